From an optimization exercise on the open Yosys and OpenROAD flow, aimed at small area; shortcuts taken in it are not production practice.
Where RTL was checked, it was by simulation tests only, not by an equivalence proof against the original.
Order is by start time. A run may have started before the one above it ended, and the first run may already hold edits.
Not every run is shown, and edits may drop behaviour that the tests do not exercise.
For runs 4 and 5, only the layout was checked, not whether the RTL still works.

File: design/flow/run.sh
#!/bin/bash
# synth_recipe.tcl (not shown) runs the flow's synth.tcl, then flattens the netlist and writes it again
# the make line also repeats each setting of config.mk as NAME=value (left out here)
make -C /OpenROAD-flow-scripts/flow DESIGN_CONFIG=/design/flow/config.mk WORK_HOME=/design/flow/orfs CLKGATE_MAP_FILE= SYNTH_SCRIPT=/design/flow/synth_recipe.tcl finish
File: design/flow/config.mk
export PLATFORM = sky130hd
export DESIGN_NAME = byte_pack_fifo_hs
export DESIGN_NICKNAME = byte_pack_fifo_hs
export VERILOG_FILES = /design/flow/design.v
export SDC_FILE = /design/flow/constraint.sdc
export NUM_CORES = 4
export LEC_CHECK = 0
export CAP_MARGIN = 30
export CORE_MARGIN = 2
export CORE_UTILIZATION = 40
export SLEW_MARGIN = 40
File: design/flow/constraint.sdc
create_clock -name core_clock -period 10.0 [get_ports {clk}]
set_input_delay 2.0000 -clock core_clock [delete_from_list [all_inputs] [get_ports {clk}]]
set_output_delay 2.0000 -clock core_clock [all_outputs]
set_load 0.01 [all_outputs]
File: design/flow/design.v
package byte_pack_fifo_hs_pkg;
    typedef enum logic {
        ST_FILL  = 1'b0,
        ST_DRAIN = 1'b1
    } state_e;
    function automatic logic lane_kept(input logic [31:0] lane, input logic [31:0] nbytes);
        lane_kept = lane < nbytes;
    endfunction
endpackage
module byte_pack_fifo_hs_shifter #(
    parameter int NBYTES     = 32,
    parameter int SH_W       = 6,
    parameter bit SHIFT_LEFT = 1'b0
) (
    input  logic [NBYTES*8-1:0] data_i,
    input  logic [SH_W-1:0]     sh_i,
    output logic [NBYTES*8-1:0] data_o
);
    logic [SH_W+2:0] sh_bits;
    assign sh_bits = {sh_i, 3'b000};
    if (SHIFT_LEFT) begin : g_left
        assign data_o = data_i << sh_bits;
    end else begin : g_right
        assign data_o = data_i >> sh_bits;
    end
endmodule
module byte_pack_fifo_hs #(
    parameter  int IN_BYTES   = 16,
    parameter  int OUT_BYTES  = 16,
    parameter  int FIFO_BYTES = 32,
    localparam int IN_W       = $clog2(IN_BYTES + 1),
    localparam int OUT_W      = $clog2(OUT_BYTES + 1),
    localparam int LVL_W      = $clog2(FIFO_BYTES + 1)
) (
    input  logic                clk,
    input  logic                rst_n,
    input  logic                sync_rst_i,
    input  logic                drain_i,
    input  logic                in_valid,
    output logic                in_ready,
    input  logic [IN_BYTES*8-1:0] in_data,
    input  logic [IN_W-1:0]     in_nbytes,
    input  logic [OUT_W-1:0]    out_req,
    output logic                out_valid,
    input  logic                out_ready,
    output logic [OUT_BYTES*8-1:0] out_data,
    output logic [OUT_W-1:0]    out_nbytes,
    output logic [LVL_W-1:0]    level_o,
    output logic                draining_o,
    output logic                err_len_o
);
    localparam int FB8 = FIFO_BYTES * 8;
    if (FIFO_BYTES < IN_BYTES + OUT_BYTES - 1) begin : g_depth_chk
        $error("byte_pack_fifo_hs: FIFO_BYTES must be >= IN_BYTES+OUT_BYTES-1");
    end
    byte_pack_fifo_hs_pkg::state_e             state_q, state_d;
    logic [LVL_W-1:0]   level_q, level_d, lvl_nxt;
    logic [FB8-1:0]     stor_q, stor_d;
    logic               err_q, err_d;
    logic               in_len_ok, req_ok, would_valid;
    logic               in_rdy, out_vld, push, pop;
    logic [OUT_W-1:0]   out_n, out_nb;
    logic [LVL_W-1:0]   req_l, push_n, pop_n, ins_off;
    logic [FB8-1:0]     ins_raw, head_sh, ins_sh;
    assign in_len_ok = (in_nbytes != '0) && (in_nbytes <= IN_W'(IN_BYTES));
    assign req_ok    = (out_req != '0) && (out_req <= OUT_W'(OUT_BYTES));
    assign req_l     = LVL_W'(out_req);
    always_comb begin
        in_rdy    = 1'b0;
        would_valid = 1'b0;
        out_n       = '0;
        case (state_q)
            byte_pack_fifo_hs_pkg::ST_FILL: begin
                in_rdy    = level_q <= LVL_W'(FIFO_BYTES - IN_BYTES);
                would_valid = level_q >= req_l;
                out_n       = out_req;
            end
            byte_pack_fifo_hs_pkg::ST_DRAIN: begin
                would_valid = level_q != '0;
                out_n       = (level_q < req_l) ? OUT_W'(level_q) : out_req;
            end
            default: ;
        endcase
    end
    assign out_vld  = would_valid & req_ok;
    assign out_nb = out_vld ? out_n : '0;
    assign push       = in_valid & in_rdy & in_len_ok;
    assign pop        = out_vld & out_ready;
    assign push_n     = push ? LVL_W'(in_nbytes) : '0;
    assign pop_n      = pop ? LVL_W'(out_n) : '0;
    assign ins_off    = level_q - pop_n;
    assign lvl_nxt    = level_q - pop_n + push_n;
    for (genvar b = 0; b < FIFO_BYTES; b++) begin : g_ins
        if (b < IN_BYTES) begin : g_lane
            assign ins_raw[b*8 +: 8] = byte_pack_fifo_hs_pkg::lane_kept(b, 32'(push_n)) ? in_data[b*8 +: 8] : 8'h00;
        end else begin : g_pad
            assign ins_raw[b*8 +: 8] = 8'h00;
        end
    end
    byte_pack_fifo_hs_shifter #(.NBYTES(FIFO_BYTES), .SH_W(LVL_W), .SHIFT_LEFT(1'b0)) u_pop_sh (
        .data_i (stor_q),
        .sh_i   (pop_n),
        .data_o (head_sh)
    );
    byte_pack_fifo_hs_shifter #(.NBYTES(FIFO_BYTES), .SH_W(LVL_W), .SHIFT_LEFT(1'b1)) u_ins_sh (
        .data_i (ins_raw),
        .sh_i   (ins_off),
        .data_o (ins_sh)
    );
    assign stor_d  = sync_rst_i ? '0 : (head_sh | ins_sh);
    assign level_d = sync_rst_i ? '0 : lvl_nxt;
    assign err_d   = sync_rst_i ? 1'b0
                   : err_q | (in_valid & in_rdy & ~in_len_ok) | (would_valid & ~req_ok);
    always_comb begin
        state_d = state_q;
        if (sync_rst_i) begin
            state_d = byte_pack_fifo_hs_pkg::ST_FILL;
        end else begin
            case (state_q)
                byte_pack_fifo_hs_pkg::ST_FILL:  if (drain_i && lvl_nxt != '0) state_d = byte_pack_fifo_hs_pkg::ST_DRAIN;
                byte_pack_fifo_hs_pkg::ST_DRAIN: if (lvl_nxt == '0)            state_d = byte_pack_fifo_hs_pkg::ST_FILL;
                default:                                state_d = byte_pack_fifo_hs_pkg::ST_FILL;
            endcase
        end
    end
    always_ff @(posedge clk or negedge rst_n) begin
        if (!rst_n) state_q <= byte_pack_fifo_hs_pkg::ST_FILL;
        else        state_q <= state_d;
    end
    always_ff @(posedge clk or negedge rst_n) begin
        if (!rst_n) begin
            level_q <= '0;
            stor_q  <= '0;
            err_q   <= 1'b0;
        end else begin
            level_q <= level_d;
            stor_q  <= stor_d;
            err_q   <= err_d;
        end
    end
    for (genvar b = 0; b < OUT_BYTES; b++) begin : g_out
        assign out_data[b*8 +: 8] = byte_pack_fifo_hs_pkg::lane_kept(b, 32'(out_nb)) ? stor_q[b*8 +: 8] : 8'h00;
    end
    assign in_ready       = in_rdy;
    assign out_valid      = out_vld;
    assign out_nbytes     = out_nb;
    assign level_o        = level_q;
    assign draining_o     = (state_q == byte_pack_fifo_hs_pkg::ST_DRAIN);
    assign err_len_o      = err_q;
endmodule
==> results of run 1 <==
synthesized netlist by cell type, drive strengths merged (71+ instances only):
cell type / instances / area share [%]
o22ai: 86 / 1.6
nand3: 135 / 2.1
a31oi: 73 / 1.4
nor2: 273 / 3.1
mux2: 113 / 3.9
mux2i: 405 / 12
o211ai: 71 / 1.6
dfrtp: 264 / 20
buf: 185 / 2.9
a21oi: 350 / 5.3
o21ai: 273 / 4.2
clkbuf: 237 / 2.7
a22oi: 129 / 2.9
nand2: 538 / 6.1
and2: 91 / 1.7
sequential cells by signal, indices dropped and copies added, names as in the netlist:
name,count
level_q,6
stor_q,256
state_q,1
err_q,1
metrics by stage:
stage	utilization, %	area (um^2)	hold WS [ns]	worst slack [ns]
after global placement	45.3	37200	0.600	1.02
after global routing	47.1	38600	0.652	1.18
final	47.1	38600	0.631	1.35
after detailed placement	45.6	37400	0.604	1.19
after CTS	47.0	38500	0.616	1.47
after floorplan	-	33000	0.542	2.12
how the worst max path moves through the flow:
stage / startpoint / endpoint / slack (ns) / cells after the start
after floorplan: out_req[3] / state_q / 2.12 / 27
after global placement: out_req[1] / stor_q[33] / 1.02 / 18
after detailed placement: out_req[1] / stor_q[6] / 1.19 / 22
after CTS: out_req[2] / out_data[117] / 1.47 / 16
after global routing: out_req[2] / out_data[117] / 1.18 / 16
final: out_req[2] / out_data[117] / 1.35 / 16
cells by family (layout without fill, tap and decap cells):
family / Yosys count / after routing
AND/OR/NAND/NOR: 1322 / 1322
flip-flops: 264 / 264
adder cells (fa/ha/maj): 17 / 17
buffers and inverters: 467 / 590
multiplexers: 555 / 555
AO/OA/AOI/OAI: 1666 / 1666
other: 0 / 8
XOR/XNOR: 13 / 13
per-layer routing:
metal  share of wire [%]  up-vias
li1                    -    16800
met2                  37     4605
met3                  18      876
met5                0.19        -
met1                  38    20600
met4                 6.9       36
worst min-delay path, stage by stage (launching register included):
cell and delay (ns):
dfrtp_1 0.44, nand2_1 0.09, a21oi_1 0.06
final cells by class:
cell class	count	area [um^2]	area share [%]
inverters	45	190	0.492
diodes	8	20.0	0.0518
clock inverters	5	57.6	0.149
multi-input cells	3573	24800	64.3
well taps	1070	1340	3.47
repair buffers	482	4490	11.6
flip-flops and latches	264	6610	17.1
clock buffers	58	1090	2.83
==> summary.txt, run 1 <==
Global routing
  – Grt met1 use: between 70 and 80%
  – GR Util All Layers: between 50% and 60%
  – Initial antenna violation count: 16
  – Vias in the first global route: 38700
  – GRT overflow: 0
  – GR peak layer: met1
  – Largest net degree at the start of global routing: around 130
  – GR Util met2: between 60 and 70%
  – First-pass GRT wire length: ~330 mm
  – Routing usage on met3: a little under a third

Critical path
  – FF-to-FF End: stor_q[124]
  – Cell chain of the critical path: clkdlybuf4s50_1 -> inv_1 -> ha_1 -> nand4b_1 -> o211ai_1 -> and2_1 -> nand2_1 -> inv_1 -> and2_1 -> a21oi_1 -> nor2b_1 -> buf_4 -> a21boi_1 -> buf_4 -> and2_1 -> clkdlybuf4s50_1
  – CP max FO: 11
  – Worst R2R Start: level_q[3]
  – CP startpoint kind: input pin
  – CP most frequent cell: and2_1
  – R2r setup slk: 3.02 ns
  – Worst Path Arrival: roughly 6.7 ns
  – Endpoint type of the worst setup path: output port
  – Slowest stage delay, CP: around 0.67 ns
  – FF-to-FF path depth: 16
  – CP Buf/Inv Count: 6
  – CP top delay family: buffers and inverters
  – Crit Path Class: input pin to output port
  – Slowest CP cell: clkdlybuf4s50_1
  – Required time of the critical path: 8.00 ns

Timing
  – Final setup TNS: 0 ns
  – Fin. Hold Viols: 0
  – RSZ-0062 raised after global routing: false
  – Setup violators final: 0
  – Minimum clock period: 8.65 ns
  – Skew final: 0.0410 ns
  – Max Slew Vio Count: 0
  – Relative slew slack: roughly 30%
  – Achievable Freq: ~120 MHz
  – Period utilization: roughly 86%
  – Slew @ Worst Pin: ~1.0 ns

CTS
  – Clock latency on the worst-skew pair: approximately 0.60 ns
  – Post-CTS setup buffers: 0
  – Clock sinks: 264
  – CTS tree: done
  – CTS root buf: clkbuf_16
  – Clk slew on worst S/H paths: 0.06 ns
  – Num CTS Buffers: 37
  – H-tree levels: 2
  – Hold_buf cts: 0
  – Post-CTS resize count: 0
  – Clk buf depth: 3

Placement
  – Routability Congestion: roughly 1.1
  – Dpl cells: 5432
  – IO Port Bufs: about 290
  – Post-DP HPWL: 182 mm

Synthesis
  – Compound-cell area share of the yosys netlist: a little over a third
  – Average size of a mapped cell: about 7.7 um^2
  – Main synth FF type: dfrtp_1
  – Synthesized area: 33000 um^2
  – Async set or reset register ratio after synthesis: between 90% and 100%
  – Seq cells post-synth: around 260
  – EDFF count, synth: 0
  – XOR/XNOR share of the synthesized area: less than 1%
  – Simple-gate portion of the synthesized area: between 10% and 20%
  – Sequential area share after synthesis: 20.0%
  – Largest family of logic cells by synthesized area: compound AO/OA/AOI/OAI gates
  – Cell count after synthesis: 4304
  – Synth warnings: 1
  – Netlist cell types: 104
  – Syn_nets: about 4500
  – Post-synthesis adder-cell area fraction: 0.682%
  – Post-synthesis mux area share: 18.6%

Hold path
  – Hold endpoint: stor_q[251]
  – WHS Path Cells: 2
  – Hold_sp: stor_q[251]
  – Worst min path class: flip-flop to flip-flop

Floorplan
  – Die area: 84900 um^2
  – Row cnt: around 110
  – Die height: between 200 and 300 um
  – IO Count: 287
  – Core area: 82000 um^2
  – Starting Density: 40.3%
  – Die X: approximately 290 um

Detailed routing
  – Via-to-Cell Ratio: 7.80
  – Total Routed Length: between 200 and 250 mm
  – DR vias: 42900
  – Initial DRT Pass Iterations: 8
  – DR WL/cell: 43.7 um
  – Drt drc: 0
  – Antenna viol nets, final: 0
  – Drt initial violations: 8178

Finish
  – Share of layout cells above drive strength 1: roughly 12%
  – Layout Nets: ~4600
  – Most common cell after layout, fill and taps aside: nand2_1
  – Commonest cells after routing, fill and taps aside: nand2_1 (531), mux2i_1 (403), a21oi_1 (344), clkdlybuf4s50_1 (283), dfrtp_1 (263)
  – Area Growth Syn to Fin: 16.9%
  – # fillers: 8278
  – Finished Layout Cells: 5505

Status
  – Run status: complete, no violations

Run
  – Max Cap Viol: 0
Power of run 1 is not shown: the default activity estimate is doubtful for this run.
==> inputs of run 2 (changes only) <==
==> design/flow/design.v (replaced) <==
package byte_pack_fifo_hs_pkg;
    typedef enum logic {
        ST_FILL  = 1'b0,
        ST_DRAIN = 1'b1
    } state_e;
    function automatic logic lane_kept(input logic [31:0] lane, input logic [31:0] nbytes);
        lane_kept = lane < nbytes;
    endfunction
endpackage
module byte_pack_fifo_hs_shifter #(
    parameter int NBYTES     = 32,
    parameter int SH_W       = 6,
    parameter bit SHIFT_LEFT = 1'b0
) (
    input  logic [NBYTES*8-1:0] data_i,
    input  logic [SH_W-1:0]     sh_i,
    output logic [NBYTES*8-1:0] data_o
);
    logic [SH_W+2:0] sh_bits;
    assign sh_bits = {sh_i, 3'b000};
    if (SHIFT_LEFT) begin : g_left
        assign data_o = data_i << sh_bits;
    end else begin : g_right
        assign data_o = data_i >> sh_bits;
    end
endmodule
module byte_pack_fifo_hs #(
    parameter  int IN_BYTES   = 16,
    parameter  int OUT_BYTES  = 16,
    parameter  int FIFO_BYTES = 32,
    localparam int IN_W       = $clog2(IN_BYTES + 1),
    localparam int OUT_W      = $clog2(OUT_BYTES + 1),
    localparam int LVL_W      = $clog2(FIFO_BYTES + 1)
) (
    input  logic                clk,
    input  logic                rst_n,
    input  logic                sync_rst_i,
    input  logic                drain_i,
    input  logic                in_valid,
    output logic                in_ready,
    input  logic [IN_BYTES*8-1:0] in_data,
    input  logic [IN_W-1:0]     in_nbytes,
    input  logic [OUT_W-1:0]    out_req,
    output logic                out_valid,
    input  logic                out_ready,
    output logic [OUT_BYTES*8-1:0] out_data,
    output logic [OUT_W-1:0]    out_nbytes,
    output logic [LVL_W-1:0]    level_o,
    output logic                draining_o,
    output logic                err_len_o
);
    logic [5:0]   level_q, lvl_nxt;
    logic [4:0]   rd_q, wr;
    logic         drn_q, err_q;
    logic [7:0]   stor_q [32];
    logic         in_len_ok, req_ok, would_valid, in_rdy, out_vld, push, pop;
    logic [4:0]   out_n, out_nb, pop_n, push_n;
    assign in_len_ok = (in_nbytes != 5'd0) && (in_nbytes <= 5'd16);
    assign req_ok    = (out_req != 5'd0) && (out_req <= 5'd16);
    assign in_rdy    = !drn_q && (level_q <= 6'd16);
    assign would_valid = drn_q ? (level_q != 6'd0) : (level_q >= {1'b0, out_req});
    assign out_n     = (drn_q && (level_q < {1'b0, out_req})) ? level_q[4:0] : out_req;
    assign out_vld   = would_valid & req_ok;
    assign out_nb    = out_vld ? out_n : 5'd0;
    assign push      = in_valid & in_rdy & in_len_ok;
    assign pop       = out_vld & out_ready;
    assign pop_n     = pop ? out_n : 5'd0;
    assign push_n    = push ? in_nbytes : 5'd0;
    assign lvl_nxt   = level_q - {1'b0, pop_n} + {1'b0, push_n};
    assign wr        = rd_q + level_q[4:0];
    logic [127:0] in_rot;
    logic [255:0] in_rot2;
    assign in_rot2 = {in_data, in_data} << {wr[3:0], 3'b000};
    assign in_rot  = in_rot2[255:128];
    logic [15:0] therm;
    logic [63:0] we2;
    logic [31:0] we;
    for (genvar j = 0; j < 16; j++) begin : g_th
        assign therm[j] = (5'(j) < push_n);
    end
    assign we2 = {48'b0, therm} << wr;
    assign we  = we2[31:0] | we2[63:32];
    always_ff @(posedge clk) begin
        for (int s = 0; s < 32; s++)
            if (we[s]) stor_q[s] <= in_rot[(s%16)*8 +: 8];
    end
    logic [127:0] mid, out_rot;
    logic [255:0] out_rot2;
    for (genvar i = 0; i < 16; i++) begin : g_mid
        logic [4:0] d;
        assign d = 5'(i) - rd_q;
        assign mid[i*8 +: 8] = d[4] ? stor_q[i+16] : stor_q[i];
    end
    assign out_rot2 = {mid, mid} >> {rd_q[3:0], 3'b000};
    assign out_rot  = out_rot2[127:0];
    for (genvar k = 0; k < 16; k++) begin : g_out
        assign out_data[k*8 +: 8] = (5'(k) < out_nb) ? out_rot[k*8 +: 8] : 8'h00;
    end
    always_ff @(posedge clk or negedge rst_n) begin
        if (!rst_n) begin
            level_q <= '0;
            rd_q    <= '0;
            drn_q   <= 1'b0;
            err_q   <= 1'b0;
        end else if (sync_rst_i) begin
            level_q <= '0;
            rd_q    <= '0;
            drn_q   <= 1'b0;
            err_q   <= 1'b0;
        end else begin
            level_q <= lvl_nxt;
            rd_q    <= rd_q + pop_n;
            err_q   <= err_q | (in_valid & in_rdy & ~in_len_ok) | (would_valid & ~req_ok);
            if (!drn_q) drn_q <= drain_i && (lvl_nxt != 6'd0);
            else        drn_q <= (lvl_nxt != 6'd0);
        end
    end
    assign in_ready   = in_rdy;
    assign out_valid  = out_vld;
    assign out_nbytes = out_nb;
    assign level_o    = level_q;
    assign draining_o = drn_q;
    assign err_len_o  = err_q;
endmodule
--- a/design/flow/config.mk
+++ b/design/flow/config.mk
@@ -6,4 +6,5 @@
 export NUM_CORES = 4
 export LEC_CHECK = 0
+export ABC_AREA = 1
 export CAP_MARGIN = 30
 export CORE_MARGIN = 2
==> run 2 against run 1 <==
Core utilization shrank 0.32 points. Critical path depth is 2 lower. Wire length is 58% lower. Fmax up 12%. Sequential cell count is 5 higher. Setup slack improved by 0.94 ns. Count of clock-buffer cells in the layout shrank 23. Non-clock buffer count decreased by 171. Area after synthesis down 25%. Die area down 25%. Synthesized cell count shrank 9.5%. Critical endpoint is now out_data[71]. Largest cell class unchanged.
==> summary.txt, run 2 <==
Synthesis
  – Largest family of logic cells by synthesized area: simple AND/OR/NAND/NOR gates
  – Sequential area share after synthesis: 32.3% (+12 points)
  – XOR/XNOR share of the synthesized area: 0.423% (-0.00099 points)
  – Area contributors post-synth: edfxtp_1 (31%), nand2_1 (19%), nand3_1 (13%)
  – Seq cells post-synth: 269 (+1.9%)
  – Syn_nets: 4065 (-8.9%)
  – Async set or reset register ratio after synthesis: 4.83% (-95 points)
  – Synthesized area: 24800 um^2 (-25%)
  – Post-synthesis mux area share: 0.922% (-18 points)
  – Simple-gate portion of the synthesized area: 38.4% (+19 points)
  – Top-area cell type share of the netlist area: 31.0% (+11 points)
  – Main synth FF type: edfxtp_1
  – Netlist cell types: 44 (-58%)
  – EDFF count, synth: 256 (+256)
  – Post-synthesis adder-cell area fraction: 1.52% (+0.84 points)
  – Cell count after synthesis: 3895 (-9.5%)
  – Count leader, synth: nand2_1
  – Average size of a mapped cell: 6.38 um^2 (-17%)
  – Cell taking the most area after synthesis: edfxtp_1
  – Compound-cell area share of the yosys netlist: 18.2% (-17 points)
  – Synth top cells by count: nand2_1 (1272), nand3_1 (638), o21ai_0 (411), nor2_1 (264), edfxtp_1 (256)
  – Synth warnings: 2 (+1)

Timing
  – Minimum clock period: 7.71 ns (-0.943 ns)
  – Relative slew slack: 36.2% (+6.1 points)
  – Fin. Hold Viols: 0 (unchanged)
  – RSZ-0062 raised after global routing: false
  – Setup violators final: 0 (unchanged)
  – Max Slew Vio Count: 0 (unchanged)
  – Period utilization: 77.1% (-9.4 points)
  – Skew final: 0.0159 ns (-0.0250 ns)
  – Final setup TNS: 0 ns (unchanged)
  – Slew @ Worst Pin: 0.947 ns (-0.0991 ns)
  – Achievable Freq: 130 MHz (+12%)
  – Fin worst setup slack: 2.29 ns (+0.943 ns)

CTS
  – CTS root buf: clkbuf_16
  – Clk buf depth: 3 (unchanged)
  – CTS tree: done
  – Num CTS Buffers: 27 (-27%)
  – H-tree levels: 1 (-1)
  – Post-CTS resize count: 0 (unchanged)
  – Clock latency on the worst-skew pair: 0.57 ns (-0.03 ns)
  – Clk slew on worst S/H paths: 0.06 ns (about the same)
  – Hold_buf cts: 0 (unchanged)
  – Clock sinks: 269 (+1.9%)
  – Post-CTS setup buffers: 0 (unchanged)

Critical path
  – Required time of the critical path: 8.00 ns (about the same)
  – CP startpoint: out_req[3]
  – FF-to-FF End: stor_q[18][2]
  – R2r setup slk: 5.47 ns (+2.45 ns)
  – CP max FO: 12 (+1)
  – Endpoint type of the worst setup path: output port
  – Worst Path Arrival: 5.71 ns (-0.94 ns)
  – Cell chain of the critical path: clkdlybuf4s50_1 -> inv_1 -> ha_1 -> a21o_1 -> a211oi_2 -> nand3_1 -> nand2_1 -> o21ai_2 -> inv_1 -> nand2_1 -> nand2_1 -> nand2_1 -> nor2_1 -> clkdlybuf4s50_1
  – FF-to-FF path depth: 12 (-4)
  – CP top delay family: simple AND/OR/NAND/NOR gates
  – Crit Path Class: input pin to output port
  – Worst R2R Start: rd_q[0]
  – CP startpoint kind: input pin
  – CP most frequent cell: nand2_1
  – Slowest CP cell: clkdlybuf4s50_1
  – CP Buf/Inv Count: 4 (-2)
  – Slowest stage delay, CP: 0.56 ns (-0.11 ns)

Finish
  – Commonest cells after routing, fill and taps aside: nand2_1 (1272), nand3_1 (638), o21ai_0 (406), clkdlybuf4s50_1 (286), nor2_1 (262)
  – # diodes: 0 (-8)
  – Max reg flops: 256 (unchanged)
  – Most common cell after layout, fill and taps aside: nand2_1
  – Share of layout cells above drive strength 1: 3.57% (-8.7 points)
  – Layout Nets: 4132 (-9.4%)
  – # fillers: 6399 (-23%)
  – Largest regs: stor_q: 256 flops, level_q: 6 flops, rd_q: 5 flops
  – Design Area, Final: 28800 um^2 (-25%)
  – Final core occ: 46.8% (-0.32 points)
  – Biggest register: stor_q
  – Area Growth Syn to Fin: 16.0%

Floorplan
  – Die area: 64100 um^2 (-25%)
  – Row cnt: 91 (-13%)
  – IO Count: 287 (unchanged)
  – Starting Density: 40.3% (about the same)
  – Die X: 253 um (-13%)
  – Die height: 253 um (-13%)
  – Core area: 61600 um^2 (-25%)

Detailed routing
  – Initial DRT Pass Iterations: 7 (-1)
  – Drt initial violations: 3785 (-54%)
  – Antenna viol nets, final: 0 (unchanged)
  – DR vias: 27100 (-37%)
  – Drt drc: 0 (unchanged)
  – DR WL/cell: 21.2 um (-51%)
  – Total Routed Length: 102 mm (-58%)
  – Via-to-Cell Ratio: 5.63 (-28%)

Hold path
  – Worst min path class: flip-flop to flip-flop
  – WHS Path Cells: 2 (unchanged)
  – Hold endpoint: err_q
  – Hold_sp: err_q

Placement
  – IO Port Bufs: 286 (unchanged)
  – Placed cell area: 27900 um^2 (-25%)
  – Post-Place Worst Slack: 2.32 ns (+1.13 ns)
  – Routability Congestion: 1.03 (-8.2%)
  – Post-DP HPWL: 83.0 mm (-54%)

Global routing
  – First-pass GRT wire length: 151 mm (-54%)
  – GR Util All Layers: 31.4% (-23 points)
  – GRT overflow: 0 (unchanged)
  – Largest net degree at the start of global routing: 124 (-3.1%)
  – Vias in the first global route: 23800 (-38%)
  – Initial antenna violation count: 5 (-11)

Status
  – Run status: complete, no violations

Run
  – Max Cap Viol: 0 (unchanged)
## run 2: cell count changes after synthesis, moves of 165 or more
cell	delta
a21oi_1	-333
dfrtp_1	-251
edfxtp_1	+256
inv_1	+213
mux2i_1	-390
nand2_1	+734
nand3_1	+504
o21ai_0	+165
## run 2: final cells by class
cell class | count | area (um^2) | share of cell area (%)
Multi-Input combinational cell | 3097 | 14800 | 51.5
Sequential cell | 269 | 8030 | 27.9
Timing Repair Buffer | 311 | 3070 | 10.7
Tap cell | 837 | 1050 | 3.63
Inverter | 256 | 978 | 3.39
Clock buffer | 35 | 706 | 2.45
Clock inverter | 14 | 156 | 0.543
## run 2: per-stage QoR
stage	std cells	hold WS, ns
floorplan	3895	0.583
global placement	4770	0.579
detailed placement	4770	0.568
CTS	4819	0.614
global route	4819	0.678
finish	4819	0.621
## run 2: per-layer routing
metal | wire [um] | up-vias | global-route usage, %
li1 | - | 13400 | -
met1 | 43800 | 12400 | 42.6
met2 | 44700 | 1237 | 49.5
met3 | 9560 | 167 | 6.28
met4 | 4220 | 4 | 11.4
met5 | 24 | - | 0
## run 2: worst min-delay path, cell delays in order (launching register included)
cell	delay [ns]
dfrtp_1	0.36
a31oi_1	0.07
a21oi_1	0.14
## run 2: how the worst max path moves through the flow
stage	endpoint	slack, ns	depth (start not counted)
after floorplan	out_data[111]	4.01	13
after global placement	out_data[66]	2.37	14
after detailed placement	out_data[71]	2.32	14
after CTS	out_data[83]	2.30	16
after global routing	out_data[71]	1.91	14
final	out_data[71]	2.29	14
## run 2: cell families (layout without fill, tap and decap cells)
family	Yosys count	count (layout)
buffers and inverters	529	616
multiplexers	22	22
XOR/XNOR	12	12
flip-flops	269	269
adder cells (fa/ha/maj)	26	26
AND/OR/NAND/NOR	2259	2259
AO/OA/AOI/OAI	778	778
Power of run 2 is not shown: the default activity estimate is doubtful for this run.
==> inputs of run 3 (changes only) <==
==> design/flow/flow/run.sh (new file) <==
#!/bin/bash
# Own layout flow: the standard ORFS flow, with
#  - synthesis as standard, except that ABC maps with its area-only mapper (amap);
#    registers are mapped by Yosys before ABC runs, so they are the standard synthesis's;
#  - the port buffers made from the smallest buffer cell;
#  - clock tree synthesis without dummy loads.
set -euo pipefail
W=$(pwd)
# Copy of the ORFS scripts whose only change is the ABC area script.
rm -rf "$W/scripts_own"
cp -r "$FLOW_HOME/scripts" "$W/scripts_own"
cp "$W/flow/abc_area.script" "$W/scripts_own/abc_area.script"

bash standard.sh SCRIPTS_DIR="$W/scripts_own" synth > "$W/synth.log" 2>&1

bash standard.sh \
  BUFFER_PORTS_ARGS="-buffer_cell sky130_fd_sc_hd__buf_1" \
  CTS_ARGS="-sink_clustering_enable -repair_clock_nets -dont_use_dummy_load" \
  finish > "$W/layout.log" 2>&1
==> design/flow/flow/abc_area.script (new file) <==
strash
dch
amap
topo
==> design/flow/standard.sh (new file) <==
#!/bin/bash
# synth_recipe.tcl (not shown) runs the flow's synth.tcl, then flattens the netlist and writes it again
# the make line also repeats each setting of config.mk as NAME=value (left out here)
make -C /OpenROAD-flow-scripts/flow DESIGN_CONFIG=/design/flow/config.mk WORK_HOME=/design/flow/orfs CLKGATE_MAP_FILE= SYNTH_SCRIPT=/design/flow/synth_recipe.tcl "${@:-finish}"
--- a/design/flow/config.mk
+++ b/design/flow/config.mk
@@ -7,6 +7,7 @@
 export LEC_CHECK = 0
 export ABC_AREA = 1
-export CAP_MARGIN = 30
+export CAP_MARGIN = 20
 export CORE_MARGIN = 2
-export CORE_UTILIZATION = 40
-export SLEW_MARGIN = 40
+export CORE_UTILIZATION = 60
+export GPL_TIMING_DRIVEN = 0
+export SLEW_MARGIN = 20
removed: design/flow/run.sh
==> run 3 against run 2 <==
Core utilization grew 24 points. Non-clock buffer count grew 5. Sequential cell count is the same. Sequential share of layout area grew 6.7 points. Via count shrank 24%. First-iteration DRC count shrank 30%. Global-route usage grew 8.3 points. Area after synthesis shrank 19%. Register-to-register slack lost 1.3 ns. Fmax shrank 15%. Critical endpoint is now out_data[20].
==> summary.txt, run 3 <==
Synthesis
  – XOR/XNOR share of the synthesized area: 0% (-0.42 points)
  – Largest family of logic cells by synthesized area: compound AO/OA/AOI/OAI gates
  – Count leader, synth: o22a_1
  – Sequential area share after synthesis: 40.0% (+7.7 points)
  – Compound-cell area share of the yosys netlist: 49.4% (+31 points)
  – Simple-gate portion of the synthesized area: 7.41% (-31 points)
  – Main synth FF type: edfxtp_1
  – Async set or reset register ratio after synthesis: 4.83% (unchanged)
  – Syn_nets: 2127 (-48%)
  – Synth warnings: 2 (unchanged)
  – Top-area cell type share of the netlist area: 38.4% (+7.4 points)
  – Area contributors post-synth: edfxtp_1 (38%), o22a_1 (33%), o22ai_1 (11%)
  – Post-synthesis mux area share: 0% (-0.92 points)
  – Cell count after synthesis: 1957 (-50%)
  – Synthesized area: 20000 um^2 (-19%)
  – Post-synthesis adder-cell area fraction: 1.89% (+0.36 points)
  – Synth top cells by count: o22a_1 (751), o22ai_1 (354), edfxtp_1 (256), nor2_1 (209), clkinv_1 (71)
  – Seq cells post-synth: 269 (unchanged)
  – Cell taking the most area after synthesis: edfxtp_1
  – Netlist cell types: 33 (-25%)
  – EDFF count, synth: 256 (unchanged)
  – Average size of a mapped cell: 10.2 um^2 (+61%)

Detailed routing
  – Via-to-Cell Ratio: 7.57 (+34%)
  – Total Routed Length: 72.2 mm (-29%)
  – Antenna viol nets, final: 0 (unchanged)
  – DR WL/cell: 26.3 um (+24%)
  – Drt initial violations: 2643 (-30%)
  – Drt drc: 0 (unchanged)
  – DR vias: 20700 (-24%)
  – Initial DRT Pass Iterations: 6 (-1)

Finish
  – # diodes: 0 (unchanged)
  – Biggest register: stor_q
  – Layout Nets: 2472 (-40%)
  – Commonest cells after routing, fill and taps aside: o22a_1 (751), o22ai_1 (338), buf_1 (286), edfxtp_1 (256), nor2_1 (208)
  – Seq. cell area: 8030 um^2 (unchanged)
  – Area of the multi-input gates: 11900 um^2 (-20%)
  – Max reg flops: 256 (unchanged)
  – # fillers: 2540 (-60%)
  – Share of layout cells above drive strength 1: 4.04% (+0.48 points)
  – Area Growth Syn to Fin: 15.9%
  – Largest regs: stor_q: 256 flops, level_q: 6 flops, rd_q: 5 flops
  – Most common cell after layout, fill and taps aside: o22a_1

CTS
  – Num CTS Buffers: 27 (unchanged)
  – Post-CTS setup buffers: 0 (unchanged)
  – H-tree levels: 1 (unchanged)
  – Clock latency on the worst-skew pair: 0.54 ns (-0.03 ns)
  – Clk slew on worst S/H paths: 0.05 ns (about the same)
  – CTS tree: done
  – Hold_buf cts: 0 (unchanged)
  – Post-CTS resize count: 0 (unchanged)
  – Clock sinks: 269 (unchanged)
  – CTS root buf: clkbuf_16
  – Clk buf depth: 3 (unchanged)

Floorplan
  – Die X: 187 um (-26%)
  – Starting Density: 61.3% (+21 points)
  – Row cnt: 66 (-27%)
  – Core area: 32700 um^2 (-47%)
  – Die area: 34900 um^2 (-46%)
  – Die height: 187 um (-26%)
  – IO Count: 287 (unchanged)

Critical path
  – Cell chain of the critical path: buf_1 -> clkinv_1 -> ha_1 -> nand4_1 -> o221ai_1 -> nor2_1 -> clkinv_1 -> o221ai_2 -> clkinv_1 -> nor2_2 -> nand2_1 -> nor2_1 -> nor3_1 -> buf_1
  – Crit Path Class: input pin to output port
  – CP max FO: 13 (+1)
  – Critical Path Stages: 14 (unchanged)
  – Required time of the critical path: 8.00 ns (about the same)
  – CP startpoint kind: input pin
  – CP top delay family: simple AND/OR/NAND/NOR gates
  – Endpoint type of the worst setup path: output port
  – CP Buf/Inv Count: 5 (+1)
  – Slowest stage delay, CP: 0.90 ns (+0.34 ns)
  – Worst Path Arrival: 7.02 ns (+1.31 ns)
  – CP most frequent cell: clkinv_1
  – Slowest CP cell: nor2_1
  – FF-to-FF path depth: 7 (-5)

Global routing
  – Initial antenna violation count: 0 (-5)
  – First-pass GRT wire length: 108 mm (-29%)
  – GRT overflow: 0 (unchanged)
  – Vias in the first global route: 19000 (-21%)
  – Largest net degree at the start of global routing: 133 (+7.3%)
  – GR Util All Layers: 39.7% (+8.3 points)

Timing
  – Fin. Hold Viols: 0 (unchanged)
  – Slew @ Worst Pin: 1.22 ns (+0.270 ns)
  – Max Slew Vio Count: 0 (unchanged)
  – Relative slew slack: 18.9% (-17 points)
  – Setup violators final: 0 (unchanged)
  – Skew final: 0.0271 ns (+0.0112 ns)
  – Worst hold slack: 0.536 ns (-0.0848 ns)
  – RSZ-0062 raised after global routing: false
  – Achievable Freq: 111 MHz (-15%)
  – Period utilization: 90.2% (+13 points)
  – Minimum clock period: 9.02 ns (+1.31 ns)

Hold path
  – Worst min path class: flip-flop to flip-flop
  – WHS Path Cells: 2 (unchanged)

Placement
  – IO Port Bufs: 286 (unchanged)
  – Routability Congestion: 0.952 (-7.5%)
  – Post-DP HPWL: 54.5 mm (-34%)

Run
  – Max Cap Viol: 0 (unchanged)

Status
  – Run status: complete, no violations
## run 3: worst paths after layout
check / startpoint / to / slack, ns
setup reg to reg: rd_q[4] / stor_q[4][7] / 4.18
hold reg to reg: err_q / err_q / 0.54
setup / recovery: out_req[4] / out_data[20] / 0.98
max in group asynchronous: rst_n / rd_q[0] / 7.90
min in group asynchronous: rst_n / rd_q[3] / 1.54
hold / removal: err_q / err_q / 0.54
## run 3: per-stage QoR
step | instance area, um^2 | std cells | util, % | setup WS, ns | setup TNS [ns]
2_1_floorplan | 20100 | 1957 | - | 0.198 | 0
5_1_grt | 23200 | 2742 | 71.0 | 0.860 | 0
3_5_place_dp | 22400 | 2714 | 68.6 | 1.27 | 0
4_1_cts | 23100 | 2741 | 70.6 | 1.25 | 0
6_report | 23200 | 2742 | 71.0 | 0.982 | 0
3_3_place_gp | 21700 | 2685 | 66.3 | -2.55 | -1103.16
## run 3: layout make-up
type                            count  share of cell area, %
Clock buffer                       27                   2.91
Tap cell                          442                   2.38
Sequential cell                   269                   34.6
Inverter                           71                   1.32
Multi-Input combinational cell   1617                   51.3
Timing Repair Buffer              316                   7.48
## run 3: layer usage
layer / global-route usage [%] / share of wire [%]
met1: 47.6 / 36
met2: 68.7 / 48
met3: 5.13 / 9.1
met4: 23.2 / 6.7
met5: 0 / 0
## run 3: logic make-up after synthesis
kind of cell	Yosys count
AOI/OAI and AO/OA	1245
adders and majority gates	26
buffers and inverters	71
DFF	269
and+or+nand+nor	346
## run 3: worst reg2reg max path, cell delays in order, from the launching register on
cell and delay, ns:
dfrtp_1 0.98, clkinv_1 0.92, o22ai_1 0.65, nor2_1 0.13, a21oi_4 0.78, clkinv_1 0.67
buf_16 0.34, o22ai_1 0.95
Power of run 3 is not shown: the default activity estimate is doubtful for this run.
==> inputs of run 4 (changes only) <==
--- a/design/flow/design.v
+++ b/design/flow/design.v
@@ -9,19 +9,13 @@
 endpackage
 module byte_pack_fifo_hs_shifter #(
-    parameter int NBYTES     = 32,
-    parameter int SH_W       = 6,
-    parameter bit SHIFT_LEFT = 1'b0
+    parameter int W = 8
 ) (
-    input  logic [NBYTES*8-1:0] data_i,
-    input  logic [SH_W-1:0]     sh_i,
-    output logic [NBYTES*8-1:0] data_o
+    input  logic [W-1:0] a,
+    input  logic [W-1:0] b,
+    input  logic         s,
+    input  logic         sn,
+    output logic [W-1:0] y
 );
-    logic [SH_W+2:0] sh_bits;
-    assign sh_bits = {sh_i, 3'b000};
-    if (SHIFT_LEFT) begin : g_left
-        assign data_o = data_i << sh_bits;
-    end else begin : g_right
-        assign data_o = data_i >> sh_bits;
-    end
+    assign y = ~((a | {W{s}}) & (b | {W{sn}}));
 endmodule
 module byte_pack_fifo_hs #(
@@ -69,31 +63,58 @@
     assign lvl_nxt   = level_q - {1'b0, pop_n} + {1'b0, push_n};
     assign wr        = rd_q + level_q[4:0];
-    logic [127:0] in_rot;
-    logic [255:0] in_rot2;
-    assign in_rot2 = {in_data, in_data} << {wr[3:0], 3'b000};
-    assign in_rot  = in_rot2[255:128];
-    logic [15:0] therm;
-    logic [63:0] we2;
+    logic [127:0] ix0, ix1, ix2, ix3, ix4;
+    assign ix0 = in_data;
+    for (genvar i = 0; i < 16; i++) begin : g_irot
+        byte_pack_fifo_hs_shifter #(.W(8)) u_s0 (.a(ix0[i*8 +: 8]), .b(ix0[((i + 15) % 16)*8 +: 8]),
+            .s(wr[0]), .sn(~wr[0]), .y(ix1[i*8 +: 8]));
+        byte_pack_fifo_hs_shifter #(.W(8)) u_s1 (.a(ix1[i*8 +: 8]), .b(ix1[((i + 14) % 16)*8 +: 8]),
+            .s(wr[1]), .sn(~wr[1]), .y(ix2[i*8 +: 8]));
+        byte_pack_fifo_hs_shifter #(.W(8)) u_s2 (.a(ix2[i*8 +: 8]), .b(ix2[((i + 12) % 16)*8 +: 8]),
+            .s(wr[2]), .sn(~wr[2]), .y(ix3[i*8 +: 8]));
+        byte_pack_fifo_hs_shifter #(.W(8)) u_s3 (.a(ix3[i*8 +: 8]), .b(ix3[((i + 8) % 16)*8 +: 8]),
+            .s(wr[3]), .sn(~wr[3]), .y(ix4[i*8 +: 8]));
+    end
+    logic [15:0] th0, th1, th2, th3, th4;
+    for (genvar d = 0; d < 16; d++) begin : g_th
+        assign th0[d] = (5'(d) < push_n);
+    end
+    byte_pack_fifo_hs_shifter #(.W(16)) u_th0 (.a(th0), .b({th0[14:0], th0[15]}),
+        .s(wr[0]), .sn(~wr[0]), .y(th1));
+    byte_pack_fifo_hs_shifter #(.W(16)) u_th1 (.a(th1), .b({th1[13:0], th1[15:14]}),
+        .s(wr[1]), .sn(~wr[1]), .y(th2));
+    byte_pack_fifo_hs_shifter #(.W(16)) u_th2 (.a(th2), .b({th2[11:0], th2[15:12]}),
+        .s(wr[2]), .sn(~wr[2]), .y(th3));
+    byte_pack_fifo_hs_shifter #(.W(16)) u_th3 (.a(th3), .b({th3[7:0], th3[15:8]}),
+        .s(wr[3]), .sn(~wr[3]), .y(th4));
     logic [31:0] we;
-    for (genvar j = 0; j < 16; j++) begin : g_th
-        assign therm[j] = (5'(j) < push_n);
+    for (genvar i = 0; i < 16; i++) begin : g_we
+        logic lo;
+        assign lo        = (4'(i) >= wr[3:0]) ^ wr[4];
+        assign we[i]     = th4[i] & lo;
+        assign we[i+16]  = th4[i] & ~lo;
     end
-    assign we2 = {48'b0, therm} << wr;
-    assign we  = we2[31:0] | we2[63:32];
     always_ff @(posedge clk) begin
         for (int s = 0; s < 32; s++)
-            if (we[s]) stor_q[s] <= in_rot[(s%16)*8 +: 8];
+            if (we[s]) stor_q[s] <= ix4[(s%16)*8 +: 8];
     end
-    logic [127:0] mid, out_rot;
-    logic [255:0] out_rot2;
-    for (genvar i = 0; i < 16; i++) begin : g_mid
-        logic [4:0] d;
-        assign d = 5'(i) - rd_q;
-        assign mid[i*8 +: 8] = d[4] ? stor_q[i+16] : stor_q[i];
+    logic [127:0] ox0, ox1, ox2, ox3, ox4;
+    for (genvar i = 0; i < 16; i++) begin : g_bank
+        logic cov;
+        assign cov = (4'(i) >= rd_q[3:0]) ^ rd_q[4];
+        byte_pack_fifo_hs_shifter #(.W(8)) u_sel (.a(stor_q[i]), .b(stor_q[i+16]),
+            .s(~cov), .sn(cov), .y(ox0[i*8 +: 8]));
     end
-    assign out_rot2 = {mid, mid} >> {rd_q[3:0], 3'b000};
-    assign out_rot  = out_rot2[127:0];
+    for (genvar k = 0; k < 16; k++) begin : g_orot
+        byte_pack_fifo_hs_shifter #(.W(8)) u_s0 (.a(ox0[k*8 +: 8]), .b(ox0[((k + 1) % 16)*8 +: 8]),
+            .s(rd_q[0]), .sn(~rd_q[0]), .y(ox1[k*8 +: 8]));
+        byte_pack_fifo_hs_shifter #(.W(8)) u_s1 (.a(ox1[k*8 +: 8]), .b(ox1[((k + 2) % 16)*8 +: 8]),
+            .s(rd_q[1]), .sn(~rd_q[1]), .y(ox2[k*8 +: 8]));
+        byte_pack_fifo_hs_shifter #(.W(8)) u_s2 (.a(ox2[k*8 +: 8]), .b(ox2[((k + 4) % 16)*8 +: 8]),
+            .s(rd_q[2]), .sn(~rd_q[2]), .y(ox3[k*8 +: 8]));
+        byte_pack_fifo_hs_shifter #(.W(8)) u_s3 (.a(ox3[k*8 +: 8]), .b(ox3[((k + 8) % 16)*8 +: 8]),
+            .s(rd_q[3]), .sn(~rd_q[3]), .y(ox4[k*8 +: 8]));
+    end
     for (genvar k = 0; k < 16; k++) begin : g_out
-        assign out_data[k*8 +: 8] = (5'(k) < out_nb) ? out_rot[k*8 +: 8] : 8'h00;
+        assign out_data[k*8 +: 8] = (5'(k) < out_nb) ? ~ox4[k*8 +: 8] : 8'h00;
     end
     always_ff @(posedge clk or negedge rst_n) begin
--- a/design/flow/config.mk
+++ b/design/flow/config.mk
@@ -12,2 +12,4 @@
 export GPL_TIMING_DRIVEN = 0
 export SLEW_MARGIN = 20
+export SYNTH_HIERARCHICAL = 1
+export SYNTH_MINIMUM_KEEP_SIZE = 0
==> run 4 against run 3 <==
Final area down 9.9%. Wire length down 3.1%. Sequential share of layout area up 3.8 points. Sequential cell count unchanged. Fmax down 2.5%.
==> summary.txt, run 4 <==
Critical path
  – Slowest stage delay, CP: 0.87 ns (-0.03 ns)
  – Required time of the critical path: 8.00 ns (about the same)
  – CP startpoint kind: input pin
  – Slowest CP cell: nor2_1
  – Worst Path Arrival: 7.25 ns (+0.23 ns)
  – FF-to-FF End: stor_q[17][0]
  – CP startpoint: out_req[4]
  – Worst R2R Start: rd_q[4]
  – Endpoint type of the worst setup path: output port
  – R2r setup slk: 3.75 ns (-0.43 ns)
  – CP max FO: 11 (-2)
  – Cell chain of the critical path: buf_1 -> clkinv_1 -> ha_1 -> nand4_1 -> o221ai_1 -> nor2_1 -> clkinv_1 -> o221ai_1 -> clkinv_1 -> nor2_1 -> clkinv_1 -> nor2_1 -> o21a_1 -> nor2_1 -> buf_1
  – FF-to-FF path depth: 9 (+2)
  – Crit Path Class: input pin to output port

Global routing
  – Largest net degree at the start of global routing: 133 (unchanged)
  – Initial antenna violation count: 0 (unchanged)
  – Vias in the first global route: 17400 (-8.4%)
  – GR Util All Layers: 42.5% (+2.8 points)
  – First-pass GRT wire length: 102 mm (-5.4%)
  – GRT overflow: 0 (unchanged)

Floorplan
  – IO Count: 287 (unchanged)
  – Die X: 177 um (-5.1%)
  – Row cnt: 63 (-4.5%)
  – Core area: 29600 um^2 (-9.6%)
  – Die height: 177 um (-5.1%)
  – Starting Density: 60.9% (-0.41 points)
  – Die area: 31400 um^2 (-10%)

CTS
  – Post-CTS setup buffers: 0 (unchanged)
  – Clock latency on the worst-skew pair: 0.55 ns (about the same)
  – CTS tree: done
  – Clk slew on worst S/H paths: 0.06 ns (about the same)
  – CTS root buf: clkbuf_16
  – Clock sinks: 269 (unchanged)
  – Post-CTS resize count: 0 (unchanged)
  – Num CTS Buffers: 26 (-3.7%)
  – H-tree levels: 1 (unchanged)
  – Hold_buf cts: 0 (unchanged)
  – Clk buf depth: 3 (unchanged)

Synthesis
  – Cell count after synthesis: 1965 (+0.41%)
  – Syn_nets: 2135 (+0.38%)
  – Sequential area share after synthesis: 44.5% (+4.5 points)
  – Area contributors post-synth: o22ai_1 (43%), edfxtp_1 (43%), nor2_1 (4.3%)
  – Average size of a mapped cell: 9.15 um^2 (-11%)
  – Seq cells post-synth: 269 (unchanged)
  – Count leader, synth: o22ai_1
  – Async set or reset register ratio after synthesis: 4.83% (unchanged)
  – EDFF count, synth: 256 (unchanged)
  – Cell taking the most area after synthesis: o22ai_1
  – Top-area cell type share of the netlist area: 42.9% (+4.5 points)
  – Main synth FF type: edfxtp_1
  – Synth warnings: 9 (+7)
  – Synthesized area: 18000 um^2 (-10%)
  – Synth top cells by count: o22ai_1 (1233), edfxtp_1 (256), nor2_1 (207), clkinv_1 (92), a21oi_1 (33)
  – Netlist cell types: 27 (-18%)

Timing
  – Slew @ Worst Pin: 1.16 ns (-0.0580 ns)
  – Fin. Hold Viols: 0 (unchanged)
  – Setup violators final: 0 (unchanged)
  – Max Slew Vio Count: 0 (unchanged)
  – Minimum clock period: 9.25 ns (+0.229 ns)
  – Final setup TNS: 0 ns (unchanged)
  – Relative slew slack: 22.7% (+3.9 points)
  – Period utilization: 92.5% (+2.3 points)
  – Worst hold slack: 0.545 ns (+0.00861 ns)
  – Achievable Freq: 108 MHz (-2.5%)
  – Skew final: 0.0373 ns (+0.0102 ns)
  – RSZ-0062 raised after global routing: false

Detailed routing
  – Via-to-Cell Ratio: 7.96 (+5.2%)
  – DR vias: 21500 (+3.4%)
  – DR WL/cell: 26.0 um (-1.4%)
  – Total Routed Length: 70.0 mm (-3.1%)
  – Antenna viol nets, final: 0 (unchanged)
  – Drt drc: 0 (unchanged)
  – Initial DRT Pass Iterations: 9 (+3)
  – Drt initial violations: 3817 (+44%)

Finish
  – Design Area, Final: 20900 um^2 (-9.9%)
  – Biggest register: stor_q
  – Layout Nets: 2477 (+0.20%)
  – # diodes: 0 (unchanged)
  – Most common cell after layout, fill and taps aside: o22ai_1
  – Commonest cells after routing, fill and taps aside: o22ai_1 (1233), buf_1 (286), edfxtp_1 (256), nor2_1 (207), clkinv_1 (84)
  – Share of layout cells above drive strength 1: 3.21% (-0.83 points)
  – Max reg flops: 256 (unchanged)
  – # fillers: 2349 (-7.5%)
  – Seq. cell area: 8030 um^2 (unchanged)
  – Largest regs: stor_q: 256 flops, level_q: 6 flops, rd_q: 5 flops
  – Area Growth Syn to Fin: 16.3%
  – Area of the multi-input gates: 9700 um^2 (-19%)

Hold path
  – Hold endpoint: err_q
  – Hold_sp: err_q
  – Worst min path class: flip-flop to flip-flop
  – WHS Path Cells: 2 (unchanged)

Placement
  – Placed cell area: 20200 um^2 (-9.7%)
  – Routability Congestion: 0.992 (+4.2%)
  – IO Port Bufs: 286 (unchanged)
  – Post-DP HPWL: 52.6 mm (-3.5%)

Run
  – Max Cap Viol: 0 (unchanged)

Status
  – Run status: complete, no violations
[run 4: worst max-delay path by stage]
stage	endpoint	slack, ns	cells past startpoint
finish	out_data[18]	0.75	15
global route	out_data[18]	0.52	15
floorplan	stor_q[12][0]	0.13	10
CTS	out_data[18]	0.92	15
global placement	stor_q[25][6]	-2.33	7
detailed placement	out_data[18]	0.94	15
[run 4: per-stage QoR]
step	instances	worst slack [ns]	util [%]
floorplan	1965	0.126	-
global placement	2641	-2.33	66.3
detailed placement	2667	0.939	68.5
CTS	2693	0.919	70.7
global route	2695	0.522	70.8
finish	2695	0.752	70.8
[run 4: worst max-delay path: cells and delay by family]
kind                       cells  cell delay [ns]
adders and majority gates      1             0.33
and+or+nand+nor                5             2.36
buffers and inverters          6             1.43
AOI/OAI and AO/OA              3             1.12
[run 4: cell families (layout without fill, tap and decap cells)]
| kind of cell | after synthesis | count (layout) | share of synthesized area [%] |
|---|---|---|---|
| simple gates | 272 | 272 | 6.22 |
| buf+inv | 92 | 432 | 1.92 |
| fa+ha+maj | 26 | 26 | 2.10 |
| compound gates | 1306 | 1306 | 45.2 |
| flops | 269 | 269 | 44.5 |
[run 4: metal layers]
| layer | part of all wire (%) | GRT usage [%] | vias to the layer above |
|---|---|---|---|
| li1 | - | - | 9506 |
| met1 | 38 | 62.9 | 9789 |
| met2 | 42 | 62.8 | 1905 |
| met3 | 16 | 8.68 | 259 |
| met4 | 4.0 | 13.5 | 0 |
| met5 | 0 | 0 | - |
[run 4: cell type report]
cell class	count	share of cell area, %
repair buffers	314	8.00
flip-flops and latches	269	38.4
well taps	390	2.33
inverters	92	1.84
multi-input cells	1604	46.4
clock buffers	26	3.11
Power of run 4 is not shown: default switching activity piles up to over one toggle a cycle in this logic, so the estimate is an artifact.
==> inputs of run 5 (changes only) <==
--- a/design/flow/config.mk
+++ b/design/flow/config.mk
@@ -7,9 +7,10 @@
 export LEC_CHECK = 0
 export ABC_AREA = 1
-export CAP_MARGIN = 20
+export CAP_MARGIN = 10
 export CORE_MARGIN = 2
 export CORE_UTILIZATION = 60
+export CTS_BUF_LIST = sky130_fd_sc_hd__clkbuf_4 sky130_fd_sc_hd__clkbuf_8
 export GPL_TIMING_DRIVEN = 0
-export SLEW_MARGIN = 20
+export SLEW_MARGIN = 10
 export SYNTH_HIERARCHICAL = 1
 export SYNTH_MINIMUM_KEEP_SIZE = 0
==> run 5 against run 4 <==
Still clean. Fmax down 4.8%. Core utilization down 0.77 points. Wire length down 0.38%. Clock skew up 0.0023 ns. Worst hold slack worse by 0.0066 ns. Critical endpoint unchanged.
==> summary.txt, run 5 <==
CTS
  – CTS tree: done
  – CTS root buf: clkbuf_16
  – Clock sinks: 269 (unchanged)
  – Hold_buf cts: 0 (unchanged)
  – Clock latency on the worst-skew pair: 0.54 ns (about the same)
  – H-tree levels: 1 (unchanged)
  – Num CTS Buffers: 26 (unchanged)
  – Clk buf depth: 3 (unchanged)
  – Post-CTS setup buffers: 0 (unchanged)
  – Post-CTS resize count: 0 (unchanged)
  – Clk slew on worst S/H paths: 0.06 ns (about the same)

Timing
  – Worst hold slack: 0.538 ns (-0.00659 ns)
  – Period utilization: 97.2% (+4.7 points)
  – Fin. Hold Viols: 0 (unchanged)
  – Skew final: 0.0396 ns (+0.00229 ns)
  – Setup violators final: 0 (unchanged)
  – RSZ-0062 raised after global routing: false
  – Achievable Freq: 103 MHz (-4.8%)
  – Max Slew Vio Count: 0 (unchanged)
  – Minimum clock period: 9.72 ns (+0.469 ns)
  – Slew @ Worst Pin: 1.29 ns (+0.135 ns)
  – Relative slew slack: 13.7% (-9.0 points)

Placement
  – IO Port Bufs: 286 (unchanged)
  – Post-DP HPWL: 52.0 mm (-1.1%)
  – Routability Congestion: 0.992 (unchanged)
  – Dpl cells: 2659 (-0.30%)

Global routing
  – Largest net degree at the start of global routing: 149 (+12%)
  – GRT overflow: 0 (unchanged)
  – Vias in the first global route: 17100 (-1.8%)
  – GR Util All Layers: 42.5% (-0.071 points)
  – Initial antenna violation count: 0 (unchanged)
  – First-pass GRT wire length: 102 mm (-0.10%)

Critical path
  – Worst Path Arrival: 7.72 ns (+0.47 ns)
  – Crit Path Class: input pin to output port
  – Endpoint type of the worst setup path: output port
  – Required time of the critical path: 8.00 ns (about the same)
  – CP startpoint kind: input pin
  – CP max FO: 13 (+2)

Synthesis
  – Seq cells post-synth: 269 (unchanged)
  – Netlist cell types: 27 (unchanged)
  – Top-area cell type share of the netlist area: 42.9% (unchanged)
  – Sequential area share after synthesis: 44.5% (unchanged)
  – Area contributors post-synth: o22ai_1 (43%), edfxtp_1 (43%), nor2_1 (4.3%)
  – Synthesized area: 18000 um^2 (unchanged)
  – Synth top cells by count: o22ai_1 (1233), edfxtp_1 (256), nor2_1 (207), clkinv_1 (92), a21oi_1 (33)
  – Main synth FF type: edfxtp_1
  – Count leader, synth: o22ai_1
  – Async set or reset register ratio after synthesis: 4.83% (unchanged)
  – Cell count after synthesis: 1965 (unchanged)
  – Average size of a mapped cell: 9.15 um^2 (unchanged)
  – Cell taking the most area after synthesis: o22ai_1
  – EDFF count, synth: 256 (unchanged)
  – Synth warnings: 9 (unchanged)
  – Syn_nets: 2135 (unchanged)

Detailed routing
  – DR WL/cell: 25.9 um (about the same)
  – Antenna viol nets, final: 0 (unchanged)
  – Drt initial violations: 3991 (+4.6%)
  – DR vias: 21200 (-1.3%)
  – Total Routed Length: 69.7 mm (-0.38%)
  – Via-to-Cell Ratio: 7.88 (-0.99%)
  – Drt drc: 0 (unchanged)
  – Initial DRT Pass Iterations: 8 (-1)

Floorplan
  – IO Count: 287 (unchanged)
  – Starting Density: 60.9% (unchanged)
  – Die area: 31400 um^2 (unchanged)
  – Die X: 177 um (unchanged)
  – Core area: 29600 um^2 (unchanged)
  – Row cnt: 63 (unchanged)
  – Die height: 177 um (unchanged)

Finish
  – Area Growth Syn to Fin: 15.1%
  – # fillers: 2385 (+1.5%)
  – Finished Layout Cells: 2686 (-0.33%)
  – Seq. cell area: 8030 um^2 (unchanged)
  – Share of layout cells above drive strength 1: 2.79% (-0.42 points)
  – Biggest register: stor_q
  – Max reg flops: 256 (unchanged)
  – Most common cell after layout, fill and taps aside: o22ai_1
  – Area of the multi-input gates: 9690 um^2 (about the same)
  – Final core occ: 70.0% (-0.77 points)
  – # diodes: 0 (unchanged)
  – Layout Nets: 2468 (-0.36%)
  – Largest regs: stor_q: 256 flops, level_q: 6 flops, rd_q: 5 flops
  – Commonest cells after routing, fill and taps aside: o22ai_1 (1233), buf_1 (286), edfxtp_1 (256), nor2_1 (207), clkinv_1 (84)

Run
  – Max Cap Viol: 0 (unchanged)

Hold path
  – Worst min path class: flip-flop to flip-flop

Status
  – Run status: complete, no violations
-- run 5: cell count changes in the layout (fill, tap and decap cells not counted) --
cell	change
clkbuf_2	-1
o31ai_1	+1
buf_6	-1
o31ai_2	-1
buf_16	-11
buf_4	-1
buf_12	+6
buf_8	-1
-- run 5: kinds of logic (layout without fill, tap and decap cells) --
| group | Yosys count | count (layout) | share of synthesized area (%) |
|---|---|---|---|
| AO/OA/AOI/OAI | 1306 | 1306 | 45.2 |
| adder cells (fa/ha/maj) | 26 | 26 | 2.10 |
| buffers and inverters | 92 | 423 | 1.92 |
| flip-flops | 269 | 269 | 44.5 |
| AND/OR/NAND/NOR | 272 | 272 | 6.22 |
-- run 5: cell type report --
type	instances	share of cell area, %
Tap cell	390	2.36
Sequential cell	269	38.8
Timing Repair Buffer	305	7.01
Inverter	92	1.86
Clock buffer	26	3.14
Multi-Input combinational cell	1604	46.8
-- run 5: worst paths after layout --
kind	start	slack [ns]	endpoint	cells after the start
setup / recovery	out_req[1]	0.28	out_data[18]	15
hold / removal	err_q	0.54	err_q	2
setup reg to reg	rd_q[4]	3.67	stor_q[17][0]	9
hold reg to reg	err_q	0.54	err_q	2
max in group asynchronous	rst_n	7.99	rd_q[2]	1
min in group asynchronous	rst_n	1.51	err_q	1
-- run 5: metal layers --
| metal | GRT usage (%) | vias to the layer above | wire [um] |
|---|---|---|---|
| li1 | - | 9473 | - |
| met1 | 63.3 | 9670 | 27000 |
| met2 | 62.5 | 1834 | 29400 |
| met3 | 9.66 | 198 | 11200 |
| met4 | 11.3 | 0 | 2160 |
| met5 | 0 | - | 0 |
-- run 5: metrics by stage --
stage | cell area [um^2] | TNS [ns] | worst slack (ns)
after floorplan | 18000 | 0 | 0.126
after global routing | 20700 | 0 | 0.0643
after global placement | 19600 | -1150.14 | -2.33
final | 20700 | 0 | 0.283
after detailed placement | 20000 | 0 | 0.539
after CTS | 20700 | 0 | 0.519
-- run 5: critical path: stages --
cell and delay [ns]:
buf_1 0.14, clkinv_1 0.09, ha_1 0.31, a21oi_1 0.17
o221ai_1 0.14, nor2_1 0.36, clkinv_1 0.25, o221ai_2 0.79
clkinv_1 0.22, nor2_1 0.93, clkinv_1 0.52, nor2_1 0.85
o21a_1 0.57, nor2_1 0.19, buf_1 0.17
Power of run 5 is left out for the same reason.
==> inputs of run 6 (changes only) <==
--- a/design/flow/design.v
+++ b/design/flow/design.v
@@ -115,6 +115,10 @@
             .s(rd_q[3]), .sn(~rd_q[3]), .y(ox4[k*8 +: 8]));
     end
+    logic [15:0] keep;
+    logic        short_beat;
+    assign short_beat = drn_q & (level_q < {1'b0, out_req});
     for (genvar k = 0; k < 16; k++) begin : g_out
-        assign out_data[k*8 +: 8] = (5'(k) < out_nb) ? ~ox4[k*8 +: 8] : 8'h00;
+        assign keep[k] = out_vld & (short_beat ? (6'(k) < level_q) : (5'(k) < out_req));
+        assign out_data[k*8 +: 8] = keep[k] ? ~ox4[k*8 +: 8] : 8'h00;
     end
     always_ff @(posedge clk or negedge rst_n) begin
--- a/design/flow/flow/run.sh
+++ b/design/flow/flow/run.sh
@@ -16,4 +16,4 @@
 bash standard.sh \
   BUFFER_PORTS_ARGS="-buffer_cell sky130_fd_sc_hd__buf_1" \
-  CTS_ARGS="-sink_clustering_enable -repair_clock_nets -dont_use_dummy_load" \
+  CTS_ARGS="-sink_clustering_enable -repair_clock_nets -dont_use_dummy_load -buf_list {sky130_fd_sc_hd__clkbuf_4 sky130_fd_sc_hd__clkbuf_8}" \
   finish > "$W/layout.log" 2>&1
--- a/design/flow/config.mk
+++ b/design/flow/config.mk
@@ -10,6 +10,6 @@
 export CORE_MARGIN = 2
 export CORE_UTILIZATION = 60
-export CTS_BUF_LIST = sky130_fd_sc_hd__clkbuf_4 sky130_fd_sc_hd__clkbuf_8
 export GPL_TIMING_DRIVEN = 0
+export SETUP_SLACK_MARGIN = 0.6
 export SLEW_MARGIN = 10
 export SYNTH_HIERARCHICAL = 1
==> run 6 against run 5 <==
Sequential share of layout area is 0.18 points lower. Die area is 1.0% higher. Final area is 0.46% higher. Wire length is 1.0% lower. Setup slack better by 0.61 ns. Global-route usage is 1.2 points lower. Non-clock buffer count is 4 lower. Final cell count is 1.7% higher. Register-to-register slack worse by 0.10 ns. Fmax is 6.7% higher. Critical path depth is 2 lower. Critical endpoint is now out_data[125]. Highest routed layer unchanged.
==> summary.txt, run 6 <==
Run
  – Max Cap Viol: 0 (unchanged)

Critical path
  – R2r setup slk: 3.57 ns (-0.10 ns)
  – FF-to-FF path depth: 9 (unchanged)
  – Endpoint type of the worst setup path: output port
  – Worst Path Arrival: 7.11 ns (-0.61 ns)
  – Crit Path Class: flip-flop to output port
  – Worst R2R Start: rd_q[4]
  – CP max FO: 133 (+120)
  – FF-to-FF End: stor_q[6][7]
  – CP startpoint kind: flip-flop
  – Required time of the critical path: 8.00 ns (about the same)

Global routing
  – Largest net degree at the start of global routing: 149 (unchanged)
  – First-pass GRT wire length: 99.5 mm (-2.2%)
  – GRT overflow: 0 (unchanged)
  – GR Util All Layers: 41.3% (-1.2 points)
  – Initial antenna violation count: 0 (unchanged)
  – Vias in the first global route: 17100 (+0.38%)

Hold path
  – Hold_sp: err_q
  – Hold endpoint: err_q
  – Worst min path class: flip-flop to flip-flop
  – WHS Path Cells: 2 (unchanged)

Synthesis
  – Cell count after synthesis: 2001 (+1.8%)
  – Synthesized area: 18200 um^2 (+1.1%)
  – Cell taking the most area after synthesis: o22ai_1
  – Top-area cell type share of the netlist area: 42.4% (-0.52 points)
  – Syn_nets: 2171 (+1.7%)
  – Count leader, synth: o22ai_1
  – Netlist cell types: 31 (+15%)
  – Synth warnings: 9 (unchanged)
  – Main synth FF type: edfxtp_1
  – Area contributors post-synth: o22ai_1 (42%), edfxtp_1 (42%), nor2_1 (4.5%)
  – Synth top cells by count: o22ai_1 (1231), edfxtp_1 (256), nor2_1 (220), clkinv_1 (98), a21oi_1 (36)
  – EDFF count, synth: 256 (unchanged)
  – Sequential area share after synthesis: 44.1% (-0.47 points)
  – Seq cells post-synth: 269 (unchanged)
  – Average size of a mapped cell: 9.09 um^2 (-0.75%)
  – Async set or reset register ratio after synthesis: 4.83% (unchanged)

Timing
  – Skew final: 0.0465 ns (+0.00689 ns)
  – Achievable Freq: 110 MHz (+6.7%)
  – Fin worst setup slack: 0.892 ns (+0.608 ns)
  – Setup violators final: 0 (unchanged)
  – Minimum clock period: 9.11 ns (-0.608 ns)
  – Fin. Hold Viols: 0 (unchanged)
  – Relative slew slack: 9.55% (-4.2 points)
  – Max Slew Vio Count: 0 (unchanged)
  – RSZ-0062 raised after global routing: false
  – Period utilization: 91.1% (-6.1 points)
  – Slew @ Worst Pin: 1.36 ns (+0.0625 ns)

Finish
  – Area Growth Syn to Fin: 14.4%
  – Largest regs: stor_q: 256 flops, level_q: 6 flops, rd_q: 5 flops
  – Layout Nets: 2514 (+1.9%)
  – Design Area, Final: 20800 um^2 (+0.46%)
  – Final core occ: 70.0% (about the same)
  – Share of layout cells above drive strength 1: 3.07% (+0.29 points)
  – Biggest register: stor_q
  – Commonest cells after routing, fill and taps aside: o22ai_1 (1230), buf_1 (286), edfxtp_1 (256), nor2_1 (220), clkinv_1 (90)
  – Finished Layout Cells: 2732 (+1.7%)
  – Most common cell after layout, fill and taps aside: o22ai_1
  – # fillers: 2440 (+2.3%)
  – # diodes: 0 (unchanged)
  – Max reg flops: 256 (unchanged)

CTS
  – Clk buf depth: 3 (unchanged)
  – H-tree levels: 2 (+1)
  – Num CTS Buffers: 40 (+54%)
  – Post-CTS setup buffers: 0 (unchanged)
  – CTS tree: done
  – Clock latency on the worst-skew pair: 0.53 ns (about the same)
  – CTS root buf: clkbuf_8
  – Clock sinks: 269 (unchanged)
  – Clk slew on worst S/H paths: 0.05 ns (about the same)

Detailed routing
  – Total Routed Length: 69.0 mm (-1.0%)
  – DR vias: 21300 (+0.55%)
  – Drt initial violations: 3347 (-16%)
  – Via-to-Cell Ratio: 7.79 (-1.1%)
  – Drt drc: 0 (unchanged)
  – Antenna viol nets, final: 0 (unchanged)
  – Initial DRT Pass Iterations: 9 (+1)
  – DR WL/cell: 25.2 um (-2.7%)

Status
  – Run status: complete, no violations

Floorplan
  – Die height: 178 um (+0.52%)
  – Core area: 29700 um^2 (+0.53%)
  – Die X: 178 um (+0.52%)
  – Die area: 31700 um^2 (+1.0%)
  – IO Count: 287 (unchanged)
  – Row cnt: 63 (unchanged)
  – Starting Density: 61.2% (+0.33 points)

Placement
  – Routability Congestion: 1.02 (+3.1%)
  – Post-DP HPWL: 52.0 mm (about the same)
  – Post-Place Worst Slack: 1.23 ns (+0.695 ns)
  – Placed cell area: 20200 um^2 (+0.67%)
  – Dpl cells: 2689 (+1.1%)
  – IO Port Bufs: 286 (unchanged)
-- run 6: cell count changes after synthesis, moves of 3 or more --
cell,delta
nor2_1,+13
clkinv_1,+6
o211ai_1,+4
o221ai_1,+4
a21oi_1,+3
nor3_1,+3
o21ai_0,-3
-- run 6: layer usage --
metal  up-vias  routed length (um)  global-route usage [%]
met4         0                1830                    11.8
li1       9637                   -                       -
met5         -                   0                       0
met1      9710               26800                    60.9
met3       160               11300                    10.5
met2      1784               29000                    60.1
-- run 6: worst max path at each step --
stage / endpoint / startpoint / slack (ns) / cells past startpoint
final: out_data[125] / rd_q[3] / 0.89 / 13
after global routing: out_data[13] / rd_q[4] / 0.71 / 12
after CTS: out_data[125] / rd_q[2] / 0.61 / 12
after detailed placement: out_data[125] / rd_q[2] / 1.23 / 12
after global placement: stor_q[5][2] / rd_q[3] / -2.04 / 7
after floorplan: stor_q[3][0] / rd_q[3] / 0.65 / 7
-- run 6: cells by family after synthesis --
kind of cell / share of synthesized area (%)
AO/OA/AOI/OAI: 45.2
AND/OR/NAND/NOR: 6.59
flip-flops: 44.1
buffers and inverters: 2.02
adder cells (fa/ha/maj): 2.08
-- run 6: stage by stage --
stage	TNS, ns	hold WS [ns]
floorplan	0	0.541
global placement	-589.90	0.519
detailed placement	0	0.511
CTS	0	0.521
global route	0	0.567
finish	0	0.521
-- run 6: area by class of cell --
cell class	count	area, um^2	share of cell area (%)
sequential	269	8030	38.6
multi-input combinational	1634	9850	47.4
tap	390	488	2.35
clock buffer	40	551	2.65
inverter	98	408	1.96
timing repair buffer	301	1460	7.04
-- run 6: worst max-delay path, cell delays in order (launching register included) --
cell and delay (ns):
dfrtp_4 0.70, buf_16 0.35, clkinv_4 0.71, nor2_1 0.37, o22ai_1 0.45, o22ai_1 1.19, clkinv_1 0.74, o22ai_1 0.71
o22ai_1 0.23, o22ai_1 0.26, o22ai_1 0.16, o22ai_1 0.31, nor2_1 0.13, buf_1 0.19
-- run 6: repair_timing --
action,CTS,global route
hold buffers,0,0
endpoints found under the setup margin,1,0
resized for setup,1,0
Power of run 6 is left out for the same reason.
==> inputs of run 7 (changes only) <==
--- a/design/flow/design.v
+++ b/design/flow/design.v
@@ -75,22 +75,22 @@
             .s(wr[3]), .sn(~wr[3]), .y(ix4[i*8 +: 8]));
     end
-    logic [15:0] th0, th1, th2, th3, th4;
+    logic [15:0] thn0, th1, thn2, th3, thn4;
     for (genvar d = 0; d < 16; d++) begin : g_th
-        assign th0[d] = (5'(d) < push_n);
+        assign thn0[d] = (5'(d) >= push_n);
     end
-    byte_pack_fifo_hs_shifter #(.W(16)) u_th0 (.a(th0), .b({th0[14:0], th0[15]}),
+    byte_pack_fifo_hs_shifter #(.W(16)) u_th0 (.a(thn0), .b({thn0[14:0], thn0[15]}),
         .s(wr[0]), .sn(~wr[0]), .y(th1));
     byte_pack_fifo_hs_shifter #(.W(16)) u_th1 (.a(th1), .b({th1[13:0], th1[15:14]}),
-        .s(wr[1]), .sn(~wr[1]), .y(th2));
-    byte_pack_fifo_hs_shifter #(.W(16)) u_th2 (.a(th2), .b({th2[11:0], th2[15:12]}),
+        .s(wr[1]), .sn(~wr[1]), .y(thn2));
+    byte_pack_fifo_hs_shifter #(.W(16)) u_th2 (.a(thn2), .b({thn2[11:0], thn2[15:12]}),
         .s(wr[2]), .sn(~wr[2]), .y(th3));
     byte_pack_fifo_hs_shifter #(.W(16)) u_th3 (.a(th3), .b({th3[7:0], th3[15:8]}),
-        .s(wr[3]), .sn(~wr[3]), .y(th4));
+        .s(wr[3]), .sn(~wr[3]), .y(thn4));
     logic [31:0] we;
     for (genvar i = 0; i < 16; i++) begin : g_we
         logic lo;
         assign lo        = (4'(i) >= wr[3:0]) ^ wr[4];
-        assign we[i]     = th4[i] & lo;
-        assign we[i+16]  = th4[i] & ~lo;
+        assign we[i]     = ~(thn4[i] | ~lo);
+        assign we[i+16]  = ~(thn4[i] | lo);
     end
     always_ff @(posedge clk) begin
@@ -115,10 +115,6 @@
             .s(rd_q[3]), .sn(~rd_q[3]), .y(ox4[k*8 +: 8]));
     end
-    logic [15:0] keep;
-    logic        short_beat;
-    assign short_beat = drn_q & (level_q < {1'b0, out_req});
     for (genvar k = 0; k < 16; k++) begin : g_out
-        assign keep[k] = out_vld & (short_beat ? (6'(k) < level_q) : (5'(k) < out_req));
-        assign out_data[k*8 +: 8] = keep[k] ? ~ox4[k*8 +: 8] : 8'h00;
+        assign out_data[k*8 +: 8] = (5'(k) < out_nb) ? ~ox4[k*8 +: 8] : 8'h00;
     end
     always_ff @(posedge clk or negedge rst_n) begin
--- a/design/flow/flow/run.sh
+++ b/design/flow/flow/run.sh
@@ -16,4 +16,4 @@
 bash standard.sh \
   BUFFER_PORTS_ARGS="-buffer_cell sky130_fd_sc_hd__buf_1" \
-  CTS_ARGS="-sink_clustering_enable -repair_clock_nets -dont_use_dummy_load -buf_list {sky130_fd_sc_hd__clkbuf_4 sky130_fd_sc_hd__clkbuf_8}" \
+  CTS_ARGS="-sink_clustering_enable -repair_clock_nets -dont_use_dummy_load -buf_list {sky130_fd_sc_hd__clkbuf_4 sky130_fd_sc_hd__clkbuf_8} -sink_clustering_size 16 -sink_clustering_max_diameter 50" \
   finish > "$W/layout.log" 2>&1
==> run 7 against run 6 <==
Sequential share of layout area increased by 0.85 points. Fmax fell by 1.0%. Count of clock-buffer cells in the layout decreased by 17. Die area decreased by 1.4%. Worst hold slack improved by 0.023 ns.
==> summary.txt, run 7 <==
Finish
  – Commonest cells after routing, fill and taps aside: o22ai_1 (1234), buf_1 (286), edfxtp_1 (256), nor2_1 (212), clkinv_1 (72)
  – Finished Layout Cells: 2667 (-2.4%)
  – Most common cell after layout, fill and taps aside: o22ai_1
  – Biggest register: stor_q
  – Area Growth Syn to Fin: 13.5%
  – Share of layout cells above drive strength 1: 2.90% (-0.18 points)
  – Max reg flops: 256 (unchanged)
  – Largest regs: stor_q: 256 flops, level_q: 6 flops, rd_q: 5 flops
  – Layout Nets: 2449 (-2.6%)
  – # diodes: 0 (unchanged)
  – Design Area, Final: 20300 um^2 (-2.2%)

Synthesis
  – Synthesized area: 17900 um^2 (-1.4%)
  – Simple-gate portion of the synthesized area: 6.18% (-0.41 points)
  – XOR/XNOR share of the synthesized area: 0% (unchanged)
  – Synth warnings: 9 (unchanged)
  – Sequential area share after synthesis: 44.7% (+0.62 points)
  – Main synth FF type: edfxtp_1
  – Count leader, synth: o22ai_1
  – Async set or reset register ratio after synthesis: 4.83% (unchanged)
  – Average size of a mapped cell: 9.20 um^2 (+1.3%)
  – Synth top cells by count: o22ai_1 (1234), edfxtp_1 (256), nor2_1 (216), clkinv_1 (80), a21oi_1 (30)
  – Area contributors post-synth: o22ai_1 (43%), edfxtp_1 (43%), nor2_1 (4.5%)
  – Cell taking the most area after synthesis: o22ai_1
  – Compound-cell area share of the yosys netlist: 45.3% (+0.11 points)
  – Seq cells post-synth: 269 (unchanged)
  – Netlist cell types: 30 (-3.2%)
  – EDFF count, synth: 256 (unchanged)
  – Syn_nets: 2118 (-2.4%)
  – Cell count after synthesis: 1948 (-2.6%)
  – Largest family of logic cells by synthesized area: compound AO/OA/AOI/OAI gates
  – Post-synthesis adder-cell area fraction: 2.11% (+0.029 points)
  – Top-area cell type share of the netlist area: 43.1% (+0.70 points)
  – Post-synthesis mux area share: 0% (unchanged)

Floorplan
  – Die height: 177 um (-0.68%)
  – Row cnt: 63 (unchanged)
  – Starting Density: 60.7% (-0.53 points)
  – Core area: 29600 um^2 (-0.53%)
  – Die X: 177 um (-0.68%)
  – IO Count: 287 (unchanged)
  – Die area: 31300 um^2 (-1.4%)

Critical path
  – CP top delay family: compound AO/OA/AOI/OAI gates
  – FF-to-FF path depth: 9 (unchanged)
  – Required time of the critical path: 8.00 ns (about the same)
  – Cell chain of the critical path: clkinv_1 -> o22ai_1 -> clkinv_1 -> o22ai_1 -> clkinv_1 -> o22ai_1 -> o22ai_1 -> o22ai_1 -> o22ai_1 -> o22ai_1 -> nor2_1 -> buf_1
  – Slowest CP cell: o22ai_1
  – CP most frequent cell: o22ai_1
  – CP startpoint kind: flip-flop
  – R2r setup slk: 3.74 ns (+0.17 ns)
  – CP Buf/Inv Count: 4 (unchanged)
  – Endpoint type of the worst setup path: output port
  – CP max FO: 30 (-77%)
  – Worst Path Arrival: 7.20 ns (+0.09 ns)
  – Critical Path Stages: 12 (-1)
  – Slowest stage delay, CP: 1.05 ns (-0.14 ns)
  – Crit Path Class: flip-flop to output port

Detailed routing
  – DR WL/cell: 25.4 um (+0.77%)
  – Drt drc: 0 (unchanged)
  – Antenna viol nets, final: 0 (unchanged)
  – Drt initial violations: 3669 (+9.6%)
  – Initial DRT Pass Iterations: 6 (-3)
  – Via-to-Cell Ratio: 7.80 (about the same)
  – Total Routed Length: 67.8 mm (-1.6%)
  – DR vias: 20800 (-2.3%)

Placement
  – IO Port Bufs: 286 (unchanged)
  – Placed cell area: 19900 um^2 (-1.2%)
  – Dpl cells: 2640 (-1.8%)
  – Routability Congestion: 0.970 (-5.1%)
  – Post-DP HPWL: 51.1 mm (-1.7%)

Global routing
  – Initial antenna violation count: 0 (unchanged)
  – Largest net degree at the start of global routing: 146 (-2.0%)
  – First-pass GRT wire length: 98.2 mm (-1.3%)
  – GR Util All Layers: 41.0% (-0.22 points)
  – Vias in the first global route: 16900 (-1.4%)
  – GRT overflow: 0 (unchanged)

Status
  – Run status: complete, no violations

CTS
  – H-tree levels: 1 (-1)
  – Clk buf depth: 3 (unchanged)
  – Hold_buf cts: 0 (unchanged)
  – Clock latency on the worst-skew pair: 0.58 ns (+0.05 ns)
  – Clk slew on worst S/H paths: 0.09 ns (+0.04 ns)
  – CTS tree: done
  – Num CTS Buffers: 23 (-43%)
  – Clock sinks: 269 (unchanged)
  – CTS root buf: clkbuf_8

Timing
  – Setup violators final: 0 (unchanged)
  – Slew @ Worst Pin: 1.33 ns (-0.0260 ns)
  – Period utilization: 92.0% (+0.92 points)
  – Achievable Freq: 109 MHz (-1.0%)
  – Fin. Hold Viols: 0 (unchanged)
  – Max Slew Vio Count: 0 (unchanged)
  – RSZ-0062 raised after global routing: false
  – Relative slew slack: 11.1% (+1.5 points)
  – Skew final: 0.0697 ns (+0.0231 ns)
  – Minimum clock period: 9.20 ns (+0.0915 ns)

Hold path
  – Worst min path class: flip-flop to flip-flop
  – WHS Path Cells: 2 (unchanged)

Run
  – Max Cap Viol: 0 (unchanged)
-- run 7: changes by cell type in the layout (fill, tap and decap cells not counted), moves of 4 or more --
cell	delta
clkinv_1	-18
clkbuf_8	-17
nand2_1	-11
nor2_1	-8
o221ai_1	-6
a21oi_1	-5
buf_4	+5
nand3_1	-4
nor3_1	-4
o211ai_1	-4
o22ai_1	+4
-- run 7: routing by layer --
layer	track usage [%]	up-vias	routed length (um)
li1	-	9436	-
met5	0	-	0
met2	59.9	1738	28300
met3	8.44	158	11500
met1	61.7	9466	26000
met4	12.2	0	2030
-- run 7: final cells by class --
class | instances | area [um^2]
clock buffers | 23 | 317
flip-flops and latches | 269 | 8030
repair buffers | 306 | 1480
multi-input cells | 1599 | 9690
inverters | 80 | 340
well taps | 390 | 488
fillers | 2466 | 9220
-- run 7: final timing paths --
path                          from           end
min in group asynchronous    rst_n         err_q
min reg2reg                  err_q         err_q
max reg2reg                rd_q[4]  stor_q[1][3]
max in group asynchronous    rst_n       rd_q[3]
max                        rd_q[4]  out_data[45]
min                          err_q         err_q
-- run 7: what timing repair did --
action                                  CTS  global route
endpoints found under the setup margin   16            16
endpoints found under the hold margin     0             0
setup buffers                             0             0
gates resized for setup                   2             3
cloned                                    0             0
-- run 7: worst min-delay path: cells and delay by family, from the launching register on --
family	cells	cell delay (ns)
buf+inv	1	0.05
compound gates	1	0.06
flops	1	0.39
-- run 7: kinds of logic after synthesis --
family / count (synthesis)
buffers and inverters: 80
and+or+nand+nor: 269
AOI/OAI and AO/OA: 1304
DFF: 269
adders and majority gates: 26
-- run 7: stage by stage --
step                      hold slack, ns  worst slack, ns  utilization, %  setup TNS, ns
after floorplan                    0.541            0.620               -              0
after global placement             0.534            -2.05            66.1        -538.30
after detailed placement           0.531           0.0647            67.3              0
after CTS                          0.545            0.739            68.4              0
after global routing               0.566            0.694            68.8              0
final                              0.544            0.800            68.8              0
Power of run 7 is left out for the same reason.
==> inputs of run 8 (changes only) <==
--- a/design/flow/config.mk
+++ b/design/flow/config.mk
@@ -9,5 +9,5 @@
 export CAP_MARGIN = 10
 export CORE_MARGIN = 2
-export CORE_UTILIZATION = 60
+export CORE_UTILIZATION = 70
 export GPL_TIMING_DRIVEN = 0
 export SETUP_SLACK_MARGIN = 0.6
==> run 8 against run 7 <==
Sequential cell count unchanged. Worst hold slack improved by 0.027 ns. Synthesized cell count did not move. Via count rose by 4.4%. Register-to-register slack improved by 0.31 ns. Die area decreased by 14%. Largest cell class unchanged.
==> summary.txt, run 8 <==
Critical path
  – CP max FO: 30 (unchanged)
  – Endpoint type of the worst setup path: output port
  – Critical path capture point: out_data[53]
  – Worst R2R Start: rd_q[0]
  – CP startpoint kind: flip-flop
  – CP most frequent cell: o22ai_1
  – Crit Path Class: flip-flop to output port
  – CP startpoint: rd_q[4]
  – Slowest CP cell: o22ai_1
  – R2r setup slk: 4.05 ns (+0.31 ns)
  – Required time of the critical path: 8.00 ns (about the same)
  – FF-to-FF End: stor_q[30][3]
  – Cell chain of the critical path: clkinvlp_4 -> o22ai_1 -> clkinv_1 -> o22ai_1 -> clkinv_1 -> o22ai_1 -> o22ai_1 -> o22ai_1 -> o22ai_1 -> o22ai_1 -> nor2_1 -> buf_1
  – Slowest stage delay, CP: 1.04 ns (about the same)
  – Worst Path Arrival: 7.35 ns (+0.15 ns)
  – FF-to-FF path depth: 10 (+1)

Synthesis
  – Sequential area share after synthesis: 44.7% (unchanged)
  – EDFF count, synth: 256 (unchanged)
  – Cell taking the most area after synthesis: o22ai_1
  – Seq cells post-synth: 269 (unchanged)
  – Area contributors post-synth: o22ai_1 (43%), edfxtp_1 (43%), nor2_1 (4.5%)
  – Synthesized area: 17900 um^2 (unchanged)
  – Cell count after synthesis: 1948 (unchanged)
  – Netlist cell types: 30 (unchanged)
  – Synth top cells by count: o22ai_1 (1234), edfxtp_1 (256), nor2_1 (216), clkinv_1 (80), a21oi_1 (30)
  – Count leader, synth: o22ai_1
  – Async set or reset register ratio after synthesis: 4.83% (unchanged)
  – Syn_nets: 2118 (unchanged)
  – Average size of a mapped cell: 9.20 um^2 (unchanged)
  – Main synth FF type: edfxtp_1
  – Top-area cell type share of the netlist area: 43.1% (unchanged)
  – Synth warnings: 9 (unchanged)

CTS
  – Clk slew on worst S/H paths: 0.09 ns (about the same)
  – H-tree levels: 1 (unchanged)
  – Hold_buf cts: 0 (unchanged)
  – Post-CTS setup buffers: 0 (unchanged)
  – Clk buf depth: 3 (unchanged)
  – CTS tree: done
  – CTS root buf: clkbuf_8
  – Clock sinks: 269 (unchanged)
  – Clock latency on the worst-skew pair: 0.54 ns (-0.04 ns)
  – Num CTS Buffers: 21 (-8.7%)

Finish
  – Share of layout cells above drive strength 1: 2.77% (-0.13 points)
  – Finished Layout Cells: 2603 (-2.4%)
  – Largest regs: stor_q: 256 flops, level_q: 6 flops, rd_q: 5 flops
  – Seq. cell area: 8030 um^2 (unchanged)
  – Layout Nets: 2445 (-0.16%)
  – # diodes: 0 (unchanged)
  – Commonest cells after routing, fill and taps aside: o22ai_1 (1233), buf_1 (286), edfxtp_1 (256), nor2_1 (213), clkinv_1 (71)
  – Biggest register: stor_q
  – Max reg flops: 256 (unchanged)
  – Design Area, Final: 20200 um^2 (-0.55%)
  – Area Growth Syn to Fin: 12.8%
  – Area of the multi-input gates: 9690 um^2 (about the same)
  – # fillers: 1636 (-34%)
  – Most common cell after layout, fill and taps aside: o22ai_1

Timing
  – RSZ-0062 raised after global routing: false
  – Skew final: 0.0274 ns (-0.0423 ns)
  – Final setup TNS: 0 ns (unchanged)
  – Minimum clock period: 9.35 ns (+0.151 ns)
  – Slew @ Worst Pin: 1.21 ns (-0.126 ns)
  – Setup violators final: 0 (unchanged)
  – Achievable Freq: 107 MHz (-1.6%)
  – Max Slew Vio Count: 0 (unchanged)
  – Relative slew slack: 19.7% (+8.6 points)
  – Period utilization: 93.5% (+1.5 points)
  – Fin. Hold Viols: 0 (unchanged)

Detailed routing
  – DR WL/cell: 26.4 um (+3.8%)
  – Via-to-Cell Ratio: 8.34 (+7.0%)
  – Top Layer Used: met4
  – Drt drc: 0 (unchanged)
  – WL met2: 28.1 mm (-0.57%)
  – Routed wl met3: 13.4 mm (+16%)
  – DRT met1 WL: 23.4 mm (-10%)
  – DR vias: 21700 (+4.4%)
  – Initial DRT Pass Iterations: 11 (+5)
  – Drt initial violations: 4848 (+32%)
  – Antenna viol nets, final: 0 (unchanged)
  – Total Routed Length: 68.8 mm (+1.3%)

Global routing
  – GR Util All Layers: 48.3% (+7.3 points)
  – Initial antenna violation count: 2 (+2)
  – First-pass GRT wire length: 98.5 mm (+0.34%)
  – GRT overflow: 0 (unchanged)
  – Vias in the first global route: 17500 (+3.5%)
  – Largest net degree at the start of global routing: 146 (unchanged)

Status
  – Run status: complete, no violations

Floorplan
  – Row cnt: 58 (-7.9%)
  – Die area: 26900 um^2 (-14%)
  – Die X: 164 um (-7.3%)
  – IO Count: 287 (unchanged)
  – Starting Density: 71.2% (+11 points)
  – Core area: 25200 um^2 (-15%)
  – Die height: 164 um (-7.3%)

Placement
  – Placed cell area: 19800 um^2 (-0.55%)
  – Routability Congestion: 1.01 (+3.8%)
  – Dpl cells: 2576 (-2.4%)
  – Post-DP HPWL: 50.3 mm (-1.6%)
  – IO Port Bufs: 286 (unchanged)

Hold path
  – Worst min path class: flip-flop to flip-flop
  – WHS Path Cells: 2 (unchanged)
  – Hold_sp: err_q

Run
  – Max Cap Viol: 0 (unchanged)
==> run 8: cell types whose count changed in the layout (fill, tap and decap cells not counted), sizes merged <==
cell / delta
buf: -2
clkinv: -1
clkinvlp: +1
clkbuf: -2
==> run 8: layer usage <==
metal	vias to the layer above	track usage (%)
li1	9419	-
met1	9580	66.2
met2	2287	70.6
met3	429	16.7
met4	0	19.9
met5	-	0
==> run 8: worst min path at each step <==
stage / slack [ns] / end
floorplan: 0.54 / err_q
global placement: 0.53 / err_q
detailed placement: 0.54 / err_q
CTS: 0.56 / err_q
global route: 0.61 / err_q
finish: 0.57 / err_q
==> run 8: worst max-delay path: cells and delay by family, from the launching register on <==
kind | cells | cell delay (ns)
compound gates | 7 | 3.49
buf+inv | 4 | 2.25
flops | 1 | 0.91
simple gates | 1 | 0.12
==> run 8: cells by family after synthesis <==
kind of cell               share of synthesized area [%]
AOI/OAI and AO/OA                                   45.3
and+or+nand+nor                                     6.18
DFF                                                 44.7
buffers and inverters                               1.67
adders and majority gates                           2.11
==> run 8: area by class of cell <==
| class | count | share of cell area [%] |
|---|---|---|
| Tap cell | 330 | 2.04 |
| Sequential cell | 269 | 39.7 |
| Timing Repair Buffer | 304 | 7.25 |
| Multi-Input combinational cell | 1599 | 47.9 |
| Inverter | 80 | 1.70 |
| Clock buffer | 21 | 1.43 |
==> run 8: metrics by stage <==
stage          utilization, %  setup WS, ns  hold slack [ns]
4_1_cts                  79.8         0.617            0.557
5_1_grt                  80.3         0.638            0.609
3_5_place_dp             78.6         0.242            0.543
6_report                 80.3         0.649            0.571
3_3_place_gp             77.3         -1.85            0.532
2_1_floorplan               -         0.620            0.541
==> run 8: repair_timing <==
action	CTS	global route
setup endpoints to repair	16	63
endpoints found under the hold margin	0	0
gates resized for setup	1	4
Power of run 8 is left out for the same reason.
==> inputs of run 9 (changes only) <==
--- a/design/flow/flow/run.sh
+++ b/design/flow/flow/run.sh
@@ -16,4 +16,4 @@
 bash standard.sh \
   BUFFER_PORTS_ARGS="-buffer_cell sky130_fd_sc_hd__buf_1" \
-  CTS_ARGS="-sink_clustering_enable -repair_clock_nets -dont_use_dummy_load -buf_list {sky130_fd_sc_hd__clkbuf_4 sky130_fd_sc_hd__clkbuf_8} -sink_clustering_size 16 -sink_clustering_max_diameter 50" \
+  CTS_ARGS="-sink_clustering_enable -repair_clock_nets -dont_use_dummy_load -buf_list {sky130_fd_sc_hd__clkbuf_4} -sink_clustering_size 10 -sink_clustering_max_diameter 40" \
   finish > "$W/layout.log" 2>&1
==> run 9 against run 8 <==
Setup slack worse by 0.12 ns. Critical path type unchanged. Still clean. Synthesized cell count unchanged. Fmax down 1.2%. Global-route usage up 0.35 points. Final area about the same. Count of clock-buffer cells in the layout up 15. Wire length about the same. Clock skew up 0.046 ns.
==> summary.txt, run 9 <==
Status
  – Run status: complete, no violations

Global routing
  – First-pass GRT wire length: 99.0 mm (+0.49%)
  – Vias in the first global route: 17600 (+1.0%)
  – GRT overflow: 0 (unchanged)
  – Initial antenna violation count: 1 (-1)
  – Largest net degree at the start of global routing: 146 (unchanged)
  – GR Util All Layers: 48.7% (+0.35 points)

Finish
  – Biggest register: stor_q
  – # fillers: 1649 (+0.79%)
  – Share of layout cells above drive strength 1: 3.41% (+0.64 points)
  – Final core occ: 80.3% (about the same)
  – Commonest cells after routing, fill and taps aside: o22ai_1 (1233), buf_1 (286), edfxtp_1 (256), nor2_1 (213), clkinv_1 (71)
  – Most common cell after layout, fill and taps aside: o22ai_1
  – Max reg flops: 256 (unchanged)
  – Largest regs: stor_q: 256 flops, level_q: 6 flops, rd_q: 5 flops
  – Area of the multi-input gates: 9690 um^2 (unchanged)
  – Area Growth Syn to Fin: 12.8% (about the same)
  – Seq. cell area: 8030 um^2 (unchanged)
  – Layout Nets: 2460 (+0.61%)

Floorplan
  – Starting Density: 71.2% (unchanged)
  – Die height: 164 um (unchanged)
  – Core area: 25200 um^2 (unchanged)
  – Die area: 26900 um^2 (unchanged)
  – Die X: 164 um (unchanged)
  – IO Count: 287 (unchanged)
  – Row cnt: 58 (unchanged)

CTS
  – Clock sinks: 269 (unchanged)
  – Hold_buf cts: 0 (unchanged)
  – H-tree levels: 2 (+1)
  – Clk slew on worst S/H paths: 0.10 ns (about the same)
  – CTS root buf: clkbuf_4
  – Clock latency on the worst-skew pair: 0.65 ns (+0.11 ns)
  – Num CTS Buffers: 36 (+71%)
  – CTS tree: done
  – Clk buf depth: 3 (unchanged)

Synthesis
  – Netlist cell types: 30 (unchanged)
  – Sequential area share after synthesis: 44.7% (unchanged)
  – Async set or reset register ratio after synthesis: 4.83% (unchanged)
  – EDFF count, synth: 256 (unchanged)
  – Synth top cells by count: o22ai_1 (1234), edfxtp_1 (256), nor2_1 (216), clkinv_1 (80), a21oi_1 (30)
  – Synthesized area: 17900 um^2 (unchanged)
  – Cell taking the most area after synthesis: o22ai_1
  – Synth warnings: 9 (unchanged)
  – Average size of a mapped cell: 9.20 um^2 (unchanged)
  – Main synth FF type: edfxtp_1
  – Top-area cell type share of the netlist area: 43.1% (unchanged)
  – Seq cells post-synth: 269 (unchanged)
  – Syn_nets: 2118 (unchanged)
  – Area contributors post-synth: o22ai_1 (43%), edfxtp_1 (43%), nor2_1 (4.5%)
  – Cell count after synthesis: 1948 (unchanged)
  – Count leader, synth: o22ai_1

Detailed routing
  – Antenna viol nets, final: 0 (unchanged)
  – Via-to-Cell Ratio: 8.34 (about the same)
  – Drt drc: 0 (unchanged)
  – Drt initial violations: 5012 (+3.4%)
  – DR WL/cell: 26.2 um (-0.63%)
  – DR vias: 21800 (+0.57%)
  – Total Routed Length: 68.8 mm (about the same)
  – Initial DRT Pass Iterations: 8 (-3)

Critical path
  – Cell chain of the critical path: clkinvlp_4 -> o22ai_1 -> clkinv_1 -> o22ai_1 -> clkinv_1 -> o22ai_1 -> o22ai_1 -> o22ai_1 -> o22ai_1 -> o22ai_1 -> nor2_1 -> buf_1
  – Worst R2R Start: rd_q[4]
  – CP max FO: 30 (unchanged)
  – CP most frequent cell: o22ai_1
  – Required time of the critical path: 8.00 ns (about the same)
  – FF-to-FF path depth: 9 (-1)
  – CP startpoint: rd_q[4]
  – CP startpoint kind: flip-flop
  – Endpoint type of the worst setup path: output port
  – Slowest CP cell: o22ai_1
  – Crit Path Class: flip-flop to output port
  – Worst Path Arrival: 7.47 ns (+0.12 ns)
  – Slowest stage delay, CP: 1.03 ns (about the same)

Timing
  – Max Slew Vio Count: 0 (unchanged)
  – Period utilization: 94.7% (+1.2 points)
  – Slew @ Worst Pin: 1.32 ns (+0.110 ns)
  – Final setup TNS: 0 ns (unchanged)
  – Achievable Freq: 106 MHz (-1.2%)
  – Fin worst setup slack: 0.532 ns (-0.117 ns)
  – RSZ-0062 raised after global routing: true
  – Worst hold slack: 0.579 ns (+0.00771 ns)
  – Relative slew slack: 12.3% (-7.3 points)
  – Fin. Hold Viols: 0 (unchanged)
  – Skew final: 0.0730 ns (+0.0456 ns)
  – Setup violators final: 0 (unchanged)
  – Minimum clock period: 9.47 ns (+0.117 ns)

Hold path
  – Worst min path class: flip-flop to flip-flop
  – Hold_sp: err_q
  – WHS Path Cells: 2 (unchanged)

Placement
  – Post-DP HPWL: 50.3 mm (unchanged)
  – Routability Congestion: 1.01 (unchanged)
  – Post-Place Worst Slack: 0.242 ns (unchanged)
  – IO Port Bufs: 286 (unchanged)

Run
  – Max Cap Viol: 0 (unchanged)
==> run 9: cell counts after synthesis <==
Identical to the previous run, type by type.
==> run 9: critical path, delay by kind of cell (launching register included) <==
family | cells | cell delay (ns)
AOI/OAI and AO/OA | 7 | 3.62
buffers and inverters | 4 | 2.20
DFF | 1 | 0.90
and+or+nand+nor | 1 | 0.11
==> run 9: layer usage <==
layer / track usage, % / share of wire [%] / wire length, um / up-vias
li1: - / - / - / 9474
met1: 66.2 / 34 / 23300 / 9647
met2: 71.2 / 41 / 28300 / 2280
met3: 17.7 / 19 / 13400 / 435
met4: 19.7 / 5.5 / 3810 / 2
met5: 0 / 0.020 / 14 / -
==> run 9: final cells by class <==
class	count	share of cell area, %
Multi-Input combinational cell	1599	47.9
Tap cell	330	2.04
Inverter	80	1.70
Sequential cell	269	39.7
Antenna cell	2	0.0248
Clock buffer	36	1.34
Timing Repair Buffer	304	7.25
==> run 9: kinds of logic after synthesis <==
family / share of synthesized area [%]
AND/OR/NAND/NOR: 6.18
flip-flops: 44.7
buffers and inverters: 1.67
adder cells (fa/ha/maj): 2.11
AO/OA/AOI/OAI: 45.3
==> run 9: path summary, 6_finish.rpt <==
kind,endpoint,slack [ns]
max,out_data[127],0.53
min,err_q,0.58
max reg2reg,stor_q[0][6],3.91
min reg2reg,err_q,0.58
max in group asynchronous,rd_q[3],8.15
min in group asynchronous,rd_q[1],1.35
==> run 9: per-stage QoR <==
stage                     std cells  cell area [um^2]
after floorplan                1948             18000
after global placement         2564             19500
after detailed placement       2576             19800
after CTS                      2612             20100
after global routing           2618             20200
final                          2620             20200
==> run 9: repair_timing <==
action / in CTS / in global routing
endpoints found under the setup margin: 16 / 107
gates cloned: 0 / 0
resized for setup: 1 / 4
setup buffers: 0 / 0
Power of run 9 is left out for the same reason.
==> inputs of run 10 (changes only) <==
--- a/design/flow/flow/run.sh
+++ b/design/flow/flow/run.sh
@@ -16,4 +16,4 @@
 bash standard.sh \
   BUFFER_PORTS_ARGS="-buffer_cell sky130_fd_sc_hd__buf_1" \
-  CTS_ARGS="-sink_clustering_enable -repair_clock_nets -dont_use_dummy_load -buf_list {sky130_fd_sc_hd__clkbuf_4} -sink_clustering_size 10 -sink_clustering_max_diameter 40" \
+  CTS_ARGS="-sink_clustering_enable -repair_clock_nets -dont_use_dummy_load -buf_list {sky130_fd_sc_hd__clkbuf_4 sky130_fd_sc_hd__clkbuf_8} -sink_clustering_size 16 -sink_clustering_max_diameter 50" \
   finish > "$W/layout.log" 2>&1
--- a/design/flow/config.mk
+++ b/design/flow/config.mk
@@ -7,10 +7,10 @@
 export LEC_CHECK = 0
 export ABC_AREA = 1
-export CAP_MARGIN = 10
+export CAP_MARGIN = 0
 export CORE_MARGIN = 2
 export CORE_UTILIZATION = 70
 export GPL_TIMING_DRIVEN = 0
-export SETUP_SLACK_MARGIN = 0.6
-export SLEW_MARGIN = 10
+export SETUP_SLACK_MARGIN = 0.3
+export SLEW_MARGIN = 0
 export SYNTH_HIERARCHICAL = 1
 export SYNTH_MINIMUM_KEEP_SIZE = 0
==> run 10 against run 9 <==
Register-to-register slack worse by 0.87 ns. First-iteration DRC count shrank 1.1%. Critical endpoint is now out_data[21]. Synthesized cell count did not move. Area after synthesis stayed put. Still clean on timing, DRC and antenna. Setup slack gained 0.14 ns. Worst hold slack worse by 0.028 ns. Highest routed layer unchanged. Final cell count decreased by 0.73%. Fmax increased by 1.5%.
==> summary.txt, run 10 <==
Critical path
  – Cell chain of the critical path: clkinv_2 -> buf_12 -> nor2_1 -> o22ai_1 -> o22ai_1 -> clkinv_1 -> o22ai_1 -> o22ai_1 -> o22ai_1 -> o22ai_1 -> o22ai_1 -> nor2_1 -> buf_1
  – Worst Path Arrival: 7.32 ns (-0.15 ns)
  – CP startpoint kind: flip-flop
  – CP Buf/Inv Count: 4 (unchanged)
  – CP top delay family: compound AO/OA/AOI/OAI gates
  – Endpoint type of the worst setup path: output port
  – Required time of the critical path: 8.00 ns (about the same)
  – Slowest stage delay, CP: 1.25 ns (+0.22 ns)
  – CP max FO: 136 (+350%)
  – Slowest CP cell: dfrtp_4
  – CP startpoint: rd_q[2]
  – Worst R2R Start: rd_q[2]
  – CP most frequent cell: o22ai_1
  – Crit Path Class: flip-flop to output port

Floorplan
  – Die X: 164 um (unchanged)
  – IO Count: 287 (unchanged)
  – Die area: 26900 um^2 (unchanged)
  – Core area: 25200 um^2 (unchanged)
  – Row cnt: 58 (unchanged)
  – Starting Density: 71.2% (unchanged)
  – Die height: 164 um (unchanged)

Synthesis
  – Synthesized area: 17900 um^2 (unchanged)
  – Count leader, synth: o22ai_1
  – Syn_nets: 2118 (unchanged)
  – Async set or reset register ratio after synthesis: 4.83% (unchanged)
  – Cell taking the most area after synthesis: o22ai_1
  – Seq cells post-synth: 269 (unchanged)
  – Synth top cells by count: o22ai_1 (1234), edfxtp_1 (256), nor2_1 (216), clkinv_1 (80), a21oi_1 (30)
  – Top-area cell type share of the netlist area: 43.1% (unchanged)
  – EDFF count, synth: 256 (unchanged)
  – Cell count after synthesis: 1948 (unchanged)
  – Average size of a mapped cell: 9.20 um^2 (unchanged)
  – Netlist cell types: 30 (unchanged)
  – Sequential area share after synthesis: 44.7% (unchanged)
  – Main synth FF type: edfxtp_1
  – Area contributors post-synth: o22ai_1 (43%), edfxtp_1 (43%), nor2_1 (4.5%)
  – Synth warnings: 9 (unchanged)

CTS
  – Clk slew on worst S/H paths: 0.08 ns (-0.02 ns)
  – Clock sinks: 269 (unchanged)
  – H-tree levels: 1 (-1)
  – Clk buf depth: 3 (unchanged)
  – Post-CTS setup buffers: 0 (unchanged)
  – Hold_buf cts: 0 (unchanged)
  – Clock latency on the worst-skew pair: 0.55 ns (-0.10 ns)
  – CTS root buf: clkbuf_8
  – Num CTS Buffers: 22 (-39%)
  – CTS tree: done
  – Post-CTS resize count: 0 (-1)

Finish
  – Max reg flops: 256 (unchanged)
  – Biggest register: stor_q
  – Area Growth Syn to Fin: 12.2%
  – Share of layout cells above drive strength 1: 2.51% (-0.90 points)
  – Commonest cells after routing, fill and taps aside: o22ai_1 (1233), buf_1 (286), edfxtp_1 (256), nor2_1 (214), clkinv_1 (72)
  – Largest regs: stor_q: 256 flops, level_q: 6 flops, rd_q: 5 flops
  – Most common cell after layout, fill and taps aside: o22ai_1
  – Layout Nets: 2442 (-0.73%)

Timing
  – Minimum clock period: 9.32 ns (-0.143 ns)
  – Achievable Freq: 107 MHz (+1.5%)
  – Relative slew slack: 6.87% (-5.5 points)
  – Setup violators final: 0 (unchanged)
  – RSZ-0062 raised after global routing: false
  – Worst hold slack: 0.551 ns (-0.0276 ns)
  – Fin. Hold Viols: 0 (unchanged)
  – Skew final: 0.0245 ns (-0.0484 ns)
  – Period utilization: 93.2% (-1.4 points)
  – Slew @ Worst Pin: 1.40 ns (+0.0818 ns)
  – Fin worst setup slack: 0.675 ns (+0.143 ns)
  – Max Slew Vio Count: 0 (unchanged)

Run
  – Max Cap Viol: 0 (unchanged)

Detailed routing
  – Total Routed Length: 69.3 mm (+0.78%)
  – DR WL/cell: 26.6 um (+1.5%)
  – Drt drc: 0 (unchanged)
  – DR vias: 21800 (-0.40%)
  – Initial DRT Pass Iterations: 10 (+2)
  – Drt initial violations: 4956 (-1.1%)
  – Via-to-Cell Ratio: 8.36 (+0.32%)
  – Antenna viol nets, final: 0 (unchanged)

Global routing
  – Routing usage on met3: 19.1% (+1.4 points)
  – GR Util met2: 72.9% (+1.7 points)
  – GR Util All Layers: 49.4% (+0.77 points)
  – Vias in the first global route: 17800 (+0.60%)
  – First-pass GRT wire length: 101 mm (+2.3%)
  – Grt met1 use: 66.1% (-0.17 points)
  – GR peak layer: met2
  – Largest net degree at the start of global routing: 150 (+2.7%)
  – GRT overflow: 0 (unchanged)
  – Initial antenna violation count: 2 (+1)

Hold path
  – Hold_sp: err_q
  – Worst min path class: flip-flop to flip-flop

Placement
  – Routability Congestion: 0.989 (-1.8%)
  – IO Port Bufs: 286 (unchanged)
  – Post-DP HPWL: 50.9 mm (+1.2%)
  – Post-Place Worst Slack: 0.332 ns (+0.0900 ns)

Status
  – Run status: complete, no violations
[run 10: cell counts after synthesis]
Identical to the previous run, type by type.
[run 10: final cells by class]
class	instances	area [um^2]
inverter	80	330
timing repair buffer	300	1360
fill	1717	5060
antenna	1	2.50
clock buffer	22	303
tap	330	413
multi-input combinational	1599	9680
sequential	269	8030
[run 10: metal layers]
layer	up-vias	share of wire (%)	wire (um)
li1	9426	-	-
met1	9603	34	23700
met2	2285	42	28800
met3	434	19	13200
met4	2	5.2	3640
met5	-	0.019	13
[run 10: worst paths after layout]
path,depth (start not counted),slack [ns],end
min in group asynchronous,1,1.48,rd_q[1]
worst min register to register,2,0.55,err_q
max in group asynchronous,1,8.01,rd_q[3]
worst max-delay path,13,0.68,out_data[21]
worst max register to register,10,3.04,stor_q[0][7]
worst min-delay path,2,0.55,err_q
[run 10: cells by family (layout without fill, tap and decap cells)]
kind of cell	count (synthesis)	count (layout)	synth area share [%]
other cells	0	1	0
buf+inv	80	402	1.67
compound gates	1304	1304	45.3
simple gates	269	269	6.18
flops	269	269	44.7
fa+ha+maj	26	26	2.11
[run 10: tightest hold or removal path: cells and delay by family (launching register included)]
family | cells | cell delay [ns]
buffers and inverters | 1 | 0.05
AO/OA/AOI/OAI | 1 | 0.07
flip-flops | 1 | 0.38
[run 10: per-stage QoR]
stage	cells	utilization, %	instance area (um^2)	setup TNS [ns]
finish	2601	79.9	20100	0
global route	2600	79.9	20100	0
CTS	2598	79.8	20100	0
detailed placement	2576	78.6	19800	0
global placement	2564	77.3	19500	-504.66
floorplan	1948	-	18000	0
Power of run 10 is left out for the same reason.
==> inputs of run 11 (changes only) <==
--- a/design/flow/flow/run.sh
+++ b/design/flow/flow/run.sh
@@ -4,5 +4,6 @@
 #    registers are mapped by Yosys before ABC runs, so they are the standard synthesis's;
 #  - the port buffers made from the smallest buffer cell;
-#  - clock tree synthesis without dummy loads.
+#  - clock tree synthesis without dummy loads, from small clock buffers;
+#  - non-critical gates downsized after global routing (RECOVER_POWER).
 set -euo pipefail
 W=$(pwd)
@@ -16,4 +17,5 @@
 bash standard.sh \
   BUFFER_PORTS_ARGS="-buffer_cell sky130_fd_sc_hd__buf_1" \
+  RECOVER_POWER=100 \
   CTS_ARGS="-sink_clustering_enable -repair_clock_nets -dont_use_dummy_load -buf_list {sky130_fd_sc_hd__clkbuf_4 sky130_fd_sc_hd__clkbuf_8} -sink_clustering_size 16 -sink_clustering_max_diameter 50" \
   finish > "$W/layout.log" 2>&1
==> run 11 against run 10 <==
The layout now fails its checks (capacitance limit, slew limit). Clock skew grew 0.0025 ns. Worst hold slack lost 0.00095 ns. Synthesized cell count is the same. Core utilization shrank 0.13 points. Sequential share of layout area grew 0.065 points. Final area shrank 0.16%. Fmax shrank 0.71%. Count of clock-buffer cells in the layout is the same. Critical path depth is the same. Setup slack lost 0.067 ns. Register-to-register slack lost 0.65 ns. Critical endpoint is now out_data[53]. Largest cell class unchanged. Highest routed layer is now met4.
==> summary.txt, run 11 <==
Finish
  – # diodes: 0 (-1)
  – Area of the multi-input gates: 9660 um^2 (-0.23%)
  – Seq. cell area: 8030 um^2 (unchanged)
  – # fillers: 1725 (+0.47%)
  – Largest regs: stor_q: 256 flops, level_q: 6 flops, rd_q: 5 flops
  – Layout Nets: 2442 (unchanged)
  – Finished Layout Cells: 2600 (-0.038%)
  – Share of layout cells above drive strength 1: 2.29% (-0.22 points)
  – Commonest cells after routing, fill and taps aside: o22ai_1 (1233), buf_1 (285), edfxtp_1 (256), nor2_1 (215), clkinv_1 (72)
  – Max reg flops: 256 (unchanged)
  – Biggest register: stor_q
  – Most common cell after layout, fill and taps aside: o22ai_1
  – Design Area, Final: 20100 um^2 (-0.16%)
  – Area Growth Syn to Fin: 12.0%
  – Final core occ: 79.8% (-0.13 points)

Synthesis
  – Async set or reset register ratio after synthesis: 4.83% (unchanged)
  – Synthesized area: 17900 um^2 (unchanged)
  – Syn_nets: 2118 (unchanged)
  – Cell count after synthesis: 1948 (unchanged)
  – Seq cells post-synth: 269 (unchanged)
  – Sequential area share after synthesis: 44.7% (unchanged)
  – Synth top cells by count: o22ai_1 (1234), edfxtp_1 (256), nor2_1 (216), clkinv_1 (80), a21oi_1 (30)
  – EDFF count, synth: 256 (unchanged)
  – Count leader, synth: o22ai_1
  – Netlist cell types: 30 (unchanged)
  – Synth warnings: 9 (unchanged)
  – Main synth FF type: edfxtp_1
  – Cell taking the most area after synthesis: o22ai_1
  – Average size of a mapped cell: 9.20 um^2 (unchanged)
  – Top-area cell type share of the netlist area: 43.1% (unchanged)
  – Area contributors post-synth: o22ai_1 (43%), edfxtp_1 (43%), nor2_1 (4.5%)

Hold path
  – Worst min path class: flip-flop to flip-flop
  – WHS Path Cells: 2 (unchanged)
  – Hold endpoint: err_q
  – Hold_sp: err_q

CTS
  – Clk slew on worst S/H paths: 0.08 ns (about the same)
  – Clock latency on the worst-skew pair: 0.55 ns (about the same)
  – Num CTS Buffers: 22 (unchanged)
  – Clock sinks: 269 (unchanged)
  – Post-CTS setup buffers: 0 (unchanged)
  – CTS root buf: clkbuf_8
  – CTS tree: done
  – H-tree levels: 1 (unchanged)
  – Hold_buf cts: 0 (unchanged)
  – Clk buf depth: 3 (unchanged)

Detailed routing
  – Drt initial violations: 4974 (+0.36%)
  – Drt drc: 0 (unchanged)
  – DR WL/cell: 26.6 um (-0.19%)
  – Initial DRT Pass Iterations: 11 (+1)
  – DR vias: 21800 (+0.30%)
  – Total Routed Length: 69.1 mm (-0.23%)
  – Via-to-Cell Ratio: 8.39 (+0.34%)
  – Antenna viol nets, final: 0 (unchanged)

Timing
  – Achievable Freq: 106 MHz (-0.71%)
  – Setup violators final: 0 (unchanged)
  – Max Slew Vio Count: 195 (+195)
  – Fin. Hold Viols: 0 (unchanged)
  – Period utilization: 93.9% (+0.67 points)
  – RSZ-0062 raised after global routing: false
  – Minimum clock period: 9.39 ns (+0.0666 ns)
  – Relative slew slack: -153% (-160 points)
  – Skew final: 0.0270 ns (+0.00248 ns)
  – Worst hold slack: 0.551 ns (-0.000954 ns)
  – Slew @ Worst Pin: 3.80 ns (+2.40 ns)

Floorplan
  – Starting Density: 71.2% (unchanged)
  – IO Count: 287 (unchanged)
  – Die X: 164 um (unchanged)
  – Die height: 164 um (unchanged)
  – Core area: 25200 um^2 (unchanged)
  – Die area: 26900 um^2 (unchanged)
  – Row cnt: 58 (unchanged)

Critical path
  – Crit Path Class: flip-flop to output port
  – CP startpoint kind: flip-flop
  – R2r setup slk: 2.39 ns (-0.65 ns)
  – Worst R2R Start: rd_q[0]
  – FF-to-FF End: stor_q[23][4]
  – CP max FO: 132 (-2.9%)
  – Worst Path Arrival: 7.39 ns (+0.07 ns)
  – Endpoint type of the worst setup path: output port
  – Required time of the critical path: 8.00 ns (about the same)
  – FF-to-FF path depth: 8 (-2)

Global routing
  – Largest net degree at the start of global routing: 150 (unchanged)
  – First-pass GRT wire length: 101 mm (unchanged)
  – Initial antenna violation count: 2 (unchanged)
  – GRT overflow: 0 (unchanged)
  – GR Util All Layers: 49.4% (unchanged)
  – Vias in the first global route: 17800 (unchanged)

Status
  – Failing Checks: capacitance limit, slew limit
  – Run status: finished with violations

Placement
  – Routability Congestion: 0.989 (unchanged)
  – Dpl cells: 2576 (unchanged)
  – Post-DP HPWL: 50.9 mm (unchanged)
  – Placed cell area: 19800 um^2 (unchanged)
  – IO Port Bufs: 286 (unchanged)

Run
  – Max Cap Viol: 2 (+2)
==> run 11: cell type report <==
class                   instances  area share (%)
well taps                     330            2.06
multi-input cells            1599            48.1
flip-flops and latches        269            40.0
inverters                      80            1.61
repair buffers                300            6.76
clock buffers                  22            1.51
==> run 11: critical path, stage by stage, from the launching register on <==
cell	delay (ns)
dfrtp_4	1.17
inv_1	0.97
buf_16	0.48
nor2_1	0.26
nor2_1	0.09
a21oi_1	0.98
clkinv_1	0.72
o22ai_1	0.77
o22ai_1	0.22
o22ai_1	0.29
o22ai_1	0.17
o22ai_1	0.26
nor2_1	0.15
buf_1	0.20
==> run 11: worst max-delay path by stage <==
stage	from	to	slack, ns	depth (start not counted)
2_1_floorplan	rd_q[3]	stor_q[10][0]	0.54	7
3_3_place_gp	rd_q[3]	stor_q[2][0]	-1.90	7
3_5_place_dp	out_req[3]	out_data[18]	0.33	16
4_1_cts	out_req[3]	out_data[18]	0.32	16
5_1_grt	rd_q[0]	out_data[25]	0.25	13
6_report	rd_q[0]	out_data[53]	0.61	13
==> run 11: what timing repair did <==
item                                    4_1_cts  5_1_grt
resized for setup                             0        5
endpoints found under the hold margin         0        0
endpoints found under the setup margin        0       71
==> run 11: per-stage QoR <==
stage	setup TNS, ns	setup slack (ns)
floorplan	0	0.536
global placement	-504.66	-1.90
detailed placement	0	0.332
CTS	0	0.317
global route	0	0.248
finish	0	0.609
==> run 11: kinds of logic after synthesis <==
family                     after synthesis  share of synthesized area [%]
DFF                                    269                           44.7
and+or+nand+nor                        269                           6.18
buffers and inverters                   80                           1.67
AOI/OAI and AO/OA                     1304                           45.3
adders and majority gates               26                           2.11
==> run 11: per-layer routing <==
metal  global-route usage (%)  vias up  part of all wire (%)  wire, um
met5                        0        -                     0         0
met2                     72.9     2287                    42     28900
met1                     66.1     9637                    34     23400
met3                     19.1      446                    19     13300
met4                     19.8        0                   5.2      3570
li1                         -     9446                     -         -
Power of run 11 is left out for the same reason.
==> inputs of run 12 (changes only) <==
--- a/design/flow/design.v
+++ b/design/flow/design.v
@@ -75,22 +75,15 @@
             .s(wr[3]), .sn(~wr[3]), .y(ix4[i*8 +: 8]));
     end
-    logic [15:0] thn0, th1, thn2, th3, thn4;
-    for (genvar d = 0; d < 16; d++) begin : g_th
-        assign thn0[d] = (5'(d) >= push_n);
-    end
-    byte_pack_fifo_hs_shifter #(.W(16)) u_th0 (.a(thn0), .b({thn0[14:0], thn0[15]}),
-        .s(wr[0]), .sn(~wr[0]), .y(th1));
-    byte_pack_fifo_hs_shifter #(.W(16)) u_th1 (.a(th1), .b({th1[13:0], th1[15:14]}),
-        .s(wr[1]), .sn(~wr[1]), .y(thn2));
-    byte_pack_fifo_hs_shifter #(.W(16)) u_th2 (.a(thn2), .b({thn2[11:0], thn2[15:12]}),
-        .s(wr[2]), .sn(~wr[2]), .y(th3));
-    byte_pack_fifo_hs_shifter #(.W(16)) u_th3 (.a(th3), .b({th3[7:0], th3[15:8]}),
-        .s(wr[3]), .sn(~wr[3]), .y(thn4));
+    logic [4:0]  wend;
     logic [31:0] we;
+    assign wend = {1'b0, wr[3:0]} + push_n;
     for (genvar i = 0; i < 16; i++) begin : g_we
-        logic lo;
-        assign lo        = (4'(i) >= wr[3:0]) ^ wr[4];
-        assign we[i]     = ~(thn4[i] | ~lo);
-        assign we[i+16]  = ~(thn4[i] | lo);
+        logic ge, lt, hit, lo;
+        assign ge        = (4'(i) >= wr[3:0]);
+        assign lt        = (4'(i) < wend[3:0]);
+        assign hit       = wend[4] ? (ge | lt) : (ge & lt);
+        assign lo        = ge ^ wr[4];
+        assign we[i]     = hit & lo;
+        assign we[i+16]  = hit & ~lo;
     end
     always_ff @(posedge clk) begin
--- a/design/flow/flow/run.sh
+++ b/design/flow/flow/run.sh
@@ -4,6 +4,5 @@
 #    registers are mapped by Yosys before ABC runs, so they are the standard synthesis's;
 #  - the port buffers made from the smallest buffer cell;
-#  - clock tree synthesis without dummy loads, from small clock buffers;
-#  - non-critical gates downsized after global routing (RECOVER_POWER).
+#  - clock tree synthesis without dummy loads.
 set -euo pipefail
 W=$(pwd)
@@ -17,5 +16,4 @@
 bash standard.sh \
   BUFFER_PORTS_ARGS="-buffer_cell sky130_fd_sc_hd__buf_1" \
-  RECOVER_POWER=100 \
   CTS_ARGS="-sink_clustering_enable -repair_clock_nets -dont_use_dummy_load -buf_list {sky130_fd_sc_hd__clkbuf_4 sky130_fd_sc_hd__clkbuf_8} -sink_clustering_size 16 -sink_clustering_max_diameter 50" \
   finish > "$W/layout.log" 2>&1
==> run 12 against run 11 <==
The run now finishes clean. Synthesized cell count hardly changed. Non-clock buffer count is 2 lower. Core utilization is 0.18 points higher. First-iteration DRC count decreased by 2.0%. Fmax down 0.87%. Setup slack worse by 0.082 ns. Critical path type unchanged. Highest routed layer unchanged.
==> summary.txt, run 12 <==
Synthesis
  – Main synth FF type: edfxtp_1
  – Seq cells post-synth: 269 (unchanged)
  – Average size of a mapped cell: 9.17 um^2 (-0.34%)
  – Netlist cell types: 27 (-10%)
  – Cell count after synthesis: 1949 (+0.051%)
  – Count leader, synth: o22ai_1
  – Area contributors post-synth: edfxtp_1 (43%), o22ai_1 (41%), nor2_1 (4.9%)
  – Synth warnings: 9 (unchanged)
  – Cell taking the most area after synthesis: edfxtp_1
  – Synthesized area: 17900 um^2 (-0.29%)
  – Syn_nets: 2124 (+0.28%)
  – Top-area cell type share of the netlist area: 43.0% (-0.055 points)
  – Synth top cells by count: o22ai_1 (1175), edfxtp_1 (256), nor2_1 (232), clkinv_1 (87), a21oi_1 (44)
  – EDFF count, synth: 256 (unchanged)
  – Async set or reset register ratio after synthesis: 4.83% (unchanged)
  – Sequential area share after synthesis: 44.8% (+0.13 points)

Detailed routing
  – WL met2: 28.7 mm (-0.86%)
  – Antenna viol nets, final: 0 (unchanged)
  – Via-to-Cell Ratio: 8.42 (+0.39%)
  – DR WL/cell: 27.2 um (+2.2%)
  – Drt drc: 0 (unchanged)
  – DR vias: 21900 (+0.35%)
  – Total Routed Length: 70.6 mm (+2.2%)
  – Initial DRT Pass Iterations: 14 (+3)
  – Drt initial violations: 4876 (-2.0%)
  – Top Layer Used: met4
  – DRT met1 WL: 23.8 mm (+1.6%)
  – Routed wl met3: 13.5 mm (+1.4%)

Critical path
  – CP top delay family: compound AO/OA/AOI/OAI gates
  – CP Buf/Inv Count: 4 (unchanged)
  – Required time of the critical path: 8.00 ns (about the same)
  – Slowest stage delay, CP: 1.17 ns (about the same)
  – Slowest CP cell: o22ai_1
  – CP most frequent cell: o22ai_1
  – CP startpoint kind: flip-flop
  – Worst Path Arrival: 7.47 ns (+0.08 ns)
  – Endpoint type of the worst setup path: output port
  – Crit Path Class: flip-flop to output port
  – Cell chain of the critical path: clkinv_1 -> o22ai_1 -> clkinv_1 -> o22ai_1 -> clkinv_1 -> o22ai_1 -> o22ai_1 -> o22ai_1 -> o22ai_1 -> o22ai_1 -> nor2_1 -> buf_1
  – CP max FO: 30 (-77%)

CTS
  – Clk buf depth: 3 (unchanged)
  – CTS root buf: clkbuf_8
  – CTS tree: done
  – H-tree levels: 1 (unchanged)
  – Num CTS Buffers: 22 (unchanged)
  – Clock sinks: 269 (unchanged)
  – Clock latency on the worst-skew pair: 0.55 ns (about the same)
  – Clk slew on worst S/H paths: 0.08 ns (about the same)

Timing
  – Minimum clock period: 9.47 ns (+0.0821 ns)
  – Setup violators final: 0 (unchanged)
  – Period utilization: 94.7% (+0.82 points)
  – Skew final: 0.0286 ns (+0.00162 ns)
  – Achievable Freq: 106 MHz (-0.87%)
  – Fin worst setup slack: 0.527 ns (-0.0821 ns)
  – Slew @ Worst Pin: 1.35 ns (-2.45 ns)
  – Fin. Hold Viols: 0 (unchanged)
  – Relative slew slack: 10.2% (+160 points)
  – Final setup TNS: 0 ns (unchanged)
  – Worst hold slack: 0.546 ns (-0.00500 ns)
  – Max Slew Vio Count: 0 (-100%)
  – RSZ-0062 raised after global routing: false

Global routing
  – GR Util All Layers: 50.1% (+0.68 points)
  – Vias in the first global route: 18000 (+1.2%)
  – Largest net degree at the start of global routing: 138 (-8.0%)
  – Initial antenna violation count: 1 (-1)
  – GRT overflow: 0 (unchanged)
  – First-pass GRT wire length: 102 mm (+1.1%)

Finish
  – # diodes: 0 (unchanged)
  – Biggest register: stor_q
  – Share of layout cells above drive strength 1: 2.47% (+0.18 points)
  – Layout Nets: 2446 (+0.16%)
  – Largest regs: stor_q: 256 flops, level_q: 6 flops, rd_q: 5 flops
  – Design Area, Final: 20100 um^2 (about the same)
  – Max reg flops: 256 (unchanged)
  – Most common cell after layout, fill and taps aside: o22ai_1
  – Area Growth Syn to Fin: 12.3%
  – Commonest cells after routing, fill and taps aside: o22ai_1 (1175), buf_1 (286), edfxtp_1 (256), nor2_1 (231), clkinv_1 (79)

Hold path
  – Worst min path class: flip-flop to flip-flop

Run
  – Max Cap Viol: 0 (-2)

Floorplan
  – Die area: 26800 um^2 (-0.29%)
  – IO Count: 287 (unchanged)
  – Core area: 25100 um^2 (-0.29%)
  – Starting Density: 71.2% (about the same)
  – Die height: 164 um (-0.14%)
  – Die X: 164 um (-0.14%)
  – Row cnt: 58 (unchanged)

Status
  – Run status: complete, no violations

Placement
  – Routability Congestion: 0.984 (-0.47%)
  – Post-Place Worst Slack: -0.232 ns (-0.564 ns)
  – IO Port Bufs: 286 (unchanged)
  – Post-DP HPWL: 52.1 mm (+2.4%)
  – Placed cell area: 19700 um^2 (-0.18%)
==> run 12: worst paths after layout <==
check	start	to	slack, ns	cells past startpoint
setup / recovery	rd_q[4]	out_data[65]	0.53	12
hold / removal	err_q	err_q	0.55	2
setup reg to reg	rd_q[2]	stor_q[13][6]	1.72	15
hold reg to reg	err_q	err_q	0.55	2
max in group asynchronous	rst_n	rd_q[2]	8.04	1
min in group asynchronous	rst_n	level_q[3]	1.46	1
==> run 12: timing repair <==
action | CTS | global route
setup endpoints to repair | 15 | 49
setup buffers | 0 | 0
gates resized for setup | 2 | 3
hold buffers | 0 | 0
==> run 12: kinds of logic (layout without fill, tap and decap cells) <==
kind of cell	after synthesis	after routing	share of synthesized area (%)
flip-flops	269	269	44.8
AND/OR/NAND/NOR	296	296	6.82
AO/OA/AOI/OAI	1266	1266	44.0
adder cells (fa/ha/maj)	31	31	2.51
buffers and inverters	87	407	1.83
==> run 12: cell type report <==
type / count / area [um^2]
multi-input combinational: 1593 / 9620
timing repair buffer: 298 / 1360
clock buffer: 22 / 303
sequential: 269 / 8030
fill: 1610 / 5030
tap: 330 / 413
inverter: 87 / 352
==> run 12: per-stage QoR <==
step | utilization, % | instances
CTS | 79.9 | 2599
floorplan | - | 1949
global route | 79.9 | 2599
global placement | 77.3 | 2565
finish | 79.9 | 2599
detailed placement | 78.6 | 2577
==> run 12: routing by layer <==
metal  vias to the layer above  track usage [%]
met5                         -                0
met4                         0             22.9
met3                       523             20.6
met2                      2416             72.3
met1                      9642             66.3
li1                       9311                -
==> run 12: worst register-to-register path: stages, from the launching register on <==
cell and delay, ns:
dfrtp_4 1.24, ha_1 0.53, a21oi_1 0.41, a21oi_1 0.21, a31oi_4 0.51, buf_12 0.28
clkinv_4 0.69, ha_1 0.71, clkinv_1 0.10, nor2_1 0.15, nor2_1 0.07, o21ai_1 0.84
clkinv_1 0.73, o21ai_0 0.35, o21ai_0 0.18, nor2_1 0.88
Power of run 12 is left out for the same reason.

-- afterwards: timing with drivers on the ports --
The results above use ideal ports. As a check the final layouts listed here were re-extracted and re-timed, cells and wires unchanged. Step 1, drivers: a clkbuf_16 drives clk and a buf_2 each remaining input, both assumed. Step 2 also shifts input and output timing later by t, the mid clock arrival at the registers, as if the neighbouring blocks saw the same clock. Three values: ideal, step 1, step 2; two values: the first two.
run | t (ns) | slack for setup (ns) | hold WS [ns] | worst setup path at the end | pins driven straight from the clock port
run 1 | 0.651 | 1.351 / 1.326 / 0.961 | 0.631 / 0.631 / 0.631 | input to register | 1
run 2 | 0.615 | 2.294 / 2.251 / 2.251 | 0.621 / 0.621 / 0.621 | input to output | 1
run 3 | 0.582 | 0.982 / 0.960 / 0.960 | 0.536 / 0.536 / 0.536 | input to output | 1
run 4 | 0.575 | 0.752 / 0.730 / 0.730 | 0.545 / 0.545 / 0.545 | input to output | 1
run 5 | 0.567 | 0.283 / 0.259 / 0.259 | 0.538 / 0.538 / 0.538 | input to output | 1
run 6 | 0.559 | 0.892 / 0.839 / 1.399 | 0.521 / 0.521 / 0.521 | register to output | 1
run 7 | 0.572 | 0.800 / 0.754 / 0.904 | 0.544 / 0.544 / 0.544 | input to output | 1
run 8 | 0.583 | 0.649 / 0.603 / 0.747 | 0.571 / 0.571 / 0.571 | input to output | 1
run 9 | 0.674 | 0.532 / 0.477 / 0.707 | 0.579 / 0.579 / 0.579 | input to output | 1
run 10 | 0.581 | 0.675 / 0.629 / 0.744 | 0.551 / 0.551 / 0.551 | input to output | 1
run 11 | 0.581 | 0.609 / 0.562 / 0.600 | 0.551 / 0.551 / 0.551 | input to output | 1
run 12 | 0.587 | 0.527 / 0.482 / 0.521 | 0.546 / 0.546 / 0.546 | input to output | 1
For run 1, which loses most, drivers alone change the setup slack by -0.025 ns; drivers and shift together by -0.390 ns.
